Background: an optimization exercise with open tools, aiming at small area, a short achievable clock period and few clock cycles per item. Do not read the settings as production practice. Function was checked by simulation only, so behaviour that the tests miss may differ from the original. The runs stand in the order in which they began. Some may have run side by side, so a run need not build on the results above it, and the first need not be the original design. Some runs may be left out. An edit can pass the tests and still lose a function that they never use. Power and IR drop assume default switching activity.

==> design/flow/design.v <==
package t2s_seq_pkg;
  localparam int LANES  = 32;
  localparam int COEF_W = 16;
  localparam logic [1:0] ST_IDLE = 2'd0;
  localparam logic [1:0] ST_RUN  = 2'd1;
  localparam logic [1:0] ST_DONE = 2'd2;
  function automatic [2:0] clamp_log2size(input [2:0] l2);
    if (l2 < 3'd2)      clamp_log2size = 3'd2;
    else if (l2 > 3'd5) clamp_log2size = 3'd5;
    else                clamp_log2size = l2;
  endfunction
  function automatic [4:0] perm_dst(input [4:0] pos, input [5:0] nk);
    integer r;
    integer p;
    integer half;
    integer base;
    integer dst;
    r    = {27'd0, pos} & ({26'd0, nk} - 1);
    p    = r & 1;
    half = {26'd0, nk} >> 1;
    base = {27'd0, pos} - r;
    if (r < half) dst = base + 2 * r - p;
    else          dst = base + {26'd0, nk} - 1 - 2 * (r - p - half) - (1 - p);
    perm_dst = dst[4:0];
  endfunction
endpackage
module t2s_perm_pass
#(
  parameter int WIDTH = 16
) (
  input  logic [t2s_seq_pkg::LANES-1:0][WIDTH-1:0] i_vec,
  input  logic [5:0]                               i_nk,
  input  logic [5:0]                               i_sz,
  output logic [t2s_seq_pkg::LANES-1:0][WIDTH-1:0] o_vec
);
  localparam int LANES = t2s_seq_pkg::LANES;
  always_comb begin
    o_vec = i_vec;
    for (int pos = 0; pos < LANES; pos++) begin
      if (pos < {26'd0, i_sz}) begin
        case (i_nk)
          6'd4:  o_vec[t2s_seq_pkg::perm_dst(pos[4:0], 6'd4)]  = i_vec[pos];
          6'd8:  o_vec[t2s_seq_pkg::perm_dst(pos[4:0], 6'd8)]  = i_vec[pos];
          6'd16: o_vec[t2s_seq_pkg::perm_dst(pos[4:0], 6'd16)] = i_vec[pos];
          6'd32: o_vec[t2s_seq_pkg::perm_dst(pos[4:0], 6'd32)] = i_vec[pos];
          default: ;
        endcase
      end
    end
  end
endmodule
module t2s_pass_sequencer
#(
  parameter int WIDTH = 16,
  parameter int NREQ  = 2,
  localparam int LANES = t2s_seq_pkg::LANES,
  localparam int IDW   = (NREQ > 1) ? $clog2(NREQ) : 1
) (
  input  logic                             clk,
  input  logic                             rst,
  input  logic [NREQ-1:0]                  req_valid,
  output logic [NREQ-1:0]                  req_ready,
  input  logic [NREQ-1:0][LANES-1:0][WIDTH-1:0] req_vec,
  input  logic [NREQ-1:0][2:0]             req_log2size,
  input  logic [NREQ-1:0][2:0]             req_stages,
  output logic                             out_valid,
  input  logic                             out_ready,
  output logic [LANES-1:0][WIDTH-1:0]      out_vec,
  output logic [IDW-1:0]                   out_src,
  output logic                             busy
);
  localparam logic [1:0] ST_IDLE = t2s_seq_pkg::ST_IDLE;
  localparam logic [1:0] ST_RUN  = t2s_seq_pkg::ST_RUN;
  localparam logic [1:0] ST_DONE = t2s_seq_pkg::ST_DONE;
  logic [1:0]                  r_state;
  logic [LANES-1:0][WIDTH-1:0] r_work;
  logic [5:0]                  r_sz;
  logic [2:0]                  r_s;
  logic [2:0]                  r_k;
  logic [IDW-1:0]              r_id;
  logic [IDW-1:0]              r_rr;
  logic                        r_out_valid;
  logic                        r_busy;
  logic [NREQ-1:0]             w_ready;
  logic                        w_any;
  logic [IDW-1:0]              w_gidx;
  logic                        w_accept;
  logic [2:0]                  w_l2;
  logic [2:0]                  w_smax;
  logic [2:0]                  w_stages;
  logic [2:0]                  w_s;
  logic [IDW-1:0]              w_rr_next;
  logic [5:0]                  w_nk;
  logic [LANES-1:0][WIDTH-1:0] w_pass;
  always_comb begin
    w_ready = '0;
    w_any   = 1'b0;
    w_gidx  = '0;
    for (int i = 0; i < NREQ; i++) begin
      if (!w_any && req_valid[(32'(r_rr) + i) % NREQ]) begin
        w_any  = 1'b1;
        w_gidx = IDW'((32'(r_rr) + i) % NREQ);
      end
    end
    if (w_any && (r_state == ST_IDLE) && !rst) w_ready[w_gidx] = 1'b1;
  end
  assign w_accept  = |(w_ready & req_valid);
  assign w_l2      = t2s_seq_pkg::clamp_log2size(req_log2size[w_gidx]);
  assign w_smax    = w_l2 - 3'd1;
  assign w_stages  = req_stages[w_gidx];
  assign w_s       = (w_stages > w_smax) ? w_smax : w_stages;
  assign w_rr_next = IDW'((32'(w_gidx) + 32'd1) % NREQ);
  assign w_nk      = r_sz >> r_k;
  t2s_perm_pass #(.WIDTH(WIDTH)) u_pass (
    .i_vec (r_work),
    .i_nk  (w_nk),
    .i_sz  (r_sz),
    .o_vec (w_pass)
  );
  always_ff @(posedge clk) begin
    if (rst) begin
      r_state     <= ST_IDLE;
      r_work      <= '0;
      r_sz        <= '0;
      r_s         <= '0;
      r_k         <= '0;
      r_id        <= '0;
      r_rr        <= '0;
      r_out_valid <= 1'b0;
      r_busy      <= 1'b0;
    end else begin
      case (r_state)
        ST_IDLE: begin
          if (w_accept) begin
            r_work <= req_vec[w_gidx];
            r_sz   <= 6'd1 << w_l2;
            r_s    <= w_s;
            r_k    <= '0;
            r_id   <= w_gidx;
            r_rr   <= w_rr_next;
            r_busy <= 1'b1;
            if (w_s == 3'd0) begin
              r_state     <= ST_DONE;
              r_out_valid <= 1'b1;
            end else begin
              r_state <= ST_RUN;
            end
          end
        end
        ST_RUN: begin
          r_work <= w_pass;
          r_k    <= r_k + 3'd1;
          if (r_k == r_s - 3'd1) begin
            r_state     <= ST_DONE;
            r_out_valid <= 1'b1;
          end
        end
        ST_DONE: begin
          if (out_ready) begin
            r_state     <= ST_IDLE;
            r_out_valid <= 1'b0;
            r_busy      <= 1'b0;
          end
        end
        default: begin
          r_state     <= ST_IDLE;
          r_out_valid <= 1'b0;
          r_busy      <= 1'b0;
        end
      endcase
    end
  end
  assign req_ready = w_ready;
  assign out_valid = r_out_valid;
  assign out_vec   = r_work;
  assign out_src   = r_id;
  assign busy      = r_busy;
endmodule
==> design/flow/run.sh <==
#!/bin/bash
# synth_recipe.tcl (not shown) runs the flow's synth.tcl, then flattens the netlist and writes it again
# the make line also repeats each setting of config.mk as NAME=value (left out here)
make -C /OpenROAD-flow-scripts/flow DESIGN_CONFIG=/design/flow/config.mk WORK_HOME=/design/flow/orfs CLKGATE_MAP_FILE= SYNTH_SCRIPT=/design/flow/synth_recipe.tcl finish
==> design/flow/config.mk <==
export PLATFORM = sky130hd
export DESIGN_NAME = t2s_pass_sequencer
export DESIGN_NICKNAME = t2s_pass_sequencer
export VERILOG_FILES = /design/flow/design.v
export SDC_FILE = /design/flow/constraint.sdc
export NUM_CORES = 4
export LEC_CHECK = 0
export CAP_MARGIN = 20
export CORE_MARGIN = 2
export CORE_UTILIZATION = 20
export SLEW_MARGIN = 20
==> design/flow/constraint.sdc <==
create_clock -name core_clock -period 8.0 [get_ports {clk}]
set_input_delay 1.6000 -clock core_clock [delete_from_list [all_inputs] [get_ports {clk}]]
set_output_delay 1.6000 -clock core_clock [all_outputs]
set_load 0.01 [all_outputs]
==> results.txt, run 1 <==
fraction of synthesis flops using an asynchronous set or reset pin: 0%
Final setup violation count: 0
number of unique standard cell types used by synthesis: 73
master cell of the clock root buffer: sky130_fd_sc_hd__clkbuf_16
total cell area at the placement stage: 54300 µm²
launch point of the worst path: req_valid[0]
post-synthesis average cell area: 7.06 µm²
Min-Delay Path Class: reg2reg
worst-margin pin slew: 1250 ps
H-tree depth: 3
fill cell total of the finished layout: 19600
initial antenna violation count: 213
Clock Skew: 31.7 ps
netlist area before placement: 36500 µm²
Max Clk Rate: 174 MHz
top flip-flop cell by instance count after synthesis: sky130_fd_sc_hd__dfxtp_1
Post-Syn Nets: 6219
post-route cell area: 57200 µm²
sequential cell area: 10600 µm²
worst rel slew slack: 16.5%
RSZ-0062 raised after global routing: no
vias: 53300
proportion of layout cells with a drive suffix above 1: 6.18%
share of the synthesized area in the top cell type: 29.0%
Cells after Synth: 5173
FF-to-FF Start: r_k[0]
highest fanout seen on the critical path: 47
post-synth top area cell: sky130_fd_sc_hd__dfxtp_1
Critical Path AT: 4150 ps
HPWL after detailed placement: 297 mm
total of max-cap violations: 0
wire length of the first global-routing pass: 491 mm
die height: 431 µm
setup repair bufs after CTS: 0
leading post-synthesis cells by cell area: sky130_fd_sc_hd__dfxtp_1 (29%), sky130_fd_sc_hd__nand2_1 (11%), sky130_fd_sc_hd__a21oi_1 (7.1%)
static leakage: 0.0210 µW
routed via count divided by cell count: 5.97
IR Drop Worst-Case VDD: 0.000141 V
element type at the critical path end: primary output
total number of nets in the final design: 7428
total area of multi-input combinational cells: 23900 µm²
count of pins over their slew limit: 0
placeable core area: 181000 µm²
floorplan die width: 431 µm
overall fraction of global-route tracks in use: 39.1%
DR iter-0 viols: 7579
via count of the first global-routing pass: 49100
clock latency at the later pin of the worst-skew pair: 710 ps
Remaining DRCs: 0
crit path time final: 5750 ps
pin count of the biggest net entering global routing: 183
Post-synth EDFFs: 0
Post-Route Setup TNS: 0 ps
post-CTS clock slew at the launch and capture registers of the worst setup and hold paths: 60 ps
run status: complete, no violations
routed wire length per instance: 43.1 µm
number of warnings printed during yosys synthesis: 2
Starting Density: 20.2%
clock tree from TritonCTS: done
Period Utilization, post-route: 71.9%
area growth from synthesis to layout: 56.6%
number of input and output port buffers inserted: 1557
path depth of the worst reg2reg path: 8
end point of the critical path: req_ready[0]
startpoint types: input pin
Fin. Hold Viols: 0
hold-fix buffers at CTS: 0
share of the yosys chip area belonging to registers: 29.0%
number of cells upsized or downsized after cts: 0
number of top-level pins: 1558
WP data required: 6400 ps
total number of placement rows: 156
Max Root-Sink Buffers: 3
total congestion overflow after global routing: 0
DIE AREA: 186000 µm²
worst setup path class: in2out
Worst R2R End: r_work[466]
drt first pass iters: 9
post-detailed-routing wire length: 384 mm
number of nets with antenna violations after routing: 0
number of buffers inserted during clock tree synthesis: 79
number of sinks driven by the clock tree: 530
flop and latch count out of synthesis: 530
last weighted congestion value of the routability-driven placer: 1.04
register-to-register path setup slack: 3040 ps
pwr/cell area: 242 nW/µm²
cells in the final DEF, fill, tap and decap left out, drive strengths merged, types with 10 or more instances in the layout:
master and instances:
clkdlybuf4s50 1555, nand2 1085, dfxtp 530, a21oi 519
o21ai 377, nor2 326, nand3 252, mux2i 208
a31oi 153, buf 151, o211ai 145, a211oi 124
diode 117, clkbuf 107, a32o 97, a2bb2oi 96
o311ai 95, a21o 70, a311oi 67, a22oi 64
and3 50, o22ai 40, and2 40, nor4 35
a311o 34, o32ai 33, o311a 31, o221a 30
clkinv 17, inv 12, o21a 10
Yosys cell counts (34+ instances only):
library cell	n
sky130_fd_sc_hd__nand2_1	1084
sky130_fd_sc_hd__dfxtp_1	530
sky130_fd_sc_hd__a21oi_1	519
sky130_fd_sc_hd__clkbuf_1	465
sky130_fd_sc_hd__o21ai_0	374
sky130_fd_sc_hd__nor2_1	326
sky130_fd_sc_hd__nand3_1	252
sky130_fd_sc_hd__mux2i_1	208
sky130_fd_sc_hd__a31oi_1	152
sky130_fd_sc_hd__o211ai_1	143
sky130_fd_sc_hd__a211oi_1	124
sky130_fd_sc_hd__a32o_1	97
sky130_fd_sc_hd__a2bb2oi_1	96
sky130_fd_sc_hd__o311ai_0	73
sky130_fd_sc_hd__a21o_1	70
sky130_fd_sc_hd__buf_2	69
sky130_fd_sc_hd__a22oi_1	64
sky130_fd_sc_hd__and3_1	50
sky130_fd_sc_hd__o22ai_1	40
sky130_fd_sc_hd__and2_1	38
sky130_fd_sc_hd__a311oi_1	37
sky130_fd_sc_hd__a311o_1	34
sky130_fd_sc_hd__nor4_1	34
metal layers:
metal | vias to the layer above | wire (µm) | GRT usage, %
li1 | 21800 | - | -
met5 | - | 594 | 0
met2 | 3984 | 174000 | 62.1
met3 | 987 | 41400 | 12.8
met4 | 94 | 32800 | 29.4
met1 | 26400 | 135000 | 43.5
state kept, by name, indices dropped and copies added (netlist names):
signal,cells
r_k,3
r_id,1
r_work,512
r_busy,1
r_rr,1
r_out_valid,1
r_sz,6
r_s,3
r_state,2
report_power, final:
group	switching [µW]	leakage, µW	internal, µW
registers	1240	0.00437	3110
logic	3410	0.0153	2370
clock network	1590	0.00125	2120
total	6250	0.0210	7600
worst min-delay path by stage:
stage	to	cells past startpoint	slack, ps	start
after floorplan	r_s[2]	2	440	r_s[2]
after global placement	r_work[266]	2	460	r_work[266]
after detailed placement	r_s[2]	2	460	r_s[2]
after CTS	r_work[266]	2	470	r_work[266]
after global routing	r_work[276]	2	490	r_work[276]
final	r_work[276]	2	480	r_work[276]
cell type report:
type	count	share of cell area, %
multi-input combinational	4054	41.7
timing repair buffer	1706	29.5
sequential	530	18.5
tap	2370	5.18
clock buffer	107	3.83
clock inverter	30	0.663
antenna	117	0.512
inverter	11	0.0744
logic make-up after synthesis:
kind of cell	count (synthesis)	share of synthesized area, %
buffers and inverters	589	6.44
AOI/OAI and AO/OA	2005	37.5
and+or+nand+nor	1824	20.9
xor gates and xnor gates	7	0.168
DFF	530	29.0
muxes	211	5.79
adders and majority gates	7	0.226
worst max-delay path, stage by stage:
cell and delay [ps]:
sky130_fd_sc_hd__clkdlybuf4s50_1 570, sky130_fd_sc_hd__or2_0 360, sky130_fd_sc_hd__nand3_4 710, sky130_fd_sc_hd__nor2_1 320, sky130_fd_sc_hd__clkdlybuf4s50_1 580
stage by stage:
stage               total power, µW  cells  hold slack [ps]  setup slack (ps)  utilization (%)
floorplan                      6140   5173              444              3340                -
global placement              10000   8671              460              2180             30.0
detailed placement            10000   8671              465              2240             30.0
CTS                           13800   8808              474              2250             31.4
global route                  14100   8878              488              2140             31.5
finish                        13800   8925              477              2250             31.6
Testbench counts, summed over its fixed seeds: cycles 3,303, jobs 1,024.
==> run 2: changes to the inputs <==
==> design/flow/design.v (replaced) <==
package t2s_seq_pkg;
  localparam int LANES  = 32;
  localparam int COEF_W = 16;
  function automatic [2:0] clamp_log2size(input [2:0] l2);
    if (l2 < 3'd2)      clamp_log2size = 3'd2;
    else if (l2 > 3'd5) clamp_log2size = 3'd5;
    else                clamp_log2size = l2;
  endfunction
  function automatic [5:0] job_cfg(input [2:0] l2, input [2:0] st);
    logic [2:0] l;
    l = clamp_log2size(l2);
    job_cfg = 6'd0;
    case (l)
      3'd3: job_cfg[0] = (st != 3'd0);
      3'd4: begin
        job_cfg[1] = (st == 3'd1);
        job_cfg[2] = (st >= 3'd2);
      end
      3'd5: begin
        job_cfg[3] = (st == 3'd1);
        job_cfg[4] = (st == 3'd2);
        job_cfg[5] = (st >= 3'd3);
      end
      default: ;
    endcase
  endfunction
endpackage
module t2s_perm_pass
#(
  parameter int WIDTH = 16
) (
  input  logic [t2s_seq_pkg::LANES-1:0][WIDTH-1:0] i_vec,
  input  logic [5:0]                               i_cfg,
  output logic [t2s_seq_pkg::LANES-1:0][WIDTH-1:0] o_vec
);
  logic c_id;
  assign c_id = ~|i_cfg;
  assign o_vec[0] = i_vec[0];
  assign o_vec[1] = i_vec[1];
  wire s1_0 = c_id;
  wire s1_1 = i_cfg[0] | i_cfg[5];
  wire s1_2 = i_cfg[2];
  wire s1_3 = i_cfg[1];
  wire s1_4 = i_cfg[4];
  wire s1_5 = i_cfg[3];
  assign o_vec[2] = ({WIDTH{s1_0}} & i_vec[2]) | ({WIDTH{s1_1}} & i_vec[6]) | ({WIDTH{s1_2}} & i_vec[12]) | ({WIDTH{s1_3}} & i_vec[14]) | ({WIDTH{s1_4}} & i_vec[24]) | ({WIDTH{s1_5}} & i_vec[30]);
  assign o_vec[3] = ({WIDTH{s1_0}} & i_vec[3]) | ({WIDTH{s1_1}} & i_vec[7]) | ({WIDTH{s1_2}} & i_vec[13]) | ({WIDTH{s1_3}} & i_vec[15]) | ({WIDTH{s1_4}} & i_vec[25]) | ({WIDTH{s1_5}} & i_vec[31]);
  wire s2_0 = i_cfg[0] | i_cfg[1] | i_cfg[3];
  wire s2_1 = c_id;
  wire s2_2 = i_cfg[2];
  wire s2_3 = i_cfg[5];
  wire s2_4 = i_cfg[4];
  assign o_vec[4] = ({WIDTH{s2_0}} & i_vec[2]) | ({WIDTH{s2_1}} & i_vec[4]) | ({WIDTH{s2_2}} & i_vec[14]) | ({WIDTH{s2_3}} & i_vec[24]) | ({WIDTH{s2_4}} & i_vec[30]);
  assign o_vec[5] = ({WIDTH{s2_0}} & i_vec[3]) | ({WIDTH{s2_1}} & i_vec[5]) | ({WIDTH{s2_2}} & i_vec[15]) | ({WIDTH{s2_3}} & i_vec[25]) | ({WIDTH{s2_4}} & i_vec[31]);
  wire s3_0 = i_cfg[2];
  wire s3_1 = i_cfg[0];
  wire s3_2 = c_id | i_cfg[4];
  wire s3_3 = i_cfg[1];
  wire s3_4 = i_cfg[3];
  wire s3_5 = i_cfg[5];
  assign o_vec[6] = ({WIDTH{s3_0}} & i_vec[2]) | ({WIDTH{s3_1}} & i_vec[4]) | ({WIDTH{s3_2}} & i_vec[6]) | ({WIDTH{s3_3}} & i_vec[12]) | ({WIDTH{s3_4}} & i_vec[28]) | ({WIDTH{s3_5}} & i_vec[30]);
  assign o_vec[7] = ({WIDTH{s3_0}} & i_vec[3]) | ({WIDTH{s3_1}} & i_vec[5]) | ({WIDTH{s3_2}} & i_vec[7]) | ({WIDTH{s3_3}} & i_vec[13]) | ({WIDTH{s3_4}} & i_vec[29]) | ({WIDTH{s3_5}} & i_vec[31]);
  wire s4_0 = i_cfg[4] | i_cfg[5];
  wire s4_1 = i_cfg[1] | i_cfg[2] | i_cfg[3];
  wire s4_2 = c_id | i_cfg[0];
  assign o_vec[8] = ({WIDTH{s4_0}} & i_vec[2]) | ({WIDTH{s4_1}} & i_vec[4]) | ({WIDTH{s4_2}} & i_vec[8]);
  assign o_vec[9] = ({WIDTH{s4_0}} & i_vec[3]) | ({WIDTH{s4_1}} & i_vec[5]) | ({WIDTH{s4_2}} & i_vec[9]);
  wire s5_0 = i_cfg[5];
  wire s5_1 = i_cfg[2];
  wire s5_2 = c_id | i_cfg[0] | i_cfg[1];
  wire s5_3 = i_cfg[3] | i_cfg[4];
  assign o_vec[10] = ({WIDTH{s5_0}} & i_vec[4]) | ({WIDTH{s5_1}} & i_vec[8]) | ({WIDTH{s5_2}} & i_vec[10]) | ({WIDTH{s5_3}} & i_vec[26]);
  assign o_vec[11] = ({WIDTH{s5_0}} & i_vec[5]) | ({WIDTH{s5_1}} & i_vec[9]) | ({WIDTH{s5_2}} & i_vec[11]) | ({WIDTH{s5_3}} & i_vec[27]);
  wire s6_0 = i_cfg[1] | i_cfg[3];
  wire s6_1 = i_cfg[2];
  wire s6_2 = c_id | i_cfg[0];
  wire s6_3 = i_cfg[5];
  wire s6_4 = i_cfg[4];
  assign o_vec[12] = ({WIDTH{s6_0}} & i_vec[6]) | ({WIDTH{s6_1}} & i_vec[10]) | ({WIDTH{s6_2}} & i_vec[12]) | ({WIDTH{s6_3}} & i_vec[26]) | ({WIDTH{s6_4}} & i_vec[28]);
  assign o_vec[13] = ({WIDTH{s6_0}} & i_vec[7]) | ({WIDTH{s6_1}} & i_vec[11]) | ({WIDTH{s6_2}} & i_vec[13]) | ({WIDTH{s6_3}} & i_vec[27]) | ({WIDTH{s6_4}} & i_vec[29]);
  wire s7_0 = i_cfg[4];
  wire s7_1 = i_cfg[2];
  wire s7_2 = i_cfg[1];
  wire s7_3 = c_id | i_cfg[0];
  wire s7_4 = i_cfg[3];
  wire s7_5 = i_cfg[5];
  assign o_vec[14] = ({WIDTH{s7_0}} & i_vec[4]) | ({WIDTH{s7_1}} & i_vec[6]) | ({WIDTH{s7_2}} & i_vec[8]) | ({WIDTH{s7_3}} & i_vec[14]) | ({WIDTH{s7_4}} & i_vec[24]) | ({WIDTH{s7_5}} & i_vec[28]);
  assign o_vec[15] = ({WIDTH{s7_0}} & i_vec[5]) | ({WIDTH{s7_1}} & i_vec[7]) | ({WIDTH{s7_2}} & i_vec[9]) | ({WIDTH{s7_3}} & i_vec[15]) | ({WIDTH{s7_4}} & i_vec[25]) | ({WIDTH{s7_5}} & i_vec[29]);
  wire s8_0 = i_cfg[3] | i_cfg[4] | i_cfg[5];
  wire s8_1 = c_id | i_cfg[0] | i_cfg[1] | i_cfg[2];
  assign o_vec[16] = ({WIDTH{s8_0}} & i_vec[8]) | ({WIDTH{s8_1}} & i_vec[16]);
  assign o_vec[17] = ({WIDTH{s8_0}} & i_vec[9]) | ({WIDTH{s8_1}} & i_vec[17]);
  wire s9_0 = i_cfg[5];
  wire s9_1 = i_cfg[4];
  wire s9_2 = c_id | i_cfg[0] | i_cfg[1] | i_cfg[2];
  wire s9_3 = i_cfg[3];
  assign o_vec[18] = ({WIDTH{s9_0}} & i_vec[14]) | ({WIDTH{s9_1}} & i_vec[16]) | ({WIDTH{s9_2}} & i_vec[18]) | ({WIDTH{s9_3}} & i_vec[22]);
  assign o_vec[19] = ({WIDTH{s9_0}} & i_vec[15]) | ({WIDTH{s9_1}} & i_vec[17]) | ({WIDTH{s9_2}} & i_vec[19]) | ({WIDTH{s9_3}} & i_vec[23]);
  wire s10_0 = i_cfg[3];
  wire s10_1 = i_cfg[5];
  wire s10_2 = c_id | i_cfg[0] | i_cfg[1] | i_cfg[2];
  wire s10_3 = i_cfg[4];
  assign o_vec[20] = ({WIDTH{s10_0}} & i_vec[10]) | ({WIDTH{s10_1}} & i_vec[16]) | ({WIDTH{s10_2}} & i_vec[20]) | ({WIDTH{s10_3}} & i_vec[22]);
  assign o_vec[21] = ({WIDTH{s10_0}} & i_vec[11]) | ({WIDTH{s10_1}} & i_vec[17]) | ({WIDTH{s10_2}} & i_vec[21]) | ({WIDTH{s10_3}} & i_vec[23]);
  wire s11_0 = i_cfg[4];
  wire s11_1 = i_cfg[3];
  wire s11_2 = c_id | i_cfg[0] | i_cfg[1] | i_cfg[2] | i_cfg[5];
  assign o_vec[22] = ({WIDTH{s11_0}} & i_vec[14]) | ({WIDTH{s11_1}} & i_vec[20]) | ({WIDTH{s11_2}} & i_vec[22]);
  assign o_vec[23] = ({WIDTH{s11_0}} & i_vec[15]) | ({WIDTH{s11_1}} & i_vec[21]) | ({WIDTH{s11_2}} & i_vec[23]);
  wire s12_0 = i_cfg[4] | i_cfg[5];
  wire s12_1 = i_cfg[3];
  wire s12_2 = c_id | i_cfg[0] | i_cfg[1] | i_cfg[2];
  assign o_vec[24] = ({WIDTH{s12_0}} & i_vec[10]) | ({WIDTH{s12_1}} & i_vec[12]) | ({WIDTH{s12_2}} & i_vec[24]);
  assign o_vec[25] = ({WIDTH{s12_0}} & i_vec[11]) | ({WIDTH{s12_1}} & i_vec[13]) | ({WIDTH{s12_2}} & i_vec[25]);
  wire s13_0 = i_cfg[5];
  wire s13_1 = i_cfg[3] | i_cfg[4];
  wire s13_2 = c_id | i_cfg[0] | i_cfg[1] | i_cfg[2];
  assign o_vec[26] = ({WIDTH{s13_0}} & i_vec[12]) | ({WIDTH{s13_1}} & i_vec[18]) | ({WIDTH{s13_2}} & i_vec[26]);
  assign o_vec[27] = ({WIDTH{s13_0}} & i_vec[13]) | ({WIDTH{s13_1}} & i_vec[19]) | ({WIDTH{s13_2}} & i_vec[27]);
  wire s14_0 = i_cfg[3];
  wire s14_1 = i_cfg[5];
  wire s14_2 = i_cfg[4];
  wire s14_3 = c_id | i_cfg[0] | i_cfg[1] | i_cfg[2];
  assign o_vec[28] = ({WIDTH{s14_0}} & i_vec[14]) | ({WIDTH{s14_1}} & i_vec[18]) | ({WIDTH{s14_2}} & i_vec[20]) | ({WIDTH{s14_3}} & i_vec[28]);
  assign o_vec[29] = ({WIDTH{s14_0}} & i_vec[15]) | ({WIDTH{s14_1}} & i_vec[19]) | ({WIDTH{s14_2}} & i_vec[21]) | ({WIDTH{s14_3}} & i_vec[29]);
  wire s15_0 = i_cfg[4];
  wire s15_1 = i_cfg[3];
  wire s15_2 = i_cfg[5];
  wire s15_3 = c_id | i_cfg[0] | i_cfg[1] | i_cfg[2];
  assign o_vec[30] = ({WIDTH{s15_0}} & i_vec[12]) | ({WIDTH{s15_1}} & i_vec[16]) | ({WIDTH{s15_2}} & i_vec[20]) | ({WIDTH{s15_3}} & i_vec[30]);
  assign o_vec[31] = ({WIDTH{s15_0}} & i_vec[13]) | ({WIDTH{s15_1}} & i_vec[17]) | ({WIDTH{s15_2}} & i_vec[21]) | ({WIDTH{s15_3}} & i_vec[31]);
endmodule
module t2s_pass_sequencer
#(
  parameter int WIDTH = 16,
  parameter int NREQ  = 2,
  localparam int LANES = t2s_seq_pkg::LANES,
  localparam int IDW   = (NREQ > 1) ? $clog2(NREQ) : 1
) (
  input  logic                             clk,
  input  logic                             rst,
  input  logic [NREQ-1:0]                  req_valid,
  output logic [NREQ-1:0]                  req_ready,
  input  logic [NREQ-1:0][LANES-1:0][WIDTH-1:0] req_vec,
  input  logic [NREQ-1:0][2:0]             req_log2size,
  input  logic [NREQ-1:0][2:0]             req_stages,
  output logic                             out_valid,
  input  logic                             out_ready,
  output logic [LANES-1:0][WIDTH-1:0]      out_vec,
  output logic [IDW-1:0]                   out_src,
  output logic                             busy
);
  logic [LANES-1:0][WIDTH-1:0] r_work;
  logic [5:0]                  r_cfg;
  logic                        r_id;
  logic                        r_rr;
  logic                        r_valid;
  logic                        w_free;
  logic                        w_sel1;
  logic                        w_accept;
  assign w_free = ~r_valid | out_ready;
  assign w_sel1 = r_rr ? req_valid[1] : ~req_valid[0];
  assign w_accept = ~rst & w_free & (req_valid[0] | req_valid[1]);
  assign req_ready[0] = ~rst & w_free & (~r_rr | ~req_valid[1]);
  assign req_ready[1] = ~rst & w_free & ( r_rr | ~req_valid[0]);
  always_ff @(posedge clk) begin
    if (w_free) begin
      r_work <= w_sel1 ? req_vec[1] : req_vec[0];
      r_cfg  <= w_sel1 ? t2s_seq_pkg::job_cfg(req_log2size[1], req_stages[1])
                       : t2s_seq_pkg::job_cfg(req_log2size[0], req_stages[0]);
      r_id   <= w_sel1;
    end
  end
  always_ff @(posedge clk) begin
    if (rst) begin
      r_valid <= 1'b0;
      r_rr    <= 1'b0;
    end else begin
      r_valid <= w_accept | (r_valid & ~out_ready);
      if (w_accept) r_rr <= ~w_sel1;
    end
  end
  t2s_perm_pass #(.WIDTH(WIDTH)) u_pass (
    .i_vec (r_work),
    .i_cfg (r_cfg),
    .o_vec (out_vec)
  );
  assign out_valid = r_valid;
  assign out_src   = r_id;
  assign busy      = r_valid;
endmodule
==> run 2 against run 1 <==
Area after synthesis shrank 9.2%; the run now fails in I/O pin placement (3_2_place_iop); synthesized cell count shrank 45%.
==> results.txt, run 2 <==
fraction of synthesis flops using an asynchronous set or reset pin: 0% (unchanged)
number of unique standard cell types used by synthesis: 40 (-45%)
run status: stopped before the end
post-synth top area cell: sky130_fd_sc_hd__edfxtp_1
total number of placement rows: 149 (-4.5%)
share of the yosys chip area belonging to registers: 47.1% (+18 points)
Log Error: [ERROR PPL-0024] Number of IO pins (1558) exceeds maximum number of available positions (1488). Increase the die perimeter from 1645.06um to 2118.88um.
share of the synthesized area in the top cell type: 47.0% (+18 points)
post-synthesis average cell area: 11.7 µm² (+65%)
top flip-flop cell by instance count after synthesis: sky130_fd_sc_hd__edfxtp_1
Cells after Synth: 2847 (-45%)
number of warnings printed during yosys synthesis: 1 (-1)
Post-Syn Nets: 3888 (-37%)
flop and latch count out of synthesis: 521 (-1.7%)
stopping stage: I/O pin placement (3_2_place_iop)
leading cell types by count after synthesis: sky130_fd_sc_hd__edfxtp_1 (519), sky130_fd_sc_hd__mux2_2 (512), sky130_fd_sc_hd__a22oi_1 (288), sky130_fd_sc_hd__inv_1 (259), sky130_fd_sc_hd__a222oi_1 (224)
floorplan die width: 411 µm (-4.7%)
die height: 411 µm (-4.7%)
netlist area before placement: 33200 µm² (-9.2%)
Starting Density: 20.1% (-0.041 points)
top-count cell post-synth: sky130_fd_sc_hd__edfxtp_1
Post-synth EDFFs: 519 (+519)
leading post-synthesis cells by cell area: sky130_fd_sc_hd__edfxtp_1 (47%), sky130_fd_sc_hd__mux2_2 (17%), sky130_fd_sc_hd__a222oi_1 (6.8%)
## run 2: kinds of logic after synthesis
group | synth area share (%)
multiplexers | 17.4
AND/OR/NAND/NOR | 2.11
flip-flops | 47.1
buffers and inverters | 7.76
AO/OA/AOI/OAI | 25.7
Testbench counts for the RTL of run 2, summed over its fixed seeds: cycles 1,032, jobs 1,024.
==> run 3: changes to the inputs <==
--- a/design/flow/config.mk
+++ b/design/flow/config.mk
@@ -6,6 +6,6 @@
 export NUM_CORES = 4
 export LEC_CHECK = 0
 export CAP_MARGIN = 20
-export CORE_MARGIN = 2
-export CORE_UTILIZATION = 20
+export CORE_AREA = 2 2 448 448
+export DIE_AREA = 0 0 450 450
 export SLEW_MARGIN = 20
==> run 3 against run 2 <==
Now clean on timing, DRC and antenna; synthesized cell count did not move; area after synthesis did not move.
==> results.txt, run 3 <==
master cell of the clock root buffer: sky130_fd_sc_hd__clkbuf_16
via count of the first global-routing pass: 34400
Fin. Hold Viols: 0
vias: 36400
slowest CP cell: sky130_fd_sc_hd__buf_4
H-tree depth: 3
netlist area before placement: 33200 µm² (unchanged)
register-to-register path setup slack: 4570 ps
worst-margin pin slew: 1150 ps
pwr/cell area: 220 nW/µm²
DR iter-0 viols: 6459
DIE AREA: 203000 µm²
FF-to-FF Start: r_valid
crit path cell chain: buf_12 > or2_4 > buf_4 > o21bai_4 > buf_4 > a21o_1 > clkdlybuf4s50_1
RSZ-0062 raised after global routing: no
post-synth top area cell: sky130_fd_sc_hd__edfxtp_1
worst hold slack: 519 ps
routed wire length per instance: 41.4 µm
launch point of the worst path: r_cfg[5]
leading cell types by count after synthesis: sky130_fd_sc_hd__edfxtp_1 (519), sky130_fd_sc_hd__mux2_2 (512), sky130_fd_sc_hd__a22oi_1 (288), sky130_fd_sc_hd__inv_1 (259), sky130_fd_sc_hd__a222oi_1 (224)
Critical Path AT: 4920 ps
number of input and output port buffers inserted: 1557
Worst Slack Setup Final: 1480 ps
number of sinks driven by the clock tree: 521
Crit path largest cell delay: 760 ps
area growth from synthesis to layout: 61.7%
post-layout utilization of the core: 27.2%
most frequent cells in the layout: sky130_fd_sc_hd__clkdlybuf4s50_1 (1557), sky130_fd_sc_hd__edfxtp_1 (519), sky130_fd_sc_hd__mux2_2 (512)
Clock Skew: 27.2 ps
highest fanout seen on the critical path: 176
number of warnings printed during yosys synthesis: 1 (unchanged)
run status: complete, no violations
proportion of layout cells with a drive suffix above 1: 16.2%
hold-fix buffers at CTS: 0
Post-Route Setup TNS: 0 ps
Worst R2R End: r_work[221]
Most flops, register: r_work
pin count of the biggest net entering global routing: 177
HPWL after detailed placement: 232 mm
number of top-level pins: 1558
number of unique standard cell types used by synthesis: 40 (unchanged)
leading post-synthesis cells by cell area: sky130_fd_sc_hd__edfxtp_1 (47%), sky130_fd_sc_hd__mux2_2 (17%), sky130_fd_sc_hd__a222oi_1 (6.8%)
number of cells upsized or downsized after cts: 0
Max Clk Rate: 153 MHz
fill cell total of the finished layout: 20800
most frequent standard cell in the layout excluding fill and tap cells: sky130_fd_sc_hd__clkdlybuf4s50_1
clock latency at the later pin of the worst-skew pair: 710 ps
pre-CTS setup slack: 2310 ps
Remaining DRCs: 0
placeable core area: 197000 µm²
path depth of the worst reg2reg path: 5
worst rel slew slack: 23.2%
Largest register FFs: 512
end point of the critical path: out_vec[234]
post-detailed-routing wire length: 290 mm
Final setup violation count: 0
share of the synthesized area in the top cell type: 47.0% (unchanged)
element type at the critical path end: primary output
WP data required: 6400 ps
most used cell along the critical path: sky130_fd_sc_hd__buf_4
total congestion overflow after global routing: 0
routed via count divided by cell count: 5.19
wire length of the first global-routing pass: 365 mm
die height: 450 µm (+9.4%)
fraction of synthesis flops using an asynchronous set or reset pin: 0% (unchanged)
number of buffers inserted during clock tree synthesis: 74
share of the yosys chip area belonging to registers: 47.1% (unchanged)
top flip-flop cell by instance count after synthesis: sky130_fd_sc_hd__edfxtp_1
Post-Syn Nets: 3888 (unchanged)
clock tree from TritonCTS: done
Period Utilization, post-route: 81.5%
total number of nets in the final design: 5262
overall fraction of global-route tracks in use: 27.2%
top-count cell post-synth: sky130_fd_sc_hd__edfxtp_1
Cells after Synth: 2847 (unchanged)
count of pins over their slew limit: 0
Post-synth EDFFs: 519 (unchanged)
startpoint types: flop
total number of placement rows: 163 (+9.4%)
IR Drop Worst-Case VDD: 0.000139 V
flop and latch count out of synthesis: 521 (unchanged)
crit path time final: 6520 ps
floorplan die width: 450 µm (+9.4%)
initial antenna violation count: 234
total of max-cap violations: 0
Max Root-Sink Buffers: 3
last weighted congestion value of the routability-driven placer: 0.976
post-CTS clock slew at the launch and capture registers of the worst setup and hold paths: 60 ps
post-synthesis average cell area: 11.7 µm² (unchanged)
number of nets with antenna violations after routing: 0
registers with the highest flip-flop counts: r_work: 512 flops, r_cfg: 6 flops
setup repair bufs after CTS: 0
static leakage: 0.0197 µW
Min-Delay Path Class: reg2reg
drt first pass iters: 14
Starting Density: 16.8% (-3.3 points)
worst setup path class: reg2out
==> run 3: cell counts after synthesis <==
No cell type changed its count.
==> run 3: kinds of logic after synthesis <==
family | count (synthesis) | share of synthesized area (%)
AO/OA/AOI/OAI | 1075 | 25.7
buffers and inverters | 572 | 7.76
flip-flops | 521 | 47.1
multiplexers | 512 | 17.4
AND/OR/NAND/NOR | 167 | 2.11
==> run 3: final cells by class <==
cell class | instances | area (µm²) | share of cell area, %
repair buffers | 1611 | 16100 | 30.1
flip-flops and latches | 521 | 15600 | 29.1
multi-input cells | 1754 | 15100 | 28.1
well taps | 2640 | 3300 | 6.16
clock buffers | 85 | 1890 | 3.53
inverters | 259 | 976 | 1.82
clock inverters | 44 | 375 | 0.700
diodes | 104 | 260 | 0.485
==> run 3: worst min path at each step <==
stage               start    to  slack, ps  cells past startpoint
finish               r_rr  r_rr        520                      2
global placement     r_rr  r_rr        510                      2
detailed placement   r_rr  r_rr        510                      2
global route         r_rr  r_rr        530                      2
CTS                  r_rr  r_rr        520                      2
floorplan            r_rr  r_rr        470                      2
==> run 3: report_power, final <==
| part | internal, µW | switching (µW) |
|---|---|---|
| combinational | 2180 | 2320 |
| sequential | 3400 | 609 |
| clock | 1830 | 1460 |
==> run 3: worst max-delay path: cells and delay by family, from the launching register on <==
| family | cells | cell delay, ps |
|---|---|---|
| DFF | 1 | 400 |
| AOI/OAI and AO/OA | 2 | 410 |
| buffers and inverters | 4 | 2200 |
| and+or+nand+nor | 1 | 630 |
==> run 3: stage by stage <==
stage	cells	area, µm²	power [µW]
floorplan	2847	33200	5550
global placement	6784	51100	8500
detailed placement	6785	51100	8480
CTS	6914	53400	11800
global route	6966	53500	12100
finish	7018	53600	11800
==> run 3: per-layer routing <==
layer / part of all wire [%] / wire [µm] / vias up / GRT usage [%]
met3: 13 / 37400 / 710 / 11.8
met5: 0.28 / 813 / - / 0
li1: - / - / 14400 / -
met1: 35 / 103000 / 18200 / 30.9
met2: 45 / 132000 / 3007 / 42.8
met4: 6.1 / 17700 / 130 / 15.1
==> run 4: changes to the inputs <==
==> design/flow/design.v (replaced) <==
package t2s_seq_pkg;
  localparam int LANES  = 32;
  localparam int COEF_W = 16;
  localparam int PERM_NSEL = 62;
  function automatic [2:0] clamp_log2size(input [2:0] l2);
    if (l2 < 3'd2)      clamp_log2size = 3'd2;
    else if (l2 > 3'd5) clamp_log2size = 3'd5;
    else                clamp_log2size = l2;
  endfunction
  function automatic [5:0] job_cfg(input [2:0] l2, input [2:0] st);
    logic [2:0] l;
    l = clamp_log2size(l2);
    job_cfg = 6'd0;
    case (l)
      3'd3: job_cfg[0] = (st != 3'd0);
      3'd4: begin
        job_cfg[1] = (st == 3'd1);
        job_cfg[2] = (st >= 3'd2);
      end
      3'd5: begin
        job_cfg[3] = (st == 3'd1);
        job_cfg[4] = (st == 3'd2);
        job_cfg[5] = (st >= 3'd3);
      end
      default: ;
    endcase
  endfunction
endpackage
module t2s_perm_sel (
  input  logic [5:0]                        i_cfg,
  output logic [t2s_seq_pkg::PERM_NSEL-1:0] o_sel
);
  logic c_id;
  assign c_id = ~|i_cfg;
  assign o_sel[0] = c_id;   
  assign o_sel[1] = i_cfg[0] | i_cfg[5];   
  assign o_sel[2] = i_cfg[2];   
  assign o_sel[3] = i_cfg[1];   
  assign o_sel[4] = i_cfg[4];   
  assign o_sel[5] = i_cfg[3];   
  assign o_sel[6] = i_cfg[0] | i_cfg[1] | i_cfg[3];   
  assign o_sel[7] = c_id;   
  assign o_sel[8] = i_cfg[2];   
  assign o_sel[9] = i_cfg[5];   
  assign o_sel[10] = i_cfg[4];   
  assign o_sel[11] = i_cfg[2];   
  assign o_sel[12] = i_cfg[0];   
  assign o_sel[13] = c_id | i_cfg[4];   
  assign o_sel[14] = i_cfg[1];   
  assign o_sel[15] = i_cfg[3];   
  assign o_sel[16] = i_cfg[5];   
  assign o_sel[17] = i_cfg[4] | i_cfg[5];   
  assign o_sel[18] = i_cfg[1] | i_cfg[2] | i_cfg[3];   
  assign o_sel[19] = c_id | i_cfg[0];   
  assign o_sel[20] = i_cfg[5];   
  assign o_sel[21] = i_cfg[2];   
  assign o_sel[22] = c_id | i_cfg[0] | i_cfg[1];   
  assign o_sel[23] = i_cfg[3] | i_cfg[4];   
  assign o_sel[24] = i_cfg[1] | i_cfg[3];   
  assign o_sel[25] = i_cfg[2];   
  assign o_sel[26] = c_id | i_cfg[0];   
  assign o_sel[27] = i_cfg[5];   
  assign o_sel[28] = i_cfg[4];   
  assign o_sel[29] = i_cfg[4];   
  assign o_sel[30] = i_cfg[2];   
  assign o_sel[31] = i_cfg[1];   
  assign o_sel[32] = c_id | i_cfg[0];   
  assign o_sel[33] = i_cfg[3];   
  assign o_sel[34] = i_cfg[5];   
  assign o_sel[35] = i_cfg[3] | i_cfg[4] | i_cfg[5];   
  assign o_sel[36] = c_id | i_cfg[0] | i_cfg[1] | i_cfg[2];   
  assign o_sel[37] = i_cfg[5];   
  assign o_sel[38] = i_cfg[4];   
  assign o_sel[39] = c_id | i_cfg[0] | i_cfg[1] | i_cfg[2];   
  assign o_sel[40] = i_cfg[3];   
  assign o_sel[41] = i_cfg[3];   
  assign o_sel[42] = i_cfg[5];   
  assign o_sel[43] = c_id | i_cfg[0] | i_cfg[1] | i_cfg[2];   
  assign o_sel[44] = i_cfg[4];   
  assign o_sel[45] = i_cfg[4];   
  assign o_sel[46] = i_cfg[3];   
  assign o_sel[47] = c_id | i_cfg[0] | i_cfg[1] | i_cfg[2] | i_cfg[5];   
  assign o_sel[48] = i_cfg[4] | i_cfg[5];   
  assign o_sel[49] = i_cfg[3];   
  assign o_sel[50] = c_id | i_cfg[0] | i_cfg[1] | i_cfg[2];   
  assign o_sel[51] = i_cfg[5];   
  assign o_sel[52] = i_cfg[3] | i_cfg[4];   
  assign o_sel[53] = c_id | i_cfg[0] | i_cfg[1] | i_cfg[2];   
  assign o_sel[54] = i_cfg[3];   
  assign o_sel[55] = i_cfg[5];   
  assign o_sel[56] = i_cfg[4];   
  assign o_sel[57] = c_id | i_cfg[0] | i_cfg[1] | i_cfg[2];   
  assign o_sel[58] = i_cfg[4];   
  assign o_sel[59] = i_cfg[3];   
  assign o_sel[60] = i_cfg[5];   
  assign o_sel[61] = c_id | i_cfg[0] | i_cfg[1] | i_cfg[2];   
endmodule
module t2s_perm_pass
#(
  parameter int WIDTH = 16
) (
  input  logic [t2s_seq_pkg::LANES-1:0][WIDTH-1:0] i_vec,
  input  logic [t2s_seq_pkg::PERM_NSEL-1:0]        i_sel,
  output logic [t2s_seq_pkg::LANES-1:0][WIDTH-1:0] o_vec
);
  assign o_vec[0] = i_vec[0];
  assign o_vec[1] = i_vec[1];
  t2s_ohmux #(.N(6), .WIDTH(2*WIDTH)) u_m1 (
    .i_sel (i_sel[5:0]),
    .i_d   ({i_vec[31], i_vec[30], i_vec[25], i_vec[24], i_vec[15], i_vec[14], i_vec[13], i_vec[12], i_vec[7], i_vec[6], i_vec[3], i_vec[2]}),
    .o_d   ({o_vec[3], o_vec[2]})
  );
  t2s_ohmux #(.N(5), .WIDTH(2*WIDTH)) u_m2 (
    .i_sel (i_sel[10:6]),
    .i_d   ({i_vec[31], i_vec[30], i_vec[25], i_vec[24], i_vec[15], i_vec[14], i_vec[5], i_vec[4], i_vec[3], i_vec[2]}),
    .o_d   ({o_vec[5], o_vec[4]})
  );
  t2s_ohmux #(.N(6), .WIDTH(2*WIDTH)) u_m3 (
    .i_sel (i_sel[16:11]),
    .i_d   ({i_vec[31], i_vec[30], i_vec[29], i_vec[28], i_vec[13], i_vec[12], i_vec[7], i_vec[6], i_vec[5], i_vec[4], i_vec[3], i_vec[2]}),
    .o_d   ({o_vec[7], o_vec[6]})
  );
  t2s_ohmux #(.N(3), .WIDTH(2*WIDTH)) u_m4 (
    .i_sel (i_sel[19:17]),
    .i_d   ({i_vec[9], i_vec[8], i_vec[5], i_vec[4], i_vec[3], i_vec[2]}),
    .o_d   ({o_vec[9], o_vec[8]})
  );
  t2s_ohmux #(.N(4), .WIDTH(2*WIDTH)) u_m5 (
    .i_sel (i_sel[23:20]),
    .i_d   ({i_vec[27], i_vec[26], i_vec[11], i_vec[10], i_vec[9], i_vec[8], i_vec[5], i_vec[4]}),
    .o_d   ({o_vec[11], o_vec[10]})
  );
  t2s_ohmux #(.N(5), .WIDTH(2*WIDTH)) u_m6 (
    .i_sel (i_sel[28:24]),
    .i_d   ({i_vec[29], i_vec[28], i_vec[27], i_vec[26], i_vec[13], i_vec[12], i_vec[11], i_vec[10], i_vec[7], i_vec[6]}),
    .o_d   ({o_vec[13], o_vec[12]})
  );
  t2s_ohmux #(.N(6), .WIDTH(2*WIDTH)) u_m7 (
    .i_sel (i_sel[34:29]),
    .i_d   ({i_vec[29], i_vec[28], i_vec[25], i_vec[24], i_vec[15], i_vec[14], i_vec[9], i_vec[8], i_vec[7], i_vec[6], i_vec[5], i_vec[4]}),
    .o_d   ({o_vec[15], o_vec[14]})
  );
  t2s_ohmux #(.N(2), .WIDTH(2*WIDTH)) u_m8 (
    .i_sel (i_sel[36:35]),
    .i_d   ({i_vec[17], i_vec[16], i_vec[9], i_vec[8]}),
    .o_d   ({o_vec[17], o_vec[16]})
  );
  t2s_ohmux #(.N(4), .WIDTH(2*WIDTH)) u_m9 (
    .i_sel (i_sel[40:37]),
    .i_d   ({i_vec[23], i_vec[22], i_vec[19], i_vec[18], i_vec[17], i_vec[16], i_vec[15], i_vec[14]}),
    .o_d   ({o_vec[19], o_vec[18]})
  );
  t2s_ohmux #(.N(4), .WIDTH(2*WIDTH)) u_m10 (
    .i_sel (i_sel[44:41]),
    .i_d   ({i_vec[23], i_vec[22], i_vec[21], i_vec[20], i_vec[17], i_vec[16], i_vec[11], i_vec[10]}),
    .o_d   ({o_vec[21], o_vec[20]})
  );
  t2s_ohmux #(.N(3), .WIDTH(2*WIDTH)) u_m11 (
    .i_sel (i_sel[47:45]),
    .i_d   ({i_vec[23], i_vec[22], i_vec[21], i_vec[20], i_vec[15], i_vec[14]}),
    .o_d   ({o_vec[23], o_vec[22]})
  );
  t2s_ohmux #(.N(3), .WIDTH(2*WIDTH)) u_m12 (
    .i_sel (i_sel[50:48]),
    .i_d   ({i_vec[25], i_vec[24], i_vec[13], i_vec[12], i_vec[11], i_vec[10]}),
    .o_d   ({o_vec[25], o_vec[24]})
  );
  t2s_ohmux #(.N(3), .WIDTH(2*WIDTH)) u_m13 (
    .i_sel (i_sel[53:51]),
    .i_d   ({i_vec[27], i_vec[26], i_vec[19], i_vec[18], i_vec[13], i_vec[12]}),
    .o_d   ({o_vec[27], o_vec[26]})
  );
  t2s_ohmux #(.N(4), .WIDTH(2*WIDTH)) u_m14 (
    .i_sel (i_sel[57:54]),
    .i_d   ({i_vec[29], i_vec[28], i_vec[21], i_vec[20], i_vec[19], i_vec[18], i_vec[15], i_vec[14]}),
    .o_d   ({o_vec[29], o_vec[28]})
  );
  t2s_ohmux #(.N(4), .WIDTH(2*WIDTH)) u_m15 (
    .i_sel (i_sel[61:58]),
    .i_d   ({i_vec[31], i_vec[30], i_vec[21], i_vec[20], i_vec[17], i_vec[16], i_vec[13], i_vec[12]}),
    .o_d   ({o_vec[31], o_vec[30]})
  );
endmodule
module t2s_ohmux
#(
  parameter int N     = 2,
  parameter int WIDTH = 16
) (
  input  logic [N-1:0]            i_sel,
  input  logic [N-1:0][WIDTH-1:0] i_d,
  output logic [WIDTH-1:0]        o_d
);
  always_comb begin
    o_d = '0;
    for (int i = 0; i < N; i++) o_d = o_d | ({WIDTH{i_sel[i]}} & i_d[i]);
  end
endmodule
module t2s_sel3
#(
  parameter int WIDTH = 16
) (
  input  logic             i_s0,
  input  logic             i_s1,
  input  logic             i_s2,
  input  logic [WIDTH-1:0] i_d0,
  input  logic [WIDTH-1:0] i_d1,
  input  logic [WIDTH-1:0] i_d2,
  output logic [WIDTH-1:0] o_d
);
  assign o_d = ({WIDTH{i_s0}} & i_d0) | ({WIDTH{i_s1}} & i_d1) | ({WIDTH{i_s2}} & i_d2);
endmodule
module t2s_pass_sequencer
#(
  parameter int WIDTH = 16,
  parameter int NREQ  = 2,
  localparam int LANES = t2s_seq_pkg::LANES,
  localparam int IDW   = (NREQ > 1) ? $clog2(NREQ) : 1
) (
  input  logic                             clk,
  input  logic                             rst,
  input  logic [NREQ-1:0]                  req_valid,
  output logic [NREQ-1:0]                  req_ready,
  input  logic [NREQ-1:0][LANES-1:0][WIDTH-1:0] req_vec,
  input  logic [NREQ-1:0][2:0]             req_log2size,
  input  logic [NREQ-1:0][2:0]             req_stages,
  output logic                             out_valid,
  input  logic                             out_ready,
  output logic [LANES-1:0][WIDTH-1:0]      out_vec,
  output logic [IDW-1:0]                   out_src,
  output logic                             busy
);
  logic [LANES-1:0][WIDTH-1:0] r_work;
  logic [t2s_seq_pkg::PERM_NSEL-1:0] r_sel;
  logic [5:0]                  w_cfg;
  logic [t2s_seq_pkg::PERM_NSEL-1:0] w_sel;
  logic                        r_id;
  logic                        r_rr;
  logic                        r_valid;
  logic                        w_free;
  logic                        w_sel1;
  logic                        w_accept;
  assign w_free = ~r_valid | out_ready;
  assign w_sel1 = r_rr ? req_valid[1] : ~req_valid[0];
  assign w_accept = ~rst & w_free & (req_valid[0] | req_valid[1]);
  assign req_ready[0] = ~rst & w_free & (~r_rr | ~req_valid[1]);
  assign req_ready[1] = ~rst & w_free & ( r_rr | ~req_valid[0]);
  logic                        w_hold, w_ld0, w_ld1;
  logic [LANES-1:0][WIDTH-1:0] w_work;
  assign w_hold = ~w_free;
  assign w_ld0  = w_free & ~w_sel1;
  assign w_ld1  = w_free &  w_sel1;
  for (genvar l = 0; l < LANES; l++) begin : g_ld
    t2s_sel3 #(.WIDTH(WIDTH)) u_sel (
      .i_s0 (w_hold),
      .i_s1 (w_ld0),
      .i_s2 (w_ld1),
      .i_d0 (r_work[l]),
      .i_d1 (req_vec[0][l]),
      .i_d2 (req_vec[1][l]),
      .o_d  (w_work[l])
    );
  end
  assign w_cfg = w_sel1 ? t2s_seq_pkg::job_cfg(req_log2size[1], req_stages[1])
                        : t2s_seq_pkg::job_cfg(req_log2size[0], req_stages[0]);
  t2s_perm_sel u_sel (
    .i_cfg (w_cfg),
    .o_sel (w_sel)
  );
  always_ff @(posedge clk) begin
    r_work <= w_work;
    if (w_free) begin
      r_sel  <= w_sel;
      r_id   <= w_sel1;
    end
  end
  always_ff @(posedge clk) begin
    if (rst) begin
      r_valid <= 1'b0;
      r_rr    <= 1'b0;
    end else begin
      r_valid <= w_accept | (r_valid & ~out_ready);
      if (w_accept) r_rr <= ~w_sel1;
    end
  end
  t2s_perm_pass #(.WIDTH(WIDTH)) u_pass (
    .i_vec (r_work),
    .i_sel (r_sel),
    .o_vec (out_vec)
  );
  assign out_valid = r_valid;
  assign out_src   = r_id;
  assign busy      = r_valid;
endmodule
==> design/flow/flow/run.sh (new file) <==
#!/bin/bash
# The standard layout (standard.sh, unchanged synthesis and steps),
# with one difference: the port buffers that buffer_ports inserts use the
# plain buffer sky130_fd_sc_hd__buf_1 instead of the cell it picks by default
# (a 10 um2 delay buffer). Every port still gets its own buffer.
set -euo pipefail
export BUFFER_PORTS_ARGS="-buffer_cell sky130_fd_sc_hd__buf_1"
bash standard.sh > standard_flow.log 2>&1
==> design/flow/standard.sh (new file) <==
#!/bin/bash
# synth_recipe.tcl (not shown) runs the flow's synth.tcl, then flattens the netlist and writes it again
# the make line also repeats each setting of config.mk as NAME=value (left out here)
make -C /OpenROAD-flow-scripts/flow DESIGN_CONFIG=/design/flow/config.mk WORK_HOME=/design/flow/orfs CLKGATE_MAP_FILE= SYNTH_SCRIPT=/design/flow/synth_recipe.tcl "${@:-finish}"
--- a/design/flow/config.mk
+++ b/design/flow/config.mk
@@ -8,4 +8,8 @@
 export CAP_MARGIN = 20
 export CORE_AREA = 2 2 448 448
 export DIE_AREA = 0 0 450 450
+export PLACE_DENSITY = 0.4
+export SETUP_SLACK_MARGIN = 4.1
 export SLEW_MARGIN = 20
+export SYNTH_HIERARCHICAL = 1
+export SYNTH_MINIMUM_KEEP_SIZE = 0
removed: design/flow/run.sh
==> run 4 against run 3 <==
Hold slack worse by 21 ps; critical path depth decreased by 3; area after synthesis is 5.4% lower; still clean on timing, DRC and antenna; highest routed layer unchanged; via count grew 20%; clock power increased by 25%; combinational power fell by 1%; power grew 9.9%.
==> results.txt, run 4 <==
run status: complete, no violations
most frequent standard cell in the layout excluding fill and tap cells: sky130_fd_sc_hd__buf_1
cell depth of the worst hold path: 2 (unchanged)
die height: 450 µm (unchanged)
post-detailed-routing wire length: 343 mm (+18%)
H-tree depth: 3 (unchanged)
fraction of synthesis flops using an asynchronous set or reset pin: 0% (unchanged)
floorplan die width: 450 µm (unchanged)
Worst Path Buf+Inv: 3 (-1)
area growth from synthesis to layout: 41.2%
Starting Density: 15.9% (-0.90 points)
drt first pass iters: 15 (+1)
share of the synthesized area in the top cell type: 32.8% (-14 points)
crit path cell chain: buf_4 > a222oi_1 > inv_1 > clkbuf_2
total congestion overflow after global routing: 0 (unchanged)
last weighted congestion value of the routability-driven placer: 1.14 (+17%)
wire length of the first global-routing pass: 425 mm (+16%)
netlist area before placement: 31400 µm² (-5.4%)
crit-path leading delay family: compound AO/OA/AOI/OAI gates
DIE AREA: 203000 µm² (unchanged)
overall fraction of global-route tracks in use: 31.6% (+4.4 points)
registers with the highest flip-flop counts: r_work: 512 flops, r_sel: 62 flops
count of pins over their slew limit: 0 (unchanged)
startpoint types: flop
leading cell types by count after synthesis: sky130_fd_sc_hd__a222oi_1 (704), sky130_fd_sc_hd__a22oi_1 (672), sky130_fd_sc_hd__inv_1 (643), sky130_fd_sc_hd__dfxtp_1 (514), sky130_fd_sc_hd__nand2_1 (233)
worst setup path class: reg2out
master cell of the clock root buffer: sky130_fd_sc_hd__clkbuf_16
Fin. Hold Viols: 0 (unchanged)
number of sinks driven by the clock tree: 577 (+11%)
Min-Delay Path Class: reg2reg
total number of nets in the final design: 5938 (+13%)
number of nets with antenna violations after routing: 0 (unchanged)
placeable core area: 197000 µm² (unchanged)
Most flops, register: r_work
post-synth top area cell: sky130_fd_sc_hd__dfxtp_1
DR iter-0 viols: 10300 (+59%)
top flip-flop cell by instance count after synthesis: sky130_fd_sc_hd__dfxtp_1
Max Root-Sink Buffers: 3 (unchanged)
RSZ-0062 raised after global routing: yes
total number of placement rows: 163 (unchanged)
crit path time final: 4390 ps (-2130 ps)
Cells after Synth: 3374 (+19%)
element type at the critical path end: primary output
number of input and output port buffers inserted: 1557 (unchanged)
Final setup violation count: 0 (unchanged)
vias: 43800 (+20%)
clock tree from TritonCTS: done
most frequent cells in the layout: sky130_fd_sc_hd__buf_1 (1457), sky130_fd_sc_hd__a222oi_1 (704), sky130_fd_sc_hd__a22oi_1 (670)
Remaining DRCs: 0 (unchanged)
worst rel slew slack: 20.7% (-2.5 points)
routed via count divided by cell count: 5.69 (+9.7%)
Post-synth EDFFs: 63 (-88%)
initial antenna violation count: 182 (-22%)
placed cell count: 7323 (+7.9%)
pin count of the biggest net entering global routing: 146 (-18%)
routed wire length per instance: 44.5 µm (+7.7%)
highest fanout seen on the critical path: 19 (-89%)
static leakage: 0.0186 µW (-5.6%)
Largest register FFs: 512 (unchanged)
post-CTS clock slew at the launch and capture registers of the worst setup and hold paths: 60 ps (about the same)
IR Drop Worst-Case VDD: 0.000151 V (+8.7%)
number of warnings printed during yosys synthesis: 12 (+11)
HPWL after detailed placement: 261 mm (+12%)
Worst path depth: 4 (-3)
Crit path largest cell delay: 1000 ps (+240 ps)
post-synthesis average cell area: 9.30 µm² (-20%)
share of the yosys chip area belonging to registers: 38.8% (-8.3 points)
Post-Syn Nets: 4415 (+14%)
path depth of the worst reg2reg path: 8 (+3)
Clock Skew: 35.0 ps (+7.74 ps)
worst-margin pin slew: 1190 ps (+37.6 ps)
proportion of layout cells with a drive suffix above 1: 10.3% (-5.9 points)
slowest CP cell: sky130_fd_sc_hd__a222oi_1
number of top-level pins: 1558 (unchanged)
clock latency at the later pin of the worst-skew pair: 730 ps (+20 ps)
Period Utilization, post-route: 54.8% (-27 points)
Max Clk Rate: 228 MHz (+49%)
top-count cell post-synth: sky130_fd_sc_hd__a222oi_1
number of unique standard cell types used by synthesis: 34 (-15%)
total power consumption of the routed design: 13000 µW (+9.9%)
leading post-synthesis cells by cell area: sky130_fd_sc_hd__dfxtp_1 (33%), sky130_fd_sc_hd__a222oi_1 (22%), sky130_fd_sc_hd__a22oi_1 (16%)
number of standard cells in the layout, taps in and fillers out: 7698 (+9.7%)
pwr/cell area: 293 nW/µm² (+33%)
WP data required: 6400 ps (about the same)
Critical Path AT: 2790 ps (-2130 ps)
number of buffers inserted during clock tree synthesis: 82 (+11%)
total of max-cap violations: 0 (unchanged)
via count of the first global-routing pass: 39700 (+16%)
worst hold slack: 498 ps (-20.9 ps)
flop and latch count out of synthesis: 577 (+11%)
run 4: cell types whose count changed in the layout (fill, tap and decap cells not counted), moves of 95 or more:
cell | before | now
sky130_fd_sc_hd__mux2_2 | 512 | 1
sky130_fd_sc_hd__a222oi_1 | 224 | 704
sky130_fd_sc_hd__a221o_1 | 128 | 0
sky130_fd_sc_hd__dfxtp_1 | 2 | 512
sky130_fd_sc_hd__o21ai_0 | 222 | 2
sky130_fd_sc_hd__edfxtp_1 | 519 | 63
sky130_fd_sc_hd__nand2_1 | 134 | 230
sky130_fd_sc_hd__inv_1 | 258 | 642
sky130_fd_sc_hd__clkdlybuf4s50_1 | 1557 | 0
sky130_fd_sc_hd__a22oi_1 | 288 | 670
sky130_fd_sc_hd__nand3_1 | 0 | 95
sky130_fd_sc_hd__a21o_1 | 96 | 0
sky130_fd_sc_hd__buf_1 | 0 | 1457
run 4: power breakdown:
part,switching [µW],internal (µW)
clock,1690,2410
sequential,1070,3360
combinational,2980,1460
run 4: cell families after synthesis:
logic type,synth area share [%]
AO/OA/AOI/OAI,39.8
buffers and inverters,16.4
flip-flops,38.8
multiplexers,0.0359
AND/OR/NAND/NOR,4.96
run 4: path summary, 6_finish.rpt:
| check | startpoint | endpoint | slack [ps] |
|---|---|---|---|
| setup / recovery | r_sel[50] | out_vec[395] | 3610 |
| hold reg to reg | r_work[24] | r_work[24] | 500 |
| setup reg to reg | r_valid | r_work[406] | 5100 |
| hold / removal | r_work[24] | r_work[24] | 500 |
run 4: layout make-up:
class                   count  area, µm²
repair buffers           1803       9140
flip-flops and latches    577      12200
clock inverters            34        472
multi-input cells        1789      14100
clock buffers             116       2420
diodes                     95        238
inverters                 643       2420
well taps                2640       3300
repair inverters            1       5.00
fillers                 22400     153000
run 4: modules after synthesis (local to each module, per instance), a selection:
module | times used | flops+latches | cells
t2s_pass_sequencer | 1 | 577 | 625
t2s_perm_sel | 1 | 0 | 67
run 4: timing repair:
| action | 4_1_cts | 5_1_grt |
|---|---|---|
| endpoints found under the hold margin | 0 | 0 |
| endpoints found under the setup margin | 436 | 119 |
| gates resized for setup | 248 | 109 |
| gates cloned | 7 | 3 |
| setup buffers | 91 | 28 |
| pin swaps | 90 | 43 |
| hold buffers | 0 | 0 |
run 4: metrics by stage:
stage / setup TNS (ps) / util, % / setup WS (ps) / cell area, µm²
global route: 0 / 22.4 / 3640 / 44200
finish: 0 / 22.4 / 3610 / 44300
detailed placement: 0 / 19.7 / 3600 / 38900
CTS: 0 / 22.0 / 3730 / 43400
floorplan: -2933040 / - / -5830 / 31400
global placement: 0 / 19.7 / 3610 / 38800
run 4: worst register-to-register path, cell delays in order, from the launching register on:
cell	delay (ps)
sky130_fd_sc_hd__dfxtp_1	400
sky130_fd_sc_hd__nand2b_4	90
sky130_fd_sc_hd__clkinvlp_4	120
sky130_fd_sc_hd__buf_4	140
sky130_fd_sc_hd__buf_4	170
sky130_fd_sc_hd__buf_12	370
sky130_fd_sc_hd__buf_4	1070
sky130_fd_sc_hd__a222oi_1	410
sky130_fd_sc_hd__inv_1	90
run 4: metal layers:
layer,track usage (%),share of wire (%),vias to the layer above
li1,-,-,16900
met1,36.5,36,21900
met2,50.1,45,4044
met3,12.4,12,889
met4,17.4,6.4,62
met5,0,0.25,-
Testbench counts for the RTL of run 4, summed over its fixed seeds: cycles 1,032, jobs 1,024.
==> run 5: changes to the inputs <==
--- a/design/flow/design.v
+++ b/design/flow/design.v
@@ -190,11 +190,113 @@
   input  logic [N-1:0][WIDTH-1:0] i_d,
   output logic [WIDTH-1:0]        o_d
 );
+  localparam int NG = (N + 1) / 2;
+  logic [NG-1:0][WIDTH-1:0] w_n;    
+  if (N == 2) begin : g_two
+    assign o_d = ({WIDTH{i_sel[0]}} & i_d[0]) | ({WIDTH{i_sel[1]}} & i_d[1]);
+  end else begin : g_many
+  for (genvar g = 0; g < N / 2; g++) begin : g_pair
+    t2s_aoi22 #(.WIDTH(WIDTH)) u_aoi (
+      .i_s0 (i_sel[2*g]),   .i_d0 (i_d[2*g]),
+      .i_s1 (i_sel[2*g+1]), .i_d1 (i_d[2*g+1]),
+      .o_n  (w_n[g])
+    );
+  end
+  if (N % 2 == 1) begin : g_odd
+    t2s_nand2v #(.WIDTH(WIDTH)) u_nand (
+      .i_s (i_sel[N-1]), .i_d (i_d[N-1]), .o_n (w_n[NG-1])
+    );
+  end
+  t2s_nandk #(.K(NG), .WIDTH(WIDTH)) u_out (
+    .i_n (w_n),
+    .o_d (o_d)
+  );
+  end
+endmodule
+module t2s_aoi22
+#(
+  parameter int WIDTH = 16
+) (
+  input  logic             i_s0,
+  input  logic [WIDTH-1:0] i_d0,
+  input  logic             i_s1,
+  input  logic [WIDTH-1:0] i_d1,
+  output logic [WIDTH-1:0] o_n
+);
+  assign o_n = ~(({WIDTH{i_s0}} & i_d0) | ({WIDTH{i_s1}} & i_d1));
+endmodule
+module t2s_nand2v
+#(
+  parameter int WIDTH = 16
+) (
+  input  logic             i_s,
+  input  logic [WIDTH-1:0] i_d,
+  output logic [WIDTH-1:0] o_n
+);
+  assign o_n = ~({WIDTH{i_s}} & i_d);
+endmodule
+module t2s_nandk
+#(
+  parameter int K     = 2,
+  parameter int WIDTH = 16
+) (
+  input  logic [K-1:0][WIDTH-1:0] i_n,
+  output logic [WIDTH-1:0]        o_d
+);
   always_comb begin
-    o_d = '0;
-    for (int i = 0; i < N; i++) o_d = o_d | ({WIDTH{i_sel[i]}} & i_d[i]);
+    o_d = '1;
+    for (int k = 0; k < K; k++) o_d = o_d & i_n[k];
+    o_d = ~o_d;
   end
 endmodule
+module t2s_ready (
+  input  logic       i_rst,
+  input  logic       i_out_ready,
+  input  logic [1:0] i_valid,
+  input  logic       i_full,
+  input  logic       i_rr,
+  output logic [1:0] o_ready
+);
+  assign o_ready[0] = ~(i_rst | (i_full & ~i_out_ready) | ( i_rr & i_valid[1]));
+  assign o_ready[1] = ~(i_rst | (i_full & ~i_out_ready) | (~i_rr & i_valid[0]));
+endmodule
+module t2s_sel2
+#(
+  parameter int WIDTH = 16
+) (
+  input  logic             i_s0,
+  input  logic             i_s1,
+  input  logic [WIDTH-1:0] i_d0,
+  input  logic [WIDTH-1:0] i_d1,
+  output logic [WIDTH-1:0] o_d
+);
+  assign o_d = ({WIDTH{i_s0}} & i_d0) | ({WIDTH{i_s1}} & i_d1);
+endmodule
+module t2s_ld3
+#(
+  parameter int WIDTH = 16
+) (
+  input  logic             i_free,
+  input  logic             i_sel1,
+  input  logic [WIDTH-1:0] i_d0,
+  input  logic [WIDTH-1:0] i_d1,
+  input  logic [WIDTH-1:0] i_d2,
+  output logic [WIDTH-1:0] o_d
+);
+  logic w_s0, w_s1, w_s2;
+  assign w_s0 = ~i_free;
+  assign w_s1 = i_free & ~i_sel1;
+  assign w_s2 = i_free &  i_sel1;
+  t2s_sel3 #(.WIDTH(WIDTH)) u_sel (
+    .i_s0 (w_s0),
+    .i_s1 (w_s1),
+    .i_s2 (w_s2),
+    .i_d0 (i_d0),
+    .i_d1 (i_d1),
+    .i_d2 (i_d2),
+    .o_d  (o_d)
+  );
+endmodule
 module t2s_sel3
 #(
   parameter int WIDTH = 16
@@ -242,18 +344,21 @@
   assign w_free = ~r_valid | out_ready;
   assign w_sel1 = r_rr ? req_valid[1] : ~req_valid[0];
   assign w_accept = ~rst & w_free & (req_valid[0] | req_valid[1]);
-  assign req_ready[0] = ~rst & w_free & (~r_rr | ~req_valid[1]);
-  assign req_ready[1] = ~rst & w_free & ( r_rr | ~req_valid[0]);
-  logic                        w_hold, w_ld0, w_ld1;
+  t2s_ready u_ready (
+    .i_rst       (rst),
+    .i_out_ready (out_ready),
+    .i_valid     (req_valid),
+    .i_full      (r_valid),
+    .i_rr        (r_rr),
+    .o_ready     (req_ready)
+  );
+  logic                        w_hold;
   logic [LANES-1:0][WIDTH-1:0] w_work;
   assign w_hold = ~w_free;
-  assign w_ld0  = w_free & ~w_sel1;
-  assign w_ld1  = w_free &  w_sel1;
   for (genvar l = 0; l < LANES; l++) begin : g_ld
-    t2s_sel3 #(.WIDTH(WIDTH)) u_sel (
-      .i_s0 (w_hold),
-      .i_s1 (w_ld0),
-      .i_s2 (w_ld1),
+    t2s_ld3 #(.WIDTH(WIDTH)) u_sel (
+      .i_free (w_free),
+      .i_sel1 (w_sel1),
       .i_d0 (r_work[l]),
       .i_d1 (req_vec[0][l]),
       .i_d2 (req_vec[1][l]),
@@ -266,12 +371,18 @@
     .i_cfg (w_cfg),
     .o_sel (w_sel)
   );
+  logic [t2s_seq_pkg::PERM_NSEL-1:0] w_sel_d;
+  t2s_sel2 #(.WIDTH(t2s_seq_pkg::PERM_NSEL)) u_sel_ld (
+    .i_s0 (w_hold),
+    .i_s1 (w_free),
+    .i_d0 (r_sel),
+    .i_d1 (w_sel),
+    .o_d  (w_sel_d)
+  );
   always_ff @(posedge clk) begin
     r_work <= w_work;
-    if (w_free) begin
-      r_sel  <= w_sel;
-      r_id   <= w_sel1;
-    end
+    r_sel  <= w_sel_d;
+    if (w_free) r_id <= w_sel1;
   end
   always_ff @(posedge clk) begin
     if (rst) begin
==> design/flow/flow/run.sh (replaced) <==
#!/bin/bash
# The standard layout (standard.sh, unchanged synthesis and steps),
# with these differences in how the layout is made:
#  - the port buffers that buffer_ports inserts use the plain buffer
#    sky130_fd_sc_hd__buf_1 instead of the cell it picks by default (a 10 um2
#    delay buffer); every port still gets its own buffer;
#  - pins may sit one routing track apart (place_pins -min_distance 1
#    -min_distance_in_tracks), so that the 1,560 ports fit on a smaller die;
#  - the clock pin is placed in the middle of the left edge with no other pin
#    within 4 um, since its wire needs wider spacing than one track.
set -euo pipefail
export BUFFER_PORTS_ARGS="-buffer_cell sky130_fd_sc_hd__buf_1"
export PLACE_PINS_ARGS="-min_distance 1 -min_distance_in_tracks -exclude left:166-174"
export IO_CONSTRAINTS="$PWD/flow/io_constraints.tcl"
bash standard.sh > standard_flow.log 2>&1
==> design/flow/flow/io_constraints.tcl (new file) <==
# The clock net's top wire is routed with double spacing, so the clock pin
# gets a pin-free stretch of the left edge around it (see run.sh's -exclude).
place_pin -pin_name clk -layer met3 -location {0.4 170} -force_to_die_boundary
==> design/flow/config.mk (replaced) <==
export PLATFORM = sky130hd
export DESIGN_NAME = t2s_pass_sequencer
export DESIGN_NICKNAME = t2s_pass_sequencer
export VERILOG_FILES = /design/flow/design.v
export SDC_FILE = /design/flow/constraint.sdc
export NUM_CORES = 4
export LEC_CHECK = 0
export CAP_MARGIN = 20
export CORE_AREA = 2 2 338 338
export DIE_AREA = 0 0 340 340
export PLACE_DENSITY = 0.45
export SETUP_SLACK_MARGIN = 4.3
export SLEW_MARGIN = 20
export SYNTH_HIERARCHICAL = 1
export SYNTH_MINIMUM_KEEP_SIZE = 0
==> run 5 against run 4 <==
First-iteration DRC count fell by 25%; final cell count decreased by 13%; fmax up 15%; global-route usage grew 8.0 points; worst setup slack improved by 570 ps; largest power group is now registers; highest routed layer unchanged.
==> results.txt, run 5 <==
netlist area before placement: 32800 µm² (+4.5%)
Post-Syn Nets: 4776 (+8.2%)
worst-margin pin slew: 745 ps (-445 ps)
top flip-flop cell by instance count after synthesis: sky130_fd_sc_hd__dfxtp_1
number of unique standard cell types used by synthesis: 39 (+15%)
Sw Pwr: 4900 µW (-15%)
number of input and output port buffers inserted: 1557 (unchanged)
Worst R2R End: r_work[106]
crit path time final: 3820 ps (-567 ps)
routed wire length per instance: 36.5 µm (-18%)
pwr/cell area: 278 nW/µm² (-5.0%)
number of nets with antenna violations after routing: 0 (unchanged)
share of the yosys chip area belonging to registers: 35.3% (-3.5 points)
run status: complete, no violations
post-CTS clock slew at the launch and capture registers of the worst setup and hold paths: 60 ps (about the same)
fraction of synthesis flops using an asynchronous set or reset pin: 0% (unchanged)
hold-fix buffers at CTS: 0 (unchanged)
post-route cell area: 40800 µm² (-8.0%)
number of warnings printed during yosys synthesis: 9 (-3)
drt first pass iters: 13 (-2)
highest fanout seen on the critical path: 5 (-14)
count of pins over their slew limit: 0 (unchanged)
DR iter-0 viols: 7678 (-25%)
total number of placement rows: 123 (-25%)
static leakage: 0.0175 µW (-5.9%)
internal power component: 6440 µW (-11%)
initial antenna violation count: 140 (-23%)
worst rel slew slack: 50.3% (+30 points)
clock tree from TritonCTS: done
Max Root-Sink Buffers: 3 (unchanged)
flop and latch count out of synthesis: 577 (unchanged)
total congestion overflow after global routing: 0 (unchanged)
top-count cell post-synth: sky130_fd_sc_hd__a22oi_1
Largest register FFs: 512 (unchanged)
registers with the highest flip-flop counts: r_work: 512 flops, r_sel: 62 flops
leading cell types by count after synthesis: sky130_fd_sc_hd__a22oi_1 (864), sky130_fd_sc_hd__dfxtp_1 (576), sky130_fd_sc_hd__inv_1 (548), sky130_fd_sc_hd__a222oi_1 (512), sky130_fd_sc_hd__nand2_1 (488)
min-delay src: r_sel[34]
Starting Density: 29.2% (+13 points)
Clock Power Share: 30.6% (-1.1 points)
overall fraction of global-route tracks in use: 39.6% (+8.0 points)
Cells after Synth: 3735 (+11%)
master cell of the clock root buffer: sky130_fd_sc_hd__clkbuf_16
wire length of the first global-routing pass: 323 mm (-24%)
FF-to-FF Start: r_valid
number of sinks driven by the clock tree: 577 (unchanged)
placeable core area: 112000 µm² (-43%)
DIE AREA: 116000 µm² (-43%)
number of standard cells in the layout, taps in and fillers out: 6719 (-13%)
most frequent standard cell in the layout excluding fill and tap cells: sky130_fd_sc_hd__buf_1
register-to-register path setup slack: 5440 ps (+340 ps)
startpoint types: input pin
via count of the first global-routing pass: 39500 (-0.59%)
Clock Skew: 19.4 ps (-15.5 ps)
Min-Delay Path Class: reg2reg
routed via count divided by cell count: 6.29 (+11%)
Max Clk Rate: 262 MHz (+15%)
last weighted congestion value of the routability-driven placer: 1.05 (-8.0%)
pin count of the biggest net entering global routing: 125 (-14%)
element type at the critical path end: primary output
Fin. Hold Viols: 0 (unchanged)
vias: 42300 (-3.4%)
share of total power in sequential cells: 38.8% (+4.7 points)
clock latency at the later pin of the worst-skew pair: 680 ps (-50 ps)
Hold Path Sink: r_sel[34]
placed cell count: 6481 (-11%)
die height: 340 µm (-24%)
HPWL after detailed placement: 195 mm (-25%)
total number of nets in the final design: 6101 (+2.7%)
post-synthesis average cell area: 8.78 µm² (-5.6%)
floorplan die width: 340 µm (-24%)
Post-Route Setup TNS: 0 ps (unchanged)
number of buffers inserted during clock tree synthesis: 75 (-8.5%)
WP data required: 6400 ps (about the same)
most frequent cells in the layout: sky130_fd_sc_hd__buf_1 (1539), sky130_fd_sc_hd__a22oi_1 (864), sky130_fd_sc_hd__inv_1 (546)
cell depth of the worst hold path: 1 (-1)
Final setup violation count: 0 (unchanged)
RSZ-0062 raised after global routing: yes
post-synth top area cell: sky130_fd_sc_hd__dfxtp_1
post-detailed-routing wire length: 245 mm (-28%)
Most flops, register: r_work
path depth of the worst reg2reg path: 5 (-3)
IR Drop Worst-Case VDD: 0.000136 V (-9.7%)
area growth from synthesis to layout: 24.3%
total cell area at the placement stage: 37800 µm² (-2.8%)
part of the power in combinational logic: 30.6% (-3.6 points)
number of top-level pins: 1558 (unchanged)
leading post-synthesis cells by cell area: sky130_fd_sc_hd__dfxtp_1 (35%), sky130_fd_sc_hd__a22oi_1 (20%), sky130_fd_sc_hd__a222oi_1 (16%)
Critical Path AT: 2220 ps (-570 ps)
total of max-cap violations: 0 (unchanged)
Post-synth EDFFs: 1 (-98%)
H-tree depth: 3 (unchanged)
Period Utilization, post-route: 47.7% (-7.1 points)
share of the synthesized area in the top cell type: 35.2% (+2.4 points)
switching fraction of total power: 43.2% (-1.1 points)
worst setup path class: in2out
total power consumption of the routed design: 11300 µW (-13%)
proportion of layout cells with a drive suffix above 1: 6.27% (-4.1 points)
Remaining DRCs: 0 (unchanged)
run 5: repair_timing:
| item | 4_1_cts | 5_1_grt |
|---|---|---|
| setup buffers | 1 | 1 |
| setup endpoints to repair | 315 | 93 |
| gates resized for setup | 60 | 41 |
| pin swaps | 1 | 2 |
run 5: cell families (layout without fill, tap and decap cells):
family	count (synthesis)	in the layout	share of synthesized area (%)
mux	1	1	0.0343
buf+inv	927	2310	16.2
compound gates	1486	1486	38.3
flops	577	577	35.3
simple gates	744	744	10.2
other cells	0	101	0
run 5: power by group through the flow:
stage	Clock [µW]	Combinational [µW]	Sequential (µW)
global route	3630	3620	4390
detailed placement	0	3270	4430
CTS	3530	3280	4370
finish	3470	3470	4400
floorplan	0	2040	3770
global placement	0	3250	4430
run 5: area by class of cell:
cell class,count,area [µm²]
fillers,12400,71400
diodes,101,253
repair buffers,1627,6500
well taps,1500,1880
multi-input cells,2231,15900
clock buffers,111,2200
flip-flops and latches,577,11700
clock inverters,24,250
inverters,548,2060
run 5: metal layers:
layer / vias to the layer above / GRT usage (%) / share of wire (%)
li1: 17400 / - / -
met1: 20600 / 41.3 / 33
met2: 3387 / 66.7 / 47
met3: 892 / 12.2 / 11
met4: 66 / 30.1 / 8.9
met5: - / 0.572 / 0.19
run 5: metrics by stage:
stage,utilization [%],hold slack (ps),worst slack [ps]
2_1_floorplan,-,457,4370
3_5_place_dp,33.7,472,4150
6_report,36.3,484,4180
5_1_grt,36.3,498,4150
3_3_place_gp,33.7,467,3940
4_1_cts,36.0,485,4210
run 5: worst max-delay path by stage:
stage,from,to,slack (ps)
after floorplan,out_ready,req_ready[0],4370
after global placement,req_valid[1],r_work[48],3940
after detailed placement,req_valid[1],req_ready[0],4150
after CTS,out_ready,req_ready[0],4210
after global routing,req_valid[0],req_ready[1],4150
final,req_valid[0],req_ready[1],4180
run 5: modules after synthesis (local to each module, per instance), excerpt:
module	times used	flip-flops and latches	cells inside
t2s_perm_sel	1	0	67
t2s_ready	1	0	4
t2s_pass_sequencer	1	577	618
run 5: critical path, stage by stage:
cell and delay (ps):
sky130_fd_sc_hd__buf_1 130, sky130_fd_sc_hd__a221oi_2 290, sky130_fd_sc_hd__buf_2 200
Testbench counts for the RTL of run 5, summed over its fixed seeds: cycles 1,032, jobs 1,024.

## afterwards: timing with drivers on the ports
How much do the figures lean on ideal ports? The routed layouts below were timed once more, with nothing changed but the port constraints.
Step 1 (the two cells are an assumption about what drives the block):
set clk [get_ports {clk}]
set_driving_cell -lib_cell sky130_fd_sc_hd__clkbuf_16 $clk
set_driving_cell -lib_cell sky130_fd_sc_hd__buf_2 [delete_from_list [all_inputs] $clk]
Step 2 times the ports against the registers' clock, not the clock port: input delays grow and output delays shrink by t, the midpoint of the rising clock arrivals with the driver on.
a / b / c = ideal / step 1 / step 2; a / b = the first two.
run	t, ns	setup slack, ns	hold WS [ns]	worst setup path after step 2	slew at the worst register clock pin (ns)
run 1	0.786	2.250 / 2.108 / 2.093	0.477 / 0.477 / 0.477	input to register	0.07 / 0.07
run 3	0.786	1.482 / 1.391 / 2.176	0.519 / 0.519 / 0.519	register to output	0.07 / 0.07
run 4	0.796	3.615 / 3.527 / 3.732	0.498 / 0.498 / 0.498	input to register	0.07 / 0.07
run 5	0.714	4.182 / 4.144 / 3.997	0.484 / 0.484 / 0.484	input to register	0.07 / 0.07
After both steps setup and hold are still met in every run listed. The setup slack of run 5, which loses most, moves by -0.038 ns with the drivers and by -0.185 ns with both steps.
